Context: an optimization exercise on an open-source flow, tuned for small area and a short achievable clock period. The choices shown serve that exercise and are no tape-out recipe.
RTL that was checked went through simulation tests only; none was proved equivalent to the original.
Order is by start time. A run may have started before the one above it ended, and the first run may already hold edits.
The series may have gaps, and a smaller design here may also do less where the tests do not look.
No functional check of the RTL was part of run 2.
Power is estimated from default activity; no workload was simulated.

### flow/design.v
package ram_mon_pkg;
   typedef enum logic [1:0] {
      WR_ADDR = 2'b00,
      WR_DATA = 2'b01,
      RD_ADDR = 2'b10,
      RD_DATA = 2'b11
   } cmd_e;
   localparam int CHK_RST_OUT       = 0;
   localparam int CHK_SPURIOUS_TX   = 1;
   localparam int CHK_MISSING_TX    = 2;
   localparam int CHK_WR_ORDER      = 3;
   localparam int CHK_RD_ORDER      = 4;
   localparam int CHK_DATA_MISMATCH = 5;
   localparam int N_CHK             = 6;
   typedef enum logic {W_IDLE, W_ARMED} wr_state_e;
   typedef enum logic {R_IDLE, R_ARMED} rd_state_e;
   localparam int TOK_DATA_W = 32;
   typedef struct packed {
      logic                  exp;    
      logic                  chk;    
      logic [TOK_DATA_W-1:0] data;
   } token_t;
endpackage
module ram_mon_shadow #(
   parameter int unsigned ADDR_WIDTH = 8
) (
   input  logic                  clk,
   input  logic                  rst,
   input  logic                  we,
   input  logic [ADDR_WIDTH-1:0] waddr,
   input  logic [ADDR_WIDTH-1:0] wdata,
   input  logic [ADDR_WIDTH-1:0] raddr,
   output logic [ADDR_WIDTH-1:0] rdata,
   output logic                  rvalid
);
   localparam int unsigned DEPTH = 1 << ADDR_WIDTH;
   logic [ADDR_WIDTH-1:0] mem [DEPTH];
   logic [DEPTH-1:0]      valid;
   always_ff @(posedge clk) begin
      if (we) begin
         mem[waddr] <= wdata;
      end
   end
   always_ff @(posedge clk) begin
      if (rst) begin
         valid <= '0;
      end else if (we) begin
         valid[waddr] <= 1'b1;
      end
   end
   assign rdata  = mem[raddr];
   assign rvalid = valid[raddr];
endmodule
module ram_proto_monitor #(
   parameter int unsigned ADDR_WIDTH = 8,
   parameter int unsigned RD_LATENCY = 1,
   parameter int unsigned CNT_WIDTH  = 16
) (
   input  logic                  clk,
   input  logic                  rst,
   input  logic                  rx_valid,
   input  logic [ADDR_WIDTH+1:0] din,
   input  logic                  tx_valid,
   input  logic [ADDR_WIDTH-1:0] dout,
   input  logic                  clr,
   output logic [ram_mon_pkg::N_CHK-1:0] err_sticky,
   output logic                  err_pulse,
   output logic [CNT_WIDTH-1:0]  err_count,
   output logic [CNT_WIDTH-1:0]  wr_count,
   output logic [CNT_WIDTH-1:0]  rd_count
);
   function automatic logic [CNT_WIDTH-1:0] sat_inc(input logic [CNT_WIDTH-1:0] v);
      sat_inc = (&v) ? v : v + 1'b1;
   endfunction
   ram_mon_pkg::cmd_e                  opcode;
   logic [ADDR_WIDTH-1:0] payload;
   logic                  wr_addr_cmd, wr_data_cmd, rd_addr_cmd, rd_data_cmd;
   ram_mon_pkg::wr_state_e             wr_state_q;
   ram_mon_pkg::rd_state_e             rd_state_q;
   logic [ADDR_WIDTH-1:0] waddr_q, raddr_q;
   logic                  rst_d;
   localparam int unsigned TOK_W = ram_mon_pkg::TOK_DATA_W + 2;
   logic [RD_LATENCY*TOK_W-1:0] pipe_q;
   ram_mon_pkg::token_t                push_tok, head_tok;
   logic                  sh_we;
   logic [ADDR_WIDTH-1:0] sh_rdata;
   logic                  sh_rvalid;
   logic [ram_mon_pkg::N_CHK-1:0]      fail;
   logic [ram_mon_pkg::N_CHK-1:0]      sticky_d;
   logic [CNT_WIDTH-1:0]  err_count_d, wr_count_d, rd_count_d;
   assign opcode  = ram_mon_pkg::cmd_e'(din[ADDR_WIDTH+1:ADDR_WIDTH]);
   assign payload = din[ADDR_WIDTH-1:0];
   assign wr_addr_cmd = rx_valid && !rst && (opcode == ram_mon_pkg::WR_ADDR);
   assign wr_data_cmd = rx_valid && !rst && (opcode == ram_mon_pkg::WR_DATA);
   assign rd_addr_cmd = rx_valid && !rst && (opcode == ram_mon_pkg::RD_ADDR);
   assign rd_data_cmd = rx_valid && !rst && (opcode == ram_mon_pkg::RD_DATA);
   assign sh_we = wr_data_cmd && (wr_state_q == ram_mon_pkg::W_ARMED);
   ram_mon_shadow #(
      .ADDR_WIDTH(ADDR_WIDTH)
   ) u_shadow (
      .clk    (clk),
      .rst    (rst),
      .we     (sh_we),
      .waddr  (waddr_q),
      .wdata  (payload),
      .raddr  (raddr_q),
      .rdata  (sh_rdata),
      .rvalid (sh_rvalid)
   );
   assign head_tok = pipe_q[(RD_LATENCY-1)*TOK_W +: TOK_W];
   always_comb begin
      push_tok = '0;
      if (rd_data_cmd) begin
         push_tok.exp  = 1'b1;
         push_tok.chk  = (rd_state_q == ram_mon_pkg::R_ARMED) && sh_rvalid;
         push_tok.data = ram_mon_pkg::TOK_DATA_W'(sh_rdata);
      end
   end
   always_comb begin
      fail = '0;
      if (!rst) begin
         fail[ram_mon_pkg::CHK_RST_OUT]       = rst_d && (tx_valid || (dout != '0));
         fail[ram_mon_pkg::CHK_SPURIOUS_TX]   = tx_valid && !head_tok.exp;
         fail[ram_mon_pkg::CHK_MISSING_TX]    = head_tok.exp && !tx_valid;
         fail[ram_mon_pkg::CHK_WR_ORDER]      = wr_data_cmd && (wr_state_q == ram_mon_pkg::W_IDLE);
         fail[ram_mon_pkg::CHK_RD_ORDER]      = rd_data_cmd && (rd_state_q == ram_mon_pkg::R_IDLE);
         fail[ram_mon_pkg::CHK_DATA_MISMATCH] = head_tok.exp && head_tok.chk && tx_valid &&
                                   (ram_mon_pkg::TOK_DATA_W'(dout) != head_tok.data);
      end
   end
   always_comb begin
      sticky_d    = (clr ? '0 : err_sticky) | fail;
      err_count_d = clr ? '0 : err_count;
      wr_count_d  = clr ? '0 : wr_count;
      rd_count_d  = clr ? '0 : rd_count;
      if (|fail) begin
         err_count_d = sat_inc(err_count_d);
      end
      if (wr_data_cmd) begin
         wr_count_d = sat_inc(wr_count_d);
      end
      if (rd_data_cmd) begin
         rd_count_d = sat_inc(rd_count_d);
      end
   end
   always_ff @(posedge clk) begin
      rst_d <= rst;
      if (rst) begin
         wr_state_q <= ram_mon_pkg::W_IDLE;
         rd_state_q <= ram_mon_pkg::R_IDLE;
         waddr_q    <= '0;
         raddr_q    <= '0;
         pipe_q     <= '0;
         err_sticky <= '0;
         err_pulse  <= 1'b0;
         err_count  <= '0;
         wr_count   <= '0;
         rd_count   <= '0;
      end else begin
         if (wr_addr_cmd) begin
            waddr_q    <= payload;
            wr_state_q <= ram_mon_pkg::W_ARMED;
         end else if (wr_data_cmd) begin
            wr_state_q <= ram_mon_pkg::W_IDLE;
         end
         if (rd_addr_cmd) begin
            raddr_q    <= payload;
            rd_state_q <= ram_mon_pkg::R_ARMED;
         end else if (rd_data_cmd) begin
            rd_state_q <= ram_mon_pkg::R_IDLE;
         end
         pipe_q[0 +: TOK_W] <= push_tok;
         for (int i = 1; i < RD_LATENCY; i++) begin
            pipe_q[i*TOK_W +: TOK_W] <= pipe_q[(i-1)*TOK_W +: TOK_W];
         end
         err_sticky <= sticky_d;
         err_pulse  <= |fail;
         err_count  <= err_count_d;
         wr_count   <= wr_count_d;
         rd_count   <= rd_count_d;
      end
   end
endmodule
### flow/run.sh
#!/bin/bash
# synth_recipe.tcl (not shown) runs the flow's synth.tcl, then flattens the netlist and writes it again
# the make line also repeats each setting of config.mk as NAME=value (left out here)
make -C /OpenROAD-flow-scripts/flow DESIGN_CONFIG=/design/flow/config.mk WORK_HOME=/design/flow/orfs CLKGATE_MAP_FILE= SYNTH_SCRIPT=/design/flow/synth_recipe.tcl finish
### flow/config.mk
export PLATFORM = sky130hd
export DESIGN_NAME = ram_proto_monitor
export DESIGN_NICKNAME = ram_proto_monitor
export VERILOG_FILES = /design/flow/design.v
export SDC_FILE = /design/flow/constraint.sdc
export NUM_CORES = 4
export LEC_CHECK = 0
export CAP_MARGIN = 20
export CORE_MARGIN = 2
export CORE_UTILIZATION = 40
export SLEW_MARGIN = 20
### flow/constraint.sdc
create_clock -name core_clock -period 5.0 [get_ports {clk}]
set_input_delay 1.0000 -clock core_clock [delete_from_list [all_inputs] [get_ports {clk}]]
set_output_delay 1.0000 -clock core_clock [all_outputs]
set_load 0.01 [all_outputs]
==> results of run 1 <==
worst max-delay path, delay by kind of cell (launching register included):
kind	cells	cell delay, ns
and+or+nand+nor	3	2.06
AOI/OAI and AO/OA	3	0.75
DFF	1	0.73
buffers and inverters	1	0.46
synthesized netlist by cell type, types with 21 or more instances:
library cell	n	area share [%]
sky130_fd_sc_hd__edfxtp_1	2048	66
sky130_fd_sc_hd__nor2_1	638	2.6
sky130_fd_sc_hd__mux4_2	432	10
sky130_fd_sc_hd__dfxtp_1	340	7.3
sky130_fd_sc_hd__a21oi_1	336	1.8
sky130_fd_sc_hd__mux2i_1	291	3.1
sky130_fd_sc_hd__clkbuf_1	209	0.84
sky130_fd_sc_hd__nand2_1	174	0.70
sky130_fd_sc_hd__buf_2	95	0.51
sky130_fd_sc_hd__o221ai_1	91	0.85
sky130_fd_sc_hd__nor3_1	84	0.45
sky130_fd_sc_hd__o21ai_0	77	0.41
sky130_fd_sc_hd__o22ai_1	71	0.47
sky130_fd_sc_hd__a211oi_1	52	0.42
sky130_fd_sc_hd__mux2_2	47	0.56
sky130_fd_sc_hd__nand3_1	46	0.25
sky130_fd_sc_hd__and2_1	37	0.25
sky130_fd_sc_hd__buf_4	35	0.28
sky130_fd_sc_hd__nor2b_1	35	0.23
sky130_fd_sc_hd__nand4_1	32	0.21
sky130_fd_sc_hd__nor4_1	30	0.20
sky130_fd_sc_hd__buf_1	26	0.10
sky130_fd_sc_hd__xor2_1	21	0.20
final cells by class:
type | count | share of cell area [%]
antenna | 4 | 0.009359
clock buffer | 285 | 5.741
clock inverter | 161 | 1.750
inverter | 15 | 0.05967
multi-input combinational | 2759 | 22.34
sequential | 2388 | 63.88
tap | 3132 | 3.664
timing repair buffer | 280 | 2.556
metal layers:
layer	global-route usage (%)	vias to the layer above
met4	7.489	6
met2	33.91	2728
met3	4.885	404
met5	0	-
li1	-	22240
met1	31.21	27630
sequential cells by signal, summed over array words and instances (netlist names), 8 cells and up:
register	count
u_shadow.valid	256
u_shadow.mem	2048
rd_count	16
raddr_q	8
err_count	16
waddr_q	8
wr_count	16
pipe_q	10
cell usage in the layout, fill, tap and decap left out, types with 68 or more instances in the layout:
cell type / instances
sky130_fd_sc_hd__o21ai_0: 75
sky130_fd_sc_hd__buf_4: 171
sky130_fd_sc_hd__edfxtp_1: 2048
sky130_fd_sc_hd__mux4_2: 432
sky130_fd_sc_hd__nor2_1: 636
sky130_fd_sc_hd__clkbuf_16: 236
sky130_fd_sc_hd__nand2_1: 173
sky130_fd_sc_hd__o221ai_1: 91
sky130_fd_sc_hd__clkdlybuf4s50_1: 68
sky130_fd_sc_hd__mux2i_1: 291
sky130_fd_sc_hd__o22ai_1: 71
sky130_fd_sc_hd__a21oi_1: 336
sky130_fd_sc_hd__nor3_1: 83
sky130_fd_sc_hd__dfxtp_1: 336
worst paths after layout:
| path | slack, ns | end | from |
|---|---|---|---|
| setup / recovery | 0.87 | pipe_q[6]$_SDFF_PP0_ | raddr_q[2]$_SDFFE_PP0P_ |
| hold / removal | 0.37 | rst_d$_DFF_P_ | rst |
| setup reg to reg | 0.87 | pipe_q[6]$_SDFF_PP0_ | raddr_q[2]$_SDFFE_PP0P_ |
| hold reg to reg | 0.45 | err_sticky[0]$_SDFF_PP0_ | err_sticky[0]$_SDFF_PP0_ |
cells by family (layout without fill, tap and decap cells):
| logic type | after synthesis | after routing |
|---|---|---|
| simple gates | 1174 | 1174 |
| compound gates | 769 | 769 |
| xor+xnor | 39 | 39 |
| fa+ha+maj | 7 | 7 |
| flops | 2388 | 2388 |
| mux | 770 | 770 |
| buf+inv | 385 | 741 |
| other cells | 0 | 4 |
per-stage QoR:
step / total power [W] / instances / hold slack (ns) / area, um^2
after global placement: 0.02312 / 8572 / 0.4413 / 98870
after CTS: 0.04120 / 9018 / 0.3458 / 106900
after global routing: 0.04204 / 9022 / 0.3555 / 106900
final: 0.04100 / 9024 / 0.3693 / 106900
after floorplan: 0.02249 / 5532 / 0.4315 / 93850
after detailed placement: 0.02313 / 8572 / 0.4406 / 98890
power groups by stage:
stage	Clock [W]	Combinational, W	Sequential (W)
after floorplan	0	0.000455	0.0220
after global placement	0	0.00107	0.0221
after detailed placement	0	0.00108	0.0221
after CTS	0.0185	0.00108	0.0216
after global routing	0.0193	0.00113	0.0216
final	0.0183	0.00108	0.0216
==> run summary, run 1 <==
- Die W: 488.4 um
- Crit path largest cell delay: 1.02 ns
- Crit. End Element: flop
- Floorplan core area: 233000 um^2
- Final HPWL DP: 167500 um
- Initial DRT Pass Iterations: 5
- Critical-path cell list: buf_4, nor2b_1, a221o_1, o22ai_1, nor4_1, nand3_1, o22ai_1
- Metal2 WL: 122200 um
- Critical path's slowest cell: sky130_fd_sc_hd__nor2b_1
- Syn Inst Count: 5532
- Clock Pin Slew Worst Setup and Hold Paths: 0.06 ns
- Share of the synthesized area in compound gates (AO/OA/AOI/OAI): 5.253%
- Vias in the first global route: 51600
- CTS Buf Count: 235
- Via-to-Cell Ratio: 5.875
- Post-cts hold buffer count: 0
- Clock share of power: 44.6%
- Number of antenna violations at the first check in global routing: 13
- Clk Latency, worst-skew pair: 0.89 ns
- Quantity of I/O buffers inserted on ports: 77
- Count of flip-flops with a built-in enable after synthesis: 2048
- Critical path fanouts, max: 29
- Share of cell area taken by muxes after synthesis: 14.03%
- Worst endpoint data arrival time: 4.94 ns
- Switching share of power: 20.93%
- Syn Std Cell Area: 93850 um^2
- Highest Signal Layer: met5
- Post-layout utilization of the core: 45.91%
- Multi-input logic area: 23890 um^2
- Post-Syn Nets: 5562
- Number of cell instances on the worst register-to-register path: 7
- Vertical die dimension: 488.4 um
- Remaining DRCs: 0
- Mapped Avg Cell Area: 16.96 um^2
- Bufs on Longest Clock Path: 3
- Area occupied by registers: 68320 um^2
- Library cell appearing most often on the critical path: sky130_fd_sc_hd__o22ai_1
- Total routing resource utilization after global routing: 22.11%
- Initial standard-cell utilization of the core: 40.28%
- Worst endpoint required time: 5.80 ns
- Fraction of power consumed by combinational cells: 2.6%
- Number of instances resized during post-cts repair: 0
- GRT overflow: 0
- Switching power of the nets: 0.008582 W
- Most frequently used flop master after synthesis: sky130_fd_sc_hd__edfxtp_1
- Share of the clock period used by the worst path after layout: 82.69%
- Portion of total power attributed to sequential cells: 52.7%
- Adder-cell share of the synthesized area: 0.09332%
- Residual antenna-violating net count after detailed routing: 0
- Largest net degree at the start of global routing: 151
- Main combinational cell family by area after synthesis: multiplexers
- Buffer count from post-CTS setup fixing: 0
- Simple-gate share of the synthesized area: 5.627%
- Total number of yosys warnings: 2
- # Max-Cap Violations: 0
- Nets@finish: 5709
- Number of top-level design ports: 78
- Growth of design area from synthesis to finish: 13.96%
- Hold Violations, Final: 0
- Library cell used as clock root buffer: sky130_fd_sc_hd__clkbuf_16
- Post-route met1 wirelength: 110000 um
- Result of the run: complete, no violations
- Slew at the pin with the worst max-slew slack: 1.245 ns
- Wire length of the first global-routing pass: 380700 um
- Pins Over Slew Limit: 0
- TritonCTS clock tree: built
- Per-cell routed wire length: 29.56 um
- Minimum setup slack after placement: 0.6153 ns
- Ys async rst share: 0%
- Portion of the post-synthesis area used by sequential elements: 72.78%
- Setup repair after global routing missed its margin: false
- Fillcell total: 19760
- Setup-violating endpoint count in the final report: 0
- Last weighted congestion value of the routability-driven placer: 0.9078
- Layout Skew: 0.05686 ns
- Hold depth: 1
- Path type of the worst setup path: flop to flop
- Number of H-tree levels: 4
- Worst hold path class: input pin to flop
- VDD IR max: 0.3741 mV
- P per Cell Area: 383.4 nW/um^2
- Full die area: 238500 um^2
- Flip-flop and latch count after synthesis: 2388
- Max Clock Freq: 241.9 MHz
- Met3 WL: 25410 um
- Worst setup margin: 0.8656 ns
- Number of clock sinks: 2388
- Row count: 177
- Xor/xnor share of the synthesized area: 0.3640%
- Library cells used by synthesis: 75
- Total Negative Setup Slacks: 0 ns
- Worst relative slew slack: 16.82%
- Via count: 53010
- Routed wire length: 266800 um
- Min Tclk post-route: 4.134 ns
- Cell internal power dissipation: 0.03242 W
- Fraction of layout instances using a drive strength above 1: 18.65%
- Number of DRC markers in iteration 0: 6987
- Lkg Pwr: 32.28 nW
- Sort of element at the start of the critical path: flop
==> run 2: changes to the inputs <==
==> flow/design.v (replaced) <==
package ram_mon_pkg;
   typedef enum logic [1:0] {
      WR_ADDR = 2'b00,
      WR_DATA = 2'b01,
      RD_ADDR = 2'b10,
      RD_DATA = 2'b11
   } cmd_e;
   localparam int CHK_RST_OUT       = 0;
   localparam int CHK_SPURIOUS_TX   = 1;
   localparam int CHK_MISSING_TX    = 2;
   localparam int CHK_WR_ORDER      = 3;
   localparam int CHK_RD_ORDER      = 4;
   localparam int CHK_DATA_MISMATCH = 5;
   localparam int N_CHK             = 6;
   typedef enum logic {W_IDLE, W_ARMED} wr_state_e;
   typedef enum logic {R_IDLE, R_ARMED} rd_state_e;
   localparam int TOK_DATA_W = 32;
   typedef struct packed {
      logic                  exp;    
      logic                  chk;    
      logic [TOK_DATA_W-1:0] data;
   } token_t;
endpackage
module ram_mon_shadow #(
   parameter int unsigned ADDR_WIDTH = 8,
   parameter int unsigned NPART      = 1,
   parameter int unsigned LO_W       = ADDR_WIDTH / 2,
   parameter int unsigned HI_W       = ADDR_WIDTH - LO_W
) (
   input  logic                          clk,
   input  logic                          rst,
   input  logic                          we,
   input  logic [ADDR_WIDTH-1:0]         waddr,
   input  logic [ADDR_WIDTH-1:0]         wdata,
   input  logic [(1<<HI_W)-1:0]          rhi,
   input  logic [(1<<LO_W)-1:0]          rlo,
   output logic [NPART*ADDR_WIDTH-1:0]   rpart,
   output logic [NPART-1:0]              vpart
);
   localparam int unsigned DEPTH = 1 << ADDR_WIDTH;
   localparam int unsigned GSIZE = DEPTH / NPART;
   logic [ADDR_WIDTH-1:0] mem [DEPTH];
   logic [DEPTH-1:0]      valid;
   logic [(1<<LO_W)-1:0] wlo;
   logic [(1<<HI_W)-1:0] whi;
   logic [DEPTH-1:0]     wsel, rsel;
   always_comb begin
      for (int i = 0; i < (1<<LO_W); i++) begin
         wlo[i] = (waddr[LO_W-1:0] == i);
      end
      for (int i = 0; i < (1<<HI_W); i++) begin
         whi[i] = we && (waddr[ADDR_WIDTH-1:LO_W] == i);
      end
      for (int j = 0; j < DEPTH; j++) begin
         wsel[j] = whi[j >> LO_W] && wlo[j % (1<<LO_W)];
         rsel[j] = rhi[j >> LO_W] && rlo[j % (1<<LO_W)];
      end
   end
   always_ff @(posedge clk) begin
      for (int j = 0; j < DEPTH; j++) begin
         if (wsel[j]) begin
            mem[j] <= wdata;
         end
      end
   end
   always_ff @(posedge clk) begin
      if (rst) begin
         valid <= '0;
      end else begin
         valid <= valid | wsel;
      end
   end
   always_comb begin
      rpart = '0;
      vpart = '0;
      for (int j = 0; j < DEPTH; j++) begin
         rpart[(j/GSIZE)*ADDR_WIDTH +: ADDR_WIDTH] =
            rpart[(j/GSIZE)*ADDR_WIDTH +: ADDR_WIDTH] | (mem[j] & {ADDR_WIDTH{rsel[j]}});
         vpart[j/GSIZE] = vpart[j/GSIZE] | (valid[j] & rsel[j]);
      end
   end
endmodule
module ram_proto_monitor #(
   parameter int unsigned ADDR_WIDTH = 8,
   parameter int unsigned RD_LATENCY = 1,
   parameter int unsigned CNT_WIDTH  = 16
) (
   input  logic                  clk,
   input  logic                  rst,
   input  logic                  rx_valid,
   input  logic [ADDR_WIDTH+1:0] din,
   input  logic                  tx_valid,
   input  logic [ADDR_WIDTH-1:0] dout,
   input  logic                  clr,
   output logic [ram_mon_pkg::N_CHK-1:0] err_sticky,
   output logic                  err_pulse,
   output logic [CNT_WIDTH-1:0]  err_count,
   output logic [CNT_WIDTH-1:0]  wr_count,
   output logic [CNT_WIDTH-1:0]  rd_count
);
   localparam int unsigned NPART = 8;
   localparam int unsigned TOK_W = 2 + NPART * (ADDR_WIDTH + 1);
   function automatic logic [CNT_WIDTH-1:0] sat_inc(input logic [CNT_WIDTH-1:0] v);
      sat_inc = (&v) ? v : v + 1'b1;
   endfunction
   logic [1:0]            opcode;
   logic [ADDR_WIDTH-1:0] payload;
   logic                  wr_addr_cmd, wr_data_cmd, rd_addr_cmd, rd_data_cmd;
   logic                  wr_armed_q, rd_armed_q;
   localparam int unsigned LO_W = ADDR_WIDTH / 2;
   localparam int unsigned HI_W = ADDR_WIDTH - LO_W;
   logic [ADDR_WIDTH-1:0] waddr_q;
   logic [(1<<HI_W)-1:0]  rhi_q, rhi_d;
   logic [(1<<LO_W)-1:0]  rlo_q, rlo_d;
   logic                  rst_d;
   logic [RD_LATENCY*TOK_W-1:0] pipe_q;
   logic [TOK_W-1:0]            push_tok, head_tok;
   logic                        sh_we;
   logic [NPART*ADDR_WIDTH-1:0] sh_rpart;
   logic [NPART-1:0]            sh_vpart;
   logic                  head_exp, head_armed, head_valid;
   logic [ADDR_WIDTH-1:0] head_data;
   logic [ram_mon_pkg::N_CHK-1:0] fail;
   logic                          any_fail;
   assign opcode  = din[ADDR_WIDTH+1:ADDR_WIDTH];
   assign payload = din[ADDR_WIDTH-1:0];
   assign wr_addr_cmd = rx_valid && !rst && (opcode == ram_mon_pkg::WR_ADDR);
   assign wr_data_cmd = rx_valid && !rst && (opcode == ram_mon_pkg::WR_DATA);
   assign rd_addr_cmd = rx_valid && !rst && (opcode == ram_mon_pkg::RD_ADDR);
   assign rd_data_cmd = rx_valid && !rst && (opcode == ram_mon_pkg::RD_DATA);
   assign sh_we = wr_data_cmd && wr_armed_q;
   ram_mon_shadow #(
      .ADDR_WIDTH(ADDR_WIDTH),
      .NPART     (NPART)
   ) u_shadow (
      .clk    (clk),
      .rst    (rst),
      .we     (sh_we),
      .waddr  (waddr_q),
      .wdata  (payload),
      .rhi    (rhi_q),
      .rlo    (rlo_q),
      .rpart  (sh_rpart),
      .vpart  (sh_vpart)
   );
   always_comb begin
      for (int i = 0; i < (1<<HI_W); i++) rhi_d[i] = (payload[ADDR_WIDTH-1:LO_W] == i);
      for (int i = 0; i < (1<<LO_W); i++) rlo_d[i] = (payload[LO_W-1:0] == i);
   end
   assign push_tok = rd_data_cmd ? {sh_vpart, sh_rpart, rd_armed_q, 1'b1} : '0;
   assign head_tok = pipe_q[(RD_LATENCY-1)*TOK_W +: TOK_W];
   always_comb begin
      head_exp   = head_tok[0];
      head_armed = head_tok[1];
      head_data  = '0;
      for (int p = 0; p < NPART; p++) begin
         head_data = head_data | head_tok[2 + p*ADDR_WIDTH +: ADDR_WIDTH];
      end
      head_valid = |head_tok[2 + NPART*ADDR_WIDTH +: NPART];
   end
   always_comb begin
      fail = '0;
      if (!rst) begin
         fail[ram_mon_pkg::CHK_RST_OUT]       = rst_d && (tx_valid || (dout != '0));
         fail[ram_mon_pkg::CHK_SPURIOUS_TX]   = tx_valid && !head_exp;
         fail[ram_mon_pkg::CHK_MISSING_TX]    = head_exp && !tx_valid;
         fail[ram_mon_pkg::CHK_WR_ORDER]      = wr_data_cmd && !wr_armed_q;
         fail[ram_mon_pkg::CHK_RD_ORDER]      = rd_data_cmd && !rd_armed_q;
         fail[ram_mon_pkg::CHK_DATA_MISMATCH] = head_exp && head_armed && head_valid &&
                                                tx_valid && (dout != head_data);
      end
      any_fail = |fail;
   end
   always_ff @(posedge clk) begin
      rst_d <= rst;
      if (rst) begin
         wr_armed_q <= 1'b0;
         rd_armed_q <= 1'b0;
         waddr_q    <= '0;
         rhi_q      <= (1<<HI_W)'(1);
         rlo_q      <= (1<<LO_W)'(1);
         pipe_q     <= '0;
         err_sticky <= '0;
         err_pulse  <= 1'b0;
         err_count  <= '0;
         wr_count   <= '0;
         rd_count   <= '0;
      end else begin
         if (wr_addr_cmd) begin
            waddr_q    <= payload;
            wr_armed_q <= 1'b1;
         end else if (wr_data_cmd) begin
            wr_armed_q <= 1'b0;
         end
         if (rd_addr_cmd) begin
            rhi_q      <= rhi_d;
            rlo_q      <= rlo_d;
            rd_armed_q <= 1'b1;
         end else if (rd_data_cmd) begin
            rd_armed_q <= 1'b0;
         end
         pipe_q[0 +: TOK_W] <= push_tok;
         for (int i = 1; i < RD_LATENCY; i++) begin
            pipe_q[i*TOK_W +: TOK_W] <= pipe_q[(i-1)*TOK_W +: TOK_W];
         end
         err_sticky <= (clr ? '0 : err_sticky) | fail;
         err_pulse  <= any_fail;
         err_count  <= any_fail    ? sat_inc(clr ? '0 : err_count) : (clr ? '0 : err_count);
         wr_count   <= wr_data_cmd ? sat_inc(clr ? '0 : wr_count)  : (clr ? '0 : wr_count);
         rd_count   <= rd_data_cmd ? sat_inc(clr ? '0 : rd_count)  : (clr ? '0 : rd_count);
      end
   end
endmodule
--- a/flow/config.mk
+++ b/flow/config.mk
@@ -8,4 +8,5 @@
 export CAP_MARGIN = 20
 export CORE_MARGIN = 2
-export CORE_UTILIZATION = 40
+export CORE_UTILIZATION = 45
+export SETUP_SLACK_MARGIN = 2.5
 export SLEW_MARGIN = 20
==> run 2 against run 1 <==
The layout now fails its checks (antenna rules). Core utilization grew 8.6 points. Critical path depth shrank 2. Combinational power shrank 27%.
==> run summary, run 2 <==
- Result of the run: complete, but fails checks
- Layout checks that failed: antenna rules
- Largest registers: u_shadow.mem x2048, u_shadow.valid x256, pipe_q x74
- Ys async rst share: 0% (unchanged)
- Row count: 163 (-7.9%)
- Slew at the pin with the worst max-slew slack: 1.101 ns (-0.1444 ns)
- GRT overflow: 0 (unchanged)
- Number of cell instances on the worst register-to-register path: 5 (-2)
- Most common cell after layout, fill and taps aside: sky130_fd_sc_hd__edfxtp_1
- Cell accounting for the most synthesized area: sky130_fd_sc_hd__edfxtp_1
- Largest Register: u_shadow.mem
- Top cells by area, synth: sky130_fd_sc_hd__edfxtp_1, sky130_fd_sc_hd__dfxtp_1, sky130_fd_sc_hd__a22oi_1, sky130_fd_sc_hd__nor2_1, sky130_fd_sc_hd__a22o_1
- Syn Std Cell Area: 89180 um^2 (-5.0%)
- Last weighted congestion value of the routability-driven placer: 0.8890 (-2.1%)
- Critical register-to-register path startpoint: rlo_q[12]$_SDFFE_PP0P_
- Hold depth: 1 (unchanged)
- Total routing resource utilization after global routing: 29.57% (+7.5 points)
- Pins Over Slew Limit: 0 (unchanged)
- Crit. End Element: flop
- Die W: 449.2 um (-8.0%)
- Fraction of layout instances using a drive strength above 1: 20.70% (+2.0 points)
- Initial DRT Pass Iterations: 14 (+9)
- Via count: 58240 (+9.9%)
- Levels on crit path: 5 (-2)
- Area of placed instances: 95310 um^2 (-3.6%)
- Via-to-Cell Ratio: 6.491 (+10%)
- Slack of the worst reg-to-reg path: 2.35 ns (+1.49 ns)
- Share of Yosys cell area claimed by the top area cell type: 68.96% (+3.4 points)
- Syn Inst Count: 5740 (+3.8%)
- Clock Pin Slew Worst Setup and Hold Paths: 0.06 ns (about the same)
- Worst hold path class: input pin to flop
- End of the critical path: pipe_q[36]$_SDFF_PP0_
- Path type of the worst setup path: flop to flop
- Number of DRC markers in iteration 0: 10170 (+45%)
- Number of antenna violations at the first check in global routing: 7 (-6)
- Final HPWL DP: 167500 um (about the same)
- Hold Violations, Final: 0 (unchanged)
- Number of buffer and inverter instances along the worst setup path: 1 (unchanged)
- Total number of yosys warnings: 3 (+1)
- Non-Filler Cell Area, Final: 107400 um^2 (+0.44%)
- Full die area: 201700 um^2 (-15%)
- Clk Latency, worst-skew pair: 0.88 ns (about the same)
- Post-synth top cells: sky130_fd_sc_hd__edfxtp_1, sky130_fd_sc_hd__nor2_1, sky130_fd_sc_hd__a22oi_1
- Setup-violating endpoint count in the final report: 0 (unchanged)
- Post-cts hold buffer count: 0 (unchanged)
- Critical path's slowest cell: sky130_fd_sc_hd__a222oi_1
- Max Clock Freq: 377.8 MHz (+56%)
- Worst setup startpoint: rlo_q[12]$_SDFFE_PP0P_
- Share of the clock period used by the worst path after layout: 52.94% (-30 points)
- Mapped Avg Cell Area: 15.54 um^2 (-8.4%)
- Crit path largest cell delay: 0.75 ns (-0.27 ns)
- Flip-flop and latch count after synthesis: 2476 (+3.7%)
- Total Negative Setup Slacks: 0 ns (unchanged)
- Sort of element at the start of the critical path: flop
- Vertical die dimension: 449.2 um (-8.0%)
- Leading cell types in the layout, fill and taps excluded: sky130_fd_sc_hd__edfxtp_1, sky130_fd_sc_hd__a22oi_1, sky130_fd_sc_hd__nor2_1
- Largest net degree at the start of global routing: 118 (-22%)
- Wire length of the first global-routing pass: 427800 um (+12%)
- Min Tclk post-route: 2.647 ns (-1.488 ns)
- Quantity of I/O buffers inserted on ports: 77 (unchanged)
- Most repeated cell in the gate-level netlist after synthesis: sky130_fd_sc_hd__edfxtp_1
- VDD IR max: 0.3793 mV (+1.4%)
- Layout Skew: 0.02854 ns (-0.02832 ns)
- Critical-path cell list: buf_6, a221oi_1, nand4_1, a222oi_1, a21oi_1
- Library cell used as clock root buffer: sky130_fd_sc_hd__clkbuf_16
- # Max-Cap Violations: 0 (unchanged)
- Setup repair after global routing missed its margin: true
- Bufs on Longest Clock Path: 3 (unchanged)
- Number of H-tree levels: 4 (unchanged)
- TritonCTS clock tree: built
- Number of top-level design ports: 78 (unchanged)
- Routed wire length: 305700 um (+15%)
- Residual antenna-violating net count after detailed routing: 1 (+1)
- Cell family contributing the most delay on the critical path: compound AO/OA/AOI/OAI gates
- Vias in the first global route: 55080 (+6.7%)
- Portion of the post-synthesis area used by sequential elements: 78.57% (+5.8 points)
- Nets@finish: 6137 (+7.5%)
- CTS Buf Count: 237 (+0.85%)
- Library cells used by synthesis: 67 (-11%)
- Total Power: 0.04179 W (+1.9%)
- Lkg Pwr: 33.89 nW (+5.0%)
- Count of flip-flops with a built-in enable after synthesis: 2048 (unchanged)
- Critical path fanouts, max: 29 (unchanged)
- Post-Syn Nets: 5766 (+3.7%)
- Growth of design area from synthesis to finish: 20.46%
- Initial standard-cell utilization of the core: 45.22% (+4.9 points)
- Worst endpoint data arrival time: 3.35 ns (-1.59 ns)
- Fillcell total: 15510 (-21%)
- Per-cell routed wire length: 34.07 um (+15%)
- Critical R2R Capture: pipe_q[36]$_SDFF_PP0_
- Max reg flops: 2048 (unchanged)
- Remaining DRCs: 0 (unchanged)
- Worst relative slew slack: 26.62% (+9.8 points)
- Number of clock sinks: 2476 (+3.7%)
- Most frequently used flop master after synthesis: sky130_fd_sc_hd__edfxtp_1
- Floorplan core area: 197200 um^2 (-15%)
- P per Cell Area: 389.0 nW/um^2 (+1.5%)
- Worst endpoint required time: 5.70 ns (-0.10 ns)
[run 2: changes by cell type after synthesis, moves of 91 or more]
cell                       previous run  this run
sky130_fd_sc_hd__nor2_1             638       775
sky130_fd_sc_hd__mux4_2             432         0
sky130_fd_sc_hd__o221ai_1            91         0
sky130_fd_sc_hd__buf_2               95         0
sky130_fd_sc_hd__a22oi_1             15       648
sky130_fd_sc_hd__a22o_1               0       238
sky130_fd_sc_hd__a221oi_1            16       182
sky130_fd_sc_hd__nand3_1             46       246
sky130_fd_sc_hd__a21oi_1            336       102
sky130_fd_sc_hd__mux2i_1            291         5
[run 2: worst reg2reg max path: stages (launching register included)]
cell,delay [ns]
sky130_fd_sc_hd__dfxtp_4,0.53
sky130_fd_sc_hd__buf_6,0.32
sky130_fd_sc_hd__a221oi_1,0.38
sky130_fd_sc_hd__nand4_1,0.23
sky130_fd_sc_hd__a222oi_1,0.75
sky130_fd_sc_hd__a21oi_1,0.26
[run 2: logic make-up (layout without fill, tap and decap cells)]
group | after synthesis | after routing | share of synthesized area (%)
XOR/XNOR | 30 | 30 | 0.2946
adder cells (fa/ha/maj) | 3 | 3 | 0.04210
multiplexers | 7 | 7 | 0.08558
flip-flops | 2476 | 2476 | 78.57
AO/OA/AOI/OAI | 1449 | 1449 | 12.50
buffers and inverters | 385 | 965 | 1.621
other | 0 | 8 | 0
AND/OR/NAND/NOR | 1390 | 1395 | 6.886
[run 2: layout make-up]
cell class,instances,area [um^2],share of cell area [%]
flip-flops and latches,2476,70230,65.38
multi-input cells,2884,19910,18.53
clock buffers,345,6899,6.422
repair buffers,502,5759,5.361
well taps,2640,3303,3.075
clock inverters,108,1266,1.179
inverters,10,37.54,0.03494
diodes,8,20.02,0.01864
[run 2: repair_timing]
item	4_1_cts	5_1_grt
setup buffers	187	29
pin swaps	83	32
endpoints found under the setup margin	2470	1487
cloned	10	1
resized for setup	419	46
[run 2: how the worst min path moves through the flow]
stage,to,from
global placement,u_shadow.valid[247]$_SDFF_PP0_,u_shadow.valid[247]$_SDFF_PP0_
detailed placement,u_shadow.valid[188]$_SDFF_PP0_,u_shadow.valid[188]$_SDFF_PP0_
global route,rst_d$_DFF_P_,rst
floorplan,u_shadow.valid[169]$_SDFF_PP0_,u_shadow.valid[169]$_SDFF_PP0_
finish,rst_d$_DFF_P_,rst
CTS,rst_d$_DFF_P_,rst
[run 2: report_power, final]
part | switching [W] | total (W) | internal [W]
Sequential | 0.0000283 | 0.0223 | 0.0223
Clock | 0.00788 | 0.0187 | 0.0108
Combinational | 0.000642 | 0.000793 | 0.000150
[run 2: through the flow]
step	utilization (%)	cells	worst slack [ns]	hold WS [ns]
after floorplan	-	5740	2.255	0.4399
after global placement	48.31	8283	0.4644	0.4488
after detailed placement	48.33	8285	0.3415	0.4582
after CTS	54.25	8935	2.398	0.3880
after global routing	54.46	8966	2.475	0.4281
final	54.47	8973	2.353	0.4263
[run 2: metal layers]
layer	GRT usage, %	vias to the layer above	share of wire (%)
met3	6.095	683	12
met5	0	-	0.0043
met1	40.97	29780	38
met2	45.17	4119	45
li1	-	23660	-
met4	13.25	2	5.2
==> run 3: changes to the inputs <==
--- a/flow/design.v
+++ b/flow/design.v
@@ -148,5 +148,5 @@
       for (int i = 0; i < (1<<LO_W); i++) rlo_d[i] = (payload[LO_W-1:0] == i);
    end
-   assign push_tok = rd_data_cmd ? {sh_vpart, sh_rpart, rd_armed_q, 1'b1} : '0;
+   assign push_tok = {sh_vpart, sh_rpart, rd_armed_q, rd_data_cmd};
    assign head_tok = pipe_q[(RD_LATENCY-1)*TOK_W +: TOK_W];
    always_comb begin
@@ -173,4 +173,13 @@
    end
    always_ff @(posedge clk) begin
+      pipe_q[0 +: TOK_W] <= push_tok;
+      for (int i = 1; i < RD_LATENCY; i++) begin
+         pipe_q[i*TOK_W +: TOK_W] <= pipe_q[(i-1)*TOK_W +: TOK_W];
+         if (rst) begin
+            pipe_q[i*TOK_W] <= 1'b0;
+         end
+      end
+   end
+   always_ff @(posedge clk) begin
       rst_d <= rst;
       if (rst) begin
@@ -180,5 +189,4 @@
          rhi_q      <= (1<<HI_W)'(1);
          rlo_q      <= (1<<LO_W)'(1);
-         pipe_q     <= '0;
          err_sticky <= '0;
          err_pulse  <= 1'b0;
@@ -200,8 +208,4 @@
             rd_armed_q <= 1'b0;
          end
-         pipe_q[0 +: TOK_W] <= push_tok;
-         for (int i = 1; i < RD_LATENCY; i++) begin
-            pipe_q[i*TOK_W +: TOK_W] <= pipe_q[(i-1)*TOK_W +: TOK_W];
-         end
          err_sticky <= (clr ? '0 : err_sticky) | fail;
          err_pulse  <= any_fail;
--- a/flow/config.mk
+++ b/flow/config.mk
@@ -9,4 +9,6 @@
 export CORE_MARGIN = 2
 export CORE_UTILIZATION = 45
-export SETUP_SLACK_MARGIN = 2.5
+export CTS_CLUSTER_DIAMETER = 100
+export CTS_CLUSTER_SIZE = 30
+export SETUP_SLACK_MARGIN = 2.75
 export SLEW_MARGIN = 20
==> run 3 against run 2 <==
Now clean on timing, DRC and antenna. Die area up 0.11%. Sequential share of layout area up 0.76 points. Sequential power about the same. Cell count down 1.1%. Clock skew up 0.023 ns. Largest cell class unchanged.
==> run summary, run 3 <==
- Worst setup margin: 2.622 ns (+0.2688 ns)
- Hold Slack: 0.4038 ns (-0.02252 ns)
- Portion of the post-synthesis area used by sequential elements: 78.49% (-0.085 points)
- Main combinational cell family by area after synthesis: compound AO/OA/AOI/OAI gates
- Setup repair after global routing missed its margin: true
- Leading cell types in the layout, fill and taps excluded: sky130_fd_sc_hd__edfxtp_1, sky130_fd_sc_hd__a22oi_1, sky130_fd_sc_hd__nor2_1
- Via-to-Cell Ratio: 6.649 (+2.4%)
- Count of flip-flops with a built-in enable after synthesis: 2048 (unchanged)
- Initial DRT Pass Iterations: 8 (-6)
- Wire length of the first global-routing pass: 427600 um (about the same)
- Min Tclk post-route: 2.378 ns (-0.2688 ns)
- Largest registers: u_shadow.mem x2048, u_shadow.valid x256, pipe_q x74
- Most common cell after layout, fill and taps aside: sky130_fd_sc_hd__edfxtp_1
- Total Power: 0.03332 W (-20%)
- Number of top-level design ports: 78 (unchanged)
- Number of DRC markers in iteration 0: 11630 (+14%)
- Total number of yosys warnings: 3 (unchanged)
- Largest Register: u_shadow.mem
- GRT overflow: 0 (unchanged)
- Critical-path cell list: buf_8, and4bb_4, nand2_8, nor3b_4, buf_6, buf_6, nand3_4, buf_16, nor2_4
- Fillcell total: 15540 (+0.19%)
- Floorplan core area: 197200 um^2 (unchanged)
- Total Negative Setup Slacks: 0 ns (unchanged)
- Minimum setup slack after placement: 0.6962 ns (+0.3547 ns)
- Simple-gate share of the synthesized area: 7.415% (+0.53 points)
- Share of the clock period used by the worst path after layout: 47.56% (-5.4 points)
- P per Cell Area: 313.5 nW/um^2 (-19%)
- Fraction of layout instances using a drive strength above 1: 22.13% (+1.4 points)
- Sort of element at the start of the critical path: input pin
- Hold Violations, Final: 0 (unchanged)
- Cell accounting for the most synthesized area: sky130_fd_sc_hd__edfxtp_1
- Post-synth top cells: sky130_fd_sc_hd__edfxtp_1, sky130_fd_sc_hd__nor2_1, sky130_fd_sc_hd__a22oi_1
- Worst endpoint required time: 5.50 ns (-0.20 ns)
- Max Clock Freq: 420.5 MHz (+11%)
- Share of Yosys cell area claimed by the top area cell type: 68.89% (-0.074 points)
- Total routing resource utilization after global routing: 29.62% (+0.046 points)
- Adder-cell share of the synthesized area: 0.04205% (-0.000045 points)
- Full die area: 202000 um^2 (+0.11%)
- Result of the run: complete, no violations
- # Max-Cap Violations: 0 (unchanged)
- Final HPWL DP: 165600 um (-1.1%)
- Lkg Pwr: 32.97 nW (-2.7%)
- Xor/xnor share of the synthesized area: 0.2747% (-0.020 points)
- Top cells by area, synth: sky130_fd_sc_hd__edfxtp_1, sky130_fd_sc_hd__dfxtp_1, sky130_fd_sc_hd__a22oi_1, sky130_fd_sc_hd__nor2_1, sky130_fd_sc_hd__a22o_1
- Via count: 58980 (+1.3%)
- VDD IR max: 0.2828 mV (-25%)
- Number of buffer and inverter instances along the worst setup path: 4 (+3)
- Post-cts hold buffer count: 0 (unchanged)
- Quantity of I/O buffers inserted on ports: 77 (unchanged)
- Max reg flops: 2048 (unchanged)
- Mapped Avg Cell Area: 15.63 um^2 (+0.60%)
- Clock Pin Slew Worst Setup and Hold Paths: 0.12 ns (+0.06 ns)
- Library cell used as clock root buffer: sky130_fd_sc_hd__clkbuf_16
- Ys async rst share: 0% (unchanged)
- Cell family contributing the most delay on the critical path: simple AND/OR/NAND/NOR gates
- CTS Buf Count: 95 (-60%)
- Most frequently used flop master after synthesis: sky130_fd_sc_hd__edfxtp_1
- Row count: 163 (unchanged)
- Met3 WL: 37910 um (+7.4%)
- Critical path fanouts, max: 8 (-72%)
- Die W: 449.4 um (about the same)
- Setup-violating endpoint count in the final report: 0 (unchanged)
- TritonCTS clock tree: built
- Slew at the pin with the worst max-slew slack: 1.126 ns (+0.02524 ns)
- Clk Latency, worst-skew pair: 0.81 ns (-0.07 ns)
- Worst hold path class: flop to flop
- Number of antenna violations at the first check in global routing: 10 (+3)
- Metal2 WL: 143300 um (+3.7%)
- Vias in the first global route: 54830 (-0.45%)
- Syn Std Cell Area: 89270 um^2 (+0.11%)
- Number of H-tree levels: 3 (-1)
- Growth of design area from synthesis to finish: 19.06%
- Residual antenna-violating net count after detailed routing: 0 (-1)
- Layout Skew: 0.05148 ns (+0.02294 ns)
- Per-cell routed wire length: 35.71 um (+4.8%)
- Remaining DRCs: 0 (unchanged)
- Crit path largest cell delay: 0.44 ns (-0.31 ns)
- Last weighted congestion value of the routability-driven placer: 0.9008 (+1.3%)
- Share of the synthesized area in compound gates (AO/OA/AOI/OAI): 12.08% (-0.42 points)
- Largest net degree at the start of global routing: 159 (+35%)
- Most repeated cell in the gate-level netlist after synthesis: sky130_fd_sc_hd__edfxtp_1
- Library cells used by synthesis: 72 (+7.5%)
- Worst relative slew slack: 24.83% (-1.8 points)
- Syn Inst Count: 5712 (-0.49%)
- Share of cell area taken by muxes after synthesis: 0.09250% (+0.0069 points)
- Vertical die dimension: 449.4 um (about the same)
- Worst endpoint data arrival time: 2.88 ns (-0.47 ns)
- Initial standard-cell utilization of the core: 45.27% (+0.049 points)
- Bufs on Longest Clock Path: 3 (unchanged)
- Critical path's slowest cell: sky130_fd_sc_hd__and4bb_4
- Post-route met1 wirelength: 120600 um (+3.7%)
- Routed wire length: 316800 um (+3.6%)
- Pins Over Slew Limit: 0 (unchanged)
- Library cell appearing most often on the critical path: sky130_fd_sc_hd__buf_6
- Nets@finish: 6171 (+0.55%)
- Path type of the worst setup path: input pin to flop
- Flip-flop and latch count after synthesis: 2476 (unchanged)
- Crit. End Element: flop
- Post-Syn Nets: 5738 (-0.49%)
- Number of clock sinks: 2476 (unchanged)
- Non-Filler Cell Area, Final: 106300 um^2 (-1.1%)
- Highest Signal Layer: met5
- Area of placed instances: 95650 um^2 (+0.36%)
[run 3: path summary, 6_finish.rpt]
check	start	endpoint	slack, ns	cells after the start
setup / recovery	din[9]	u_shadow.mem[217][0]$_DFFE_PP_	2.62	9
hold / removal	rd_armed_q$_SDFFE_PP0P_	pipe_q[1]$_DFF_P_	0.40	0
setup reg to reg	rlo_q[0]$_SDFFE_PP1P_	pipe_q[54]$_DFF_P_	2.63	5
hold reg to reg	rd_armed_q$_SDFFE_PP0P_	pipe_q[1]$_DFF_P_	0.40	0
[run 3: kinds of logic after synthesis]
group	Yosys count
xor+xnor	28
simple gates	1442
buf+inv	379
flops	2476
compound gates	1377
mux	7
fa+ha+maj	3
[run 3: area by class of cell]
| cell class | instances | area [um^2] | share of cell area (%) |
|---|---|---|---|
| diodes | 4 | 10.01 | 0.009418 |
| clock buffers | 166 | 2729 | 2.567 |
| clock inverters | 13 | 152.6 | 0.1436 |
| inverters | 8 | 30.03 | 0.02825 |
| multi-input cells | 2951 | 21870 | 20.58 |
| flip-flops and latches | 2476 | 70290 | 66.14 |
| well taps | 2640 | 3303 | 3.108 |
| repair buffers | 613 | 7895 | 7.428 |
[run 3: repair_timing]
item                       in CTS  in global routing
gates cloned                   65                 52
setup endpoints to repair    2510               1899
gates resized for setup       582                150
setup buffers                 300                100
pin swaps                     199                166
[run 3: report_power, final]
part	internal [W]	switching, W
sequential	0.0223	0.0000237
combinational	0.000192	0.000696
clock	0.00384	0.00631
total	0.0263	0.00703
[run 3: metrics by stage]
stage	std cells	util [%]
6_report	8871	53.89
5_1_grt	8869	53.89
2_1_floorplan	5712	-
3_5_place_dp	8171	48.50
4_1_cts	8715	52.66
3_3_place_gp	8171	48.50
[run 3: per-layer routing]
layer  vias up  GRT usage [%]
li1      23660              -
met1     30120          41.79
met2      4499          45.60
met3       702          5.524
met4         4          11.56
met5         -              0
==> run 4: changes to the inputs <==
--- a/flow/design.v
+++ b/flow/design.v
@@ -100,7 +100,13 @@
 );
    localparam int unsigned NPART = 8;
-   localparam int unsigned TOK_W = 2 + NPART * (ADDR_WIDTH + 1);
+   localparam int unsigned TOK_W = 3 + ADDR_WIDTH + NPART * (ADDR_WIDTH + 1);
    function automatic logic [CNT_WIDTH-1:0] sat_inc(input logic [CNT_WIDTH-1:0] v);
-      sat_inc = (&v) ? v : v + 1'b1;
+      for (int i = 0; i < CNT_WIDTH; i++) begin
+         sat_inc[i] = (v[i] ^ (&(v | ~(((CNT_WIDTH)'(1) << i) - 1'b1)))) | (&v);
+      end
+   endfunction
+   function automatic logic [CNT_WIDTH-1:0] next_count(input logic [CNT_WIDTH-1:0] v,
+                                                       input logic inc, input logic clear);
+      next_count = inc ? (clear ? (CNT_WIDTH)'(1) : sat_inc(v)) : (clear ? '0 : v);
    endfunction
    logic [1:0]            opcode;
@@ -117,8 +123,11 @@
    logic [TOK_W-1:0]            push_tok, head_tok;
    logic                        sh_we;
+   logic                        pend_we_q;
+   logic [ADDR_WIDTH-1:0]       pend_data_q;
+   logic                        rd_hit;
    logic [NPART*ADDR_WIDTH-1:0] sh_rpart;
    logic [NPART-1:0]            sh_vpart;
-   logic                  head_exp, head_armed, head_valid;
-   logic [ADDR_WIDTH-1:0] head_data;
+   logic                  head_exp, head_armed, head_valid, head_hit;
+   logic [ADDR_WIDTH-1:0] head_data, head_pdata;
    logic [ram_mon_pkg::N_CHK-1:0] fail;
    logic                          any_fail;
@@ -136,7 +145,7 @@
       .clk    (clk),
       .rst    (rst),
-      .we     (sh_we),
+      .we     (pend_we_q),
       .waddr  (waddr_q),
-      .wdata  (payload),
+      .wdata  (pend_data_q),
       .rhi    (rhi_q),
       .rlo    (rlo_q),
@@ -148,5 +157,6 @@
       for (int i = 0; i < (1<<LO_W); i++) rlo_d[i] = (payload[LO_W-1:0] == i);
    end
-   assign push_tok = {sh_vpart, sh_rpart, rd_armed_q, rd_data_cmd};
+   assign rd_hit = pend_we_q && rhi_q[waddr_q[ADDR_WIDTH-1:LO_W]] && rlo_q[waddr_q[LO_W-1:0]];
+   assign push_tok = {rd_hit, pend_data_q, sh_vpart, sh_rpart, rd_armed_q, rd_data_cmd};
    assign head_tok = pipe_q[(RD_LATENCY-1)*TOK_W +: TOK_W];
    always_comb begin
@@ -158,4 +168,6 @@
       end
       head_valid = |head_tok[2 + NPART*ADDR_WIDTH +: NPART];
+      head_pdata = head_tok[2 + NPART*(ADDR_WIDTH+1) +: ADDR_WIDTH];
+      head_hit   = head_tok[2 + NPART*(ADDR_WIDTH+1) + ADDR_WIDTH];
    end
    always_comb begin
@@ -167,6 +179,7 @@
          fail[ram_mon_pkg::CHK_WR_ORDER]      = wr_data_cmd && !wr_armed_q;
          fail[ram_mon_pkg::CHK_RD_ORDER]      = rd_data_cmd && !rd_armed_q;
-         fail[ram_mon_pkg::CHK_DATA_MISMATCH] = head_exp && head_armed && head_valid &&
-                                                tx_valid && (dout != head_data);
+         fail[ram_mon_pkg::CHK_DATA_MISMATCH] = head_exp && head_armed && tx_valid &&
+                                                (head_hit ? (dout != head_pdata)
+                                                          : (head_valid && (dout != head_data)));
       end
       any_fail = |fail;
@@ -180,4 +193,8 @@
          end
       end
+   end
+   always_ff @(posedge clk) begin
+      pend_we_q   <= sh_we;
+      pend_data_q <= payload;
    end
    always_ff @(posedge clk) begin
@@ -210,7 +227,7 @@
          err_sticky <= (clr ? '0 : err_sticky) | fail;
          err_pulse  <= any_fail;
-         err_count  <= any_fail    ? sat_inc(clr ? '0 : err_count) : (clr ? '0 : err_count);
-         wr_count   <= wr_data_cmd ? sat_inc(clr ? '0 : wr_count)  : (clr ? '0 : wr_count);
-         rd_count   <= rd_data_cmd ? sat_inc(clr ? '0 : rd_count)  : (clr ? '0 : rd_count);
+         err_count  <= next_count(err_count, any_fail, clr);
+         wr_count   <= next_count(wr_count, wr_data_cmd, clr);
+         rd_count   <= next_count(rd_count, rd_data_cmd, clr);
       end
    end
--- a/flow/config.mk
+++ b/flow/config.mk
@@ -9,6 +9,6 @@
 export CORE_MARGIN = 2
 export CORE_UTILIZATION = 45
-export CTS_CLUSTER_DIAMETER = 100
-export CTS_CLUSTER_SIZE = 30
+export CTS_CLUSTER_DIAMETER = 80
+export CTS_CLUSTER_SIZE = 24
 export SETUP_SLACK_MARGIN = 2.75
 export SLEW_MARGIN = 20
==> run 4 against run 3 <==
Wire length is 8.7% lower. Register-to-register slack worse by 0.12 ns. Worst setup slack worse by 0.11 ns. Clock skew is 0.0098 ns lower. Synthesized area hardly changed. Largest cell class unchanged. Via count is 6.1% lower. Sequential power hardly changed. Critical path type is now flop to flop. Hold slack better by 0.013 ns. Still clean on timing, DRC and antenna.
==> run summary, run 4 <==
- Post-cts hold buffer count: 0 (unchanged)
- Share of Yosys cell area claimed by the top area cell type: 68.95% (about the same)
- Cell accounting for the most synthesized area: sky130_fd_sc_hd__edfxtp_1
- Routed wire length: 289100 um (-8.7%)
- Hold depth: 0 (unchanged)
- Critical path's slowest cell: sky130_fd_sc_hd__nor4_4
- Critical path fanouts, max: 8 (unchanged)
- Total routing resource utilization after global routing: 27.69% (-1.9 points)
- Die W: 449.2 um (about the same)
- Per-cell routed wire length: 34.23 um (-4.2%)
- Result of the run: complete, no violations
- Share of cell area taken by muxes after synthesis: 0.2637% (+0.17 points)
- Initial standard-cell utilization of the core: 45.22% (about the same)
- Growth of design area from synthesis to finish: 15.07%
- Max Clock Freq: 401.3 MHz (-4.6%)
- Number of H-tree levels: 3 (unchanged)
- Vertical die dimension: 449.2 um (about the same)
- Largest net degree at the start of global routing: 161 (+1.3%)
- Worst endpoint required time: 5.70 ns (+0.20 ns)
- Share of the synthesized area in compound gates (AO/OA/AOI/OAI): 14.30% (+2.2 points)
- Worst setup margin: 2.508 ns (-0.1140 ns)
- Total Negative Setup Slacks: 0 ns (unchanged)
- Clk Latency, worst-skew pair: 0.80 ns (about the same)
- Total number of yosys warnings: 3 (unchanged)
- Met2 Use GR: 42.92% (-2.7 points)
- Syn Inst Count: 5421 (-5.1%)
- GRT overflow: 0 (unchanged)
- Post-Syn Nets: 5456 (-4.9%)
- GRT met1 Usage: 39.60% (-2.2 points)
- Ys async rst share: 0% (unchanged)
- Min Tclk post-route: 2.492 ns (+0.1140 ns)
- TritonCTS clock tree: built
- Leading cell types in the layout, fill and taps excluded: sky130_fd_sc_hd__edfxtp_1, sky130_fd_sc_hd__a22oi_1, sky130_fd_sc_hd__dfxtp_1
- Most common cell after layout, fill and taps aside: sky130_fd_sc_hd__edfxtp_1
- Non-Filler Cell Area, Final: 102600 um^2 (-3.4%)
- Main combinational cell family by area after synthesis: compound AO/OA/AOI/OAI gates
- Bufs on Longest Clock Path: 3 (unchanged)
- Most repeated cell in the gate-level netlist after synthesis: sky130_fd_sc_hd__edfxtp_1
- Minimum setup slack after placement: 0.7467 ns (+0.05046 ns)
- Floorplan core area: 197200 um^2 (unchanged)
- Post-synth top cells: sky130_fd_sc_hd__edfxtp_1, sky130_fd_sc_hd__a22oi_1, sky130_fd_sc_hd__dfxtp_1
- Met3 demand-to-capacity share in global routing: 5.562% (+0.037 points)
- Vias in the first global route: 52240 (-4.7%)
- Cell total after placement: 8033 (-1.7%)
- Largest registers: u_shadow.mem x2048, u_shadow.valid x256, pipe_q x83
- Remaining DRCs: 0 (unchanged)
- Critical-path cell list: nor4_4, a21oi_2, nor4_2, nand4_1, buf_6, a221o_4, and2_4, a32o_1
- Largest Register: u_shadow.mem
- Fraction of layout instances using a drive strength above 1: 18.49% (-3.6 points)
- Number of cell instances on the worst register-to-register path: 8 (+3)
- Max reg flops: 2048 (unchanged)
- Setup-violating endpoint count in the final report: 0 (unchanged)
- Full die area: 201800 um^2 (about the same)
- Last weighted congestion value of the routability-driven placer: 0.8799 (-2.3%)
- P per Cell Area: 337.8 nW/um^2 (+7.7%)
- Path type of the worst setup path: flop to flop
- Mapped Avg Cell Area: 16.45 um^2 (+5.3%)
- Via-to-Cell Ratio: 6.556 (-1.4%)
- Setup repair after global routing missed its margin: true
- Number of standard cells in the final layout excluding fillers: 8446 (-4.8%)
- Slew at the pin with the worst max-slew slack: 1.065 ns (-0.06145 ns)
- Hold Violations, Final: 0 (unchanged)
- Most frequently used flop master after synthesis: sky130_fd_sc_hd__edfxtp_1
- Final HPWL DP: 159800 um (-3.5%)
- Simple-gate share of the synthesized area: 4.604% (-2.8 points)
- Library cells used by synthesis: 47 (-35%)
- Count of flip-flops with a built-in enable after synthesis: 2048 (unchanged)
- CTS Buf Count: 119 (+25%)
- Area of placed instances: 94380 um^2 (-1.3%)
- Sort of element at the start of the critical path: flop
- Clock Pin Slew Worst Setup and Hold Paths: 0.10 ns (-0.02 ns)
- Crit. End Element: flop
- Lkg Pwr: 32.29 nW (-2.1%)
- Row count: 163 (unchanged)
- Number of clock sinks: 2494 (+0.73%)
- Crit path largest cell delay: 0.42 ns (-0.02 ns)
- VDD IR max: 0.3079 mV (+8.9%)
- Syn Std Cell Area: 89190 um^2 (about the same)
- Share of the clock period used by the worst path after layout: 49.84% (+2.3 points)
- Flip-flop and latch count after synthesis: 2494 (+0.73%)
- Top cells by area, synth: sky130_fd_sc_hd__edfxtp_1, sky130_fd_sc_hd__dfxtp_1, sky130_fd_sc_hd__a22oi_1, sky130_fd_sc_hd__a22o_1, sky130_fd_sc_hd__a221oi_1
- Number of antenna violations at the first check in global routing: 14 (+4)
- Initial DRT Pass Iterations: 6 (-2)
- Worst relative slew slack: 29.03% (+4.2 points)
- Nets@finish: 5732 (-7.1%)
- Worst hold path class: flop to flop
- Library cell used as clock root buffer: sky130_fd_sc_hd__clkbuf_16
- Quantity of I/O buffers inserted on ports: 77 (unchanged)
- Number of DRC markers in iteration 0: 8694 (-25%)
- Pins Over Slew Limit: 0 (unchanged)
- Via count: 55380 (-6.1%)
- Busiest layer in global routing: met2
- Residual antenna-violating net count after detailed routing: 0 (unchanged)
- Worst endpoint data arrival time: 3.19 ns (+0.31 ns)
- # Max-Cap Violations: 0 (unchanged)
- Layout Skew: 0.04166 ns (-0.009819 ns)
- Number of top-level design ports: 78 (unchanged)
- Portion of the post-synthesis area used by sequential elements: 78.96% (+0.48 points)
- Adder-cell share of the synthesized area: 0.1683% (+0.13 points)
- Xor/xnor share of the synthesized area: 0.07856% (-0.20 points)
- Wire length of the first global-routing pass: 402000 um (-6.0%)
run 4: cell type report:
type | instances | area [um^2]
Multi-Input combinational cell | 2547 | 19470
Tap cell | 2640 | 3303
Clock inverter | 22 | 234.0
Sequential cell | 2494 | 70650
Fill cell | 15890 | 94590
Inverter | 16 | 72.57
Timing Repair Buffer | 519 | 5416
Clock buffer | 201 | 3457
Antenna cell | 7 | 17.52
run 4: power by group:
| group | leakage, nW | internal [W] | switching (W) |
|---|---|---|---|
| logic | 8.45 | 0.000191 | 0.000561 |
| clock network | 1.79 | 0.00488 | 0.00654 |
| registers | 22.1 | 0.0224 | 0.0000809 |
run 4: worst paths after layout:
kind | from | slack (ns) | endpoint
min | rd_armed_q$_SDFFE_PP0P_ | 0.42 | pipe_q[1]$_DFF_P_
max | pipe_q[36]$_DFF_P_ | 2.51 | err_count[9]$_SDFFE_PP0P_
max reg2reg | pipe_q[36]$_DFF_P_ | 2.51 | err_count[9]$_SDFFE_PP0P_
min reg2reg | rd_armed_q$_SDFFE_PP0P_ | 0.42 | pipe_q[1]$_DFF_P_
run 4: worst max-delay path, delay by kind of cell, from the launching register on:
family	cells	cell delay, ns
simple gates	4	1.11
compound gates	3	0.75
flops	1	0.34
buf+inv	1	0.18
run 4: cells by family (layout without fill, tap and decap cells):
group	Yosys count	count (layout)
flops	2494	2494
compound gates	1644	1646
simple gates	870	870
buf+inv	382	758
fa+ha+maj	12	12
mux	11	11
xor+xnor	8	8
other cells	0	7
run 4: timing repair:
action,CTS,global route
endpoints found under the setup margin,2389,415
setup buffers,140,33
cloned,6,3
gates resized for setup,862,111
endpoints found under the hold margin,0,0
pin swaps,58,49
run 4: routing by layer:
metal,vias up,part of all wire [%]
met4,2,3.6
met3,463,11
met5,-,0.0045
met1,28710,40
met2,3579,45
li1,22630,-
run 4: stage by stage:
stage | power, W | hold WS [ns] | utilization (%)
2_1_floorplan | 0.02326 | 0.3511 | -
3_3_place_gp | 0.02360 | 0.3968 | 47.83
3_5_place_dp | 0.02361 | 0.3903 | 47.85
4_1_cts | 0.03469 | 0.4092 | 51.59
5_1_grt | 0.03548 | 0.4202 | 52.03
6_report | 0.03467 | 0.4164 | 52.04
==> run 5: changes to the inputs <==
--- a/flow/design.v
+++ b/flow/design.v
@@ -131,5 +131,6 @@
    logic [ADDR_WIDTH-1:0] head_data, head_pdata;
    logic [ram_mon_pkg::N_CHK-1:0] fail;
-   logic                          any_fail;
+   logic                          any_fail, other_fail;
+   logic [CNT_WIDTH-1:0]          err_count_fail, err_count_nofail;
    assign opcode  = din[ADDR_WIDTH+1:ADDR_WIDTH];
    assign payload = din[ADDR_WIDTH-1:0];
@@ -184,4 +185,9 @@
       end
       any_fail = |fail;
+      other_fail = fail[ram_mon_pkg::CHK_RST_OUT]    || fail[ram_mon_pkg::CHK_SPURIOUS_TX] ||
+                   fail[ram_mon_pkg::CHK_MISSING_TX] || fail[ram_mon_pkg::CHK_WR_ORDER]    ||
+                   fail[ram_mon_pkg::CHK_RD_ORDER];
+      err_count_fail   = next_count(err_count, 1'b1, clr);
+      err_count_nofail = next_count(err_count, other_fail, clr);
    end
    always_ff @(posedge clk) begin
@@ -226,6 +232,6 @@
          end
          err_sticky <= (clr ? '0 : err_sticky) | fail;
-         err_pulse  <= any_fail;
-         err_count  <= next_count(err_count, any_fail, clr);
+         err_pulse  <= fail[ram_mon_pkg::CHK_DATA_MISMATCH] || other_fail;
+         err_count  <= fail[ram_mon_pkg::CHK_DATA_MISMATCH] ? err_count_fail : err_count_nofail;
          wr_count   <= next_count(wr_count, wr_data_cmd, clr);
          rd_count   <= next_count(rd_count, rd_data_cmd, clr);
==> run 5 against run 4 <==
Synthesized cell count increased by 4.2%. Via count up 2.4%. Worst setup slack worse by 0.020 ns. Sequential cell count unchanged. Global-route usage up 0.53 points. Clock power is essentially flat. Non-clock buffer count up 39. Sequential power barely moved. Critical path depth rose by 1. Largest cell class unchanged. Highest routed layer unchanged.
==> run summary, run 5 <==
- Hold Slack: 0.4084 ns (-0.007958 ns)
- Worst min-delay path startpoint: rd_armed_q$_SDFFE_PP0P_
- GRT overflow: 0 (unchanged)
- CTS Buf Count: 119 (unchanged)
- Full die area: 201800 um^2 (about the same)
- Slack of the worst reg-to-reg path: 2.53 ns (+0.02 ns)
- Top cells by area, synth: sky130_fd_sc_hd__edfxtp_1, sky130_fd_sc_hd__dfxtp_1, sky130_fd_sc_hd__a22oi_1, sky130_fd_sc_hd__nor2_1, sky130_fd_sc_hd__a22o_1
- Lkg Pwr: 32.51 nW (+0.68%)
- Cell internal power dissipation: 0.02744 W (-0.14%)
- Min Tclk post-route: 2.512 ns (+0.01999 ns)
- Busiest layer in global routing: met2
- Ys async rst share: 0% (unchanged)
- Sort of element at the start of the critical path: input pin
- Count of flip-flops with a built-in enable after synthesis: 2048 (unchanged)
- Library cell used as clock root buffer: sky130_fd_sc_hd__clkbuf_16
- Clock share of power: 32.8% (about the same)
- Most frequently used flop master after synthesis: sky130_fd_sc_hd__edfxtp_1
- Flip-flop and latch count after synthesis: 2494 (unchanged)
- Per-cell routed wire length: 33.90 um (-0.95%)
- Critical path's slowest cell: sky130_fd_sc_hd__or4_4
- Crit path largest cell delay: 0.50 ns (+0.08 ns)
- Die W: 449.2 um (about the same)
- Clock Pin Slew Worst Setup and Hold Paths: 0.09 ns (about the same)
- Residual antenna-violating net count after detailed routing: 0 (unchanged)
- Portion of the post-synthesis area used by sequential elements: 78.95% (about the same)
- Number of antenna violations at the first check in global routing: 11 (-3)
- Vias in the first global route: 52750 (+0.99%)
- Final HPWL DP: 158200 um (-0.99%)
- Met3 demand-to-capacity share in global routing: 5.463% (-0.098 points)
- Post-layout utilization of the core: 52.20% (+0.16 points)
- Switching power of the nets: 0.007209 W (+0.37%)
- Leading cell types in the layout, fill and taps excluded: sky130_fd_sc_hd__edfxtp_1, sky130_fd_sc_hd__nor2_1, sky130_fd_sc_hd__a22oi_1
- Vertical die dimension: 449.2 um (about the same)
- Share of the clock period used by the worst path after layout: 50.24% (+0.40 points)
- Clk Latency, worst-skew pair: 0.83 ns (+0.03 ns)
- Library cells used by synthesis: 48 (+2.1%)
- Last weighted congestion value of the routability-driven placer: 0.8942 (+1.6%)
- Bufs on Longest Clock Path: 3 (unchanged)
- Most common cell after layout, fill and taps aside: sky130_fd_sc_hd__edfxtp_1
- Met2 Use GR: 43.79% (+0.87 points)
- Via-to-Cell Ratio: 6.508 (-0.74%)
- Largest Register: u_shadow.mem
- Pins Over Slew Limit: 0 (unchanged)
- # Max-Cap Violations: 0 (unchanged)
- Number of clock sinks: 2494 (unchanged)
- Setup-violating endpoint count in the final report: 0 (unchanged)
- Via count: 56730 (+2.4%)
- Number of DRC markers in iteration 0: 9384 (+7.9%)
- Fillcell total: 15990 (+0.64%)
- Critical R2R Capture: pipe_q[55]$_DFF_P_
- Syn Std Cell Area: 89200 um^2 (about the same)
- Hold depth: 0 (unchanged)
- Switching share of power: 20.80% (+0.084 points)
- Number of cell instances on the worst register-to-register path: 5 (-3)
- Result of the run: complete, no violations
- Max Clock Freq: 398.1 MHz (-0.80%)
- Critical-path cell list: clkdlybuf4s15_2, nor2_1, nand3_2, and3_4, or4_4, a221o_2, buf_6, and4b_1, nor3_2
- Layout Skew: 0.05441 ns (+0.01275 ns)
- Most repeated cell in the gate-level netlist after synthesis: sky130_fd_sc_hd__edfxtp_1
- Number of H-tree levels: 3 (unchanged)
- Mapped Avg Cell Area: 15.79 um^2 (-4.0%)
- Nets@finish: 5997 (+4.6%)
- Post-Syn Nets: 5685 (+4.2%)
- Worst hold path class: flop to flop
- Post-synth top cells: sky130_fd_sc_hd__edfxtp_1, sky130_fd_sc_hd__nor2_1, sky130_fd_sc_hd__a22oi_1
- Path type of the worst setup path: input pin to flop
- Critical path fanouts, max: 6 (-2)
- Quantity of I/O buffers inserted on ports: 77 (unchanged)
- Crit. End Element: flop
- P per Cell Area: 336.6 nW/um^2 (-0.35%)
- Fraction of power consumed by combinational cells: 2.2% (about the same)
- WHS Endpoint: pipe_q[1]$_DFF_P_
- Total routing resource utilization after global routing: 28.22% (+0.53 points)
- TritonCTS clock tree: built
- Initial standard-cell utilization of the core: 45.23% (about the same)
- Initial DRT Pass Iterations: 8 (+2)
- Fraction of layout instances using a drive strength above 1: 18.13% (-0.36 points)
- Worst endpoint required time: 5.73 ns (+0.03 ns)
- Growth of design area from synthesis to finish: 15.41%
- Cell family contributing the most delay on the critical path: simple AND/OR/NAND/NOR gates
- Portion of total power attributed to sequential cells: 65.0% (about the same)
- Number of standard cells in the final layout excluding fillers: 8717 (+3.2%)
- Worst endpoint data arrival time: 3.24 ns (+0.05 ns)
- Number of buffer and inverter instances along the worst setup path: 2 (+1)
- Floorplan core area: 197200 um^2 (unchanged)
- Total Power: 0.03465 W (about the same)
- Critical register-to-register path startpoint: rlo_q[15]$_SDFFE_PP0P_
- Wire length of the first global-routing pass: 408500 um (+1.6%)
- Largest net degree at the start of global routing: 165 (+2.5%)
- Remaining DRCs: 0 (unchanged)
- Slew at the pin with the worst max-slew slack: 1.203 ns (+0.1383 ns)
- VDD IR max: 0.3246 mV (+5.4%)
- Worst relative slew slack: 19.81% (-9.2 points)
- GRT met1 Usage: 39.80% (+0.20 points)
- Total Negative Setup Slacks: 0 ns (unchanged)
- Syn Inst Count: 5650 (+4.2%)
- Total number of yosys warnings: 3 (unchanged)
- Hold Violations, Final: 0 (unchanged)
- Largest registers: u_shadow.mem x2048, u_shadow.valid x256, pipe_q x83
- Number of top-level design ports: 78 (unchanged)
- Setup repair after global routing missed its margin: true
- Max reg flops: 2048 (unchanged)
- Row count: 163 (unchanged)
- Share of Yosys cell area claimed by the top area cell type: 68.94% (about the same)
- Cell accounting for the most synthesized area: sky130_fd_sc_hd__edfxtp_1
- Cell total after placement: 8255 (+2.8%)
- Routed wire length: 295500 um (+2.2%)
## run 5: cells by family (layout without fill, tap and decap cells)
family	Yosys count	count (layout)	share of synthesized area, %
and+or+nand+nor	1321	1322	6.491
AOI/OAI and AO/OA	1420	1420	12.42
other	0	9	0
adders and majority gates	12	12	0.1683
muxes	11	11	0.2637
DFF	2494	2494	78.95
buffers and inverters	384	801	1.627
xor gates and xnor gates	8	8	0.07855
## run 5: repair_timing
item                                    in CTS  in global routing
cloned                                       7                  8
pin swaps                                   53                 22
hold buffers                                 0                  0
resized for setup                          872                 99
setup buffers                              163                 48
endpoints found under the setup margin    2431                520
## run 5: worst max path at each step
stage | end | slack [ns] | startpoint | depth (start not counted)
6_report | err_count[14]$_SDFFE_PP0P_ | 2.49 | dout[6] | 9
5_1_grt | err_count[14]$_SDFFE_PP0P_ | 2.44 | pipe_q[4]$_DFF_P_ | 10
4_1_cts | err_count[14]$_SDFFE_PP0P_ | 2.56 | dout[7] | 9
3_5_place_dp | err_count[14]$_SDFFE_PP0P_ | 1.02 | dout[3] | 9
3_3_place_gp | err_count[12]$_SDFFE_PP0P_ | 1.05 | dout[3] | 9
2_1_floorplan | err_count[13]$_SDFFE_PP0P_ | 2.09 | dout[3] | 8
## run 5: layer usage
layer,part of all wire [%],vias to the layer above
met5,0.012,-
met4,3.9,6
met3,11,455
met2,46,3688
met1,39,29410
li1,-,23170
## run 5: metrics by stage
step / instance area (um^2) / setup slack [ns]
after detailed placement: 94320 / 1.015
after floorplan: 89300 / 2.085
final: 103000 / 2.488
after global placement: 94310 / 1.054
after global routing: 102900 / 2.435
after CTS: 101900 / 2.563
## run 5: power by group through the flow
stage / Combinational (W) / Sequential [W] / Clock [W]
final: 0.000765 / 0.0225 / 0.0114
after global placement: 0.000616 / 0.0230 / 0
after CTS: 0.000722 / 0.0225 / 0.0115
after detailed placement: 0.000627 / 0.0230 / 0
after global routing: 0.000795 / 0.0225 / 0.0121
after floorplan: 0.000208 / 0.0231 / 0
## run 5: cell type report
type	count	area (um^2)	share of cell area, %
sequential	2494	70660	68.63
multi-input combinational	2773	19390	18.84
clock inverter	28	331.6	0.3221
antenna	9	22.52	0.02188
timing repair buffer	558	5836	5.668
clock buffer	199	3351	3.255
inverter	16	61.31	0.05955
tap	2640	3303	3.208
==> run 6: changes to the inputs <==
--- a/flow/design.v
+++ b/flow/design.v
@@ -118,4 +118,5 @@
    logic [ADDR_WIDTH-1:0] waddr_q;
    logic [(1<<HI_W)-1:0]  rhi_q, rhi_d;
+   logic [(1<<HI_W)-1:0]  rhi_rd_q;
    logic [(1<<LO_W)-1:0]  rlo_q, rlo_d;
    logic                  rst_d;
@@ -125,5 +126,5 @@
    logic                        pend_we_q;
    logic [ADDR_WIDTH-1:0]       pend_data_q;
-   logic                        rd_hit;
+   logic                        rd_hit_d, rd_hit_q;
    logic [NPART*ADDR_WIDTH-1:0] sh_rpart;
    logic [NPART-1:0]            sh_vpart;
@@ -131,6 +132,5 @@
    logic [ADDR_WIDTH-1:0] head_data, head_pdata;
    logic [ram_mon_pkg::N_CHK-1:0] fail;
-   logic                          any_fail, other_fail;
-   logic [CNT_WIDTH-1:0]          err_count_fail, err_count_nofail;
+   logic                          any_fail;
    assign opcode  = din[ADDR_WIDTH+1:ADDR_WIDTH];
    assign payload = din[ADDR_WIDTH-1:0];
@@ -149,5 +149,5 @@
       .waddr  (waddr_q),
       .wdata  (pend_data_q),
-      .rhi    (rhi_q),
+      .rhi    (rhi_rd_q),
       .rlo    (rlo_q),
       .rpart  (sh_rpart),
@@ -158,17 +158,17 @@
       for (int i = 0; i < (1<<LO_W); i++) rlo_d[i] = (payload[LO_W-1:0] == i);
    end
-   assign rd_hit = pend_we_q && rhi_q[waddr_q[ADDR_WIDTH-1:LO_W]] && rlo_q[waddr_q[LO_W-1:0]];
-   assign push_tok = {rd_hit, pend_data_q, sh_vpart, sh_rpart, rd_armed_q, rd_data_cmd};
+   assign rd_hit_d = sh_we && rhi_q[waddr_q[ADDR_WIDTH-1:LO_W]] && rlo_q[waddr_q[LO_W-1:0]];
+   assign push_tok = {rd_hit_q, pend_data_q, sh_vpart, sh_rpart, rd_armed_q, rd_data_cmd};
    assign head_tok = pipe_q[(RD_LATENCY-1)*TOK_W +: TOK_W];
    always_comb begin
       head_exp   = head_tok[0];
       head_armed = head_tok[1];
-      head_data  = '0;
+      head_pdata = head_tok[2 + NPART*(ADDR_WIDTH+1) +: ADDR_WIDTH];
+      head_hit   = head_tok[2 + NPART*(ADDR_WIDTH+1) + ADDR_WIDTH];
+      head_data  = head_pdata & {ADDR_WIDTH{head_hit}};
       for (int p = 0; p < NPART; p++) begin
          head_data = head_data | head_tok[2 + p*ADDR_WIDTH +: ADDR_WIDTH];
       end
-      head_valid = |head_tok[2 + NPART*ADDR_WIDTH +: NPART];
-      head_pdata = head_tok[2 + NPART*(ADDR_WIDTH+1) +: ADDR_WIDTH];
-      head_hit   = head_tok[2 + NPART*(ADDR_WIDTH+1) + ADDR_WIDTH];
+      head_valid = head_hit || (|head_tok[2 + NPART*ADDR_WIDTH +: NPART]);
    end
    always_comb begin
@@ -180,14 +180,8 @@
          fail[ram_mon_pkg::CHK_WR_ORDER]      = wr_data_cmd && !wr_armed_q;
          fail[ram_mon_pkg::CHK_RD_ORDER]      = rd_data_cmd && !rd_armed_q;
-         fail[ram_mon_pkg::CHK_DATA_MISMATCH] = head_exp && head_armed && tx_valid &&
-                                                (head_hit ? (dout != head_pdata)
-                                                          : (head_valid && (dout != head_data)));
+         fail[ram_mon_pkg::CHK_DATA_MISMATCH] = head_exp && head_armed && head_valid &&
+                                                tx_valid && (dout != head_data);
       end
       any_fail = |fail;
-      other_fail = fail[ram_mon_pkg::CHK_RST_OUT]    || fail[ram_mon_pkg::CHK_SPURIOUS_TX] ||
-                   fail[ram_mon_pkg::CHK_MISSING_TX] || fail[ram_mon_pkg::CHK_WR_ORDER]    ||
-                   fail[ram_mon_pkg::CHK_RD_ORDER];
-      err_count_fail   = next_count(err_count, 1'b1, clr);
-      err_count_nofail = next_count(err_count, other_fail, clr);
    end
    always_ff @(posedge clk) begin
@@ -203,4 +197,5 @@
       pend_we_q   <= sh_we;
       pend_data_q <= payload;
+      rd_hit_q    <= rd_hit_d;
    end
    always_ff @(posedge clk) begin
@@ -211,4 +206,5 @@
          waddr_q    <= '0;
          rhi_q      <= (1<<HI_W)'(1);
+         rhi_rd_q   <= (1<<HI_W)'(1);
          rlo_q      <= (1<<LO_W)'(1);
          err_sticky <= '0;
@@ -225,4 +221,9 @@
          end
          if (rd_addr_cmd) begin
+            rhi_rd_q   <= rhi_d;
+         end else begin
+            rhi_rd_q   <= rd_hit_d ? '0 : rhi_q;
+         end
+         if (rd_addr_cmd) begin
             rhi_q      <= rhi_d;
             rlo_q      <= rlo_d;
@@ -232,6 +233,6 @@
          end
          err_sticky <= (clr ? '0 : err_sticky) | fail;
-         err_pulse  <= fail[ram_mon_pkg::CHK_DATA_MISMATCH] || other_fail;
-         err_count  <= fail[ram_mon_pkg::CHK_DATA_MISMATCH] ? err_count_fail : err_count_nofail;
+         err_pulse  <= any_fail;
+         err_count  <= next_count(err_count, any_fail, clr);
          wr_count   <= next_count(wr_count, wr_data_cmd, clr);
          rd_count   <= next_count(rd_count, rd_data_cmd, clr);
==> run 6 against run 5 <==
Combinational power hardly changed. Power increased by 0.80%. Via count is 1.8% higher. Hold slack got worse by 0.074 ns. Critical path type is now flop to flop.
==> run summary, run 6 <==
- Initial standard-cell utilization of the core: 45.13% (-0.097 points)
- Max reg flops: 2048 (unchanged)
- VDD IR max: 0.3047 mV (-6.1%)
- Fraction of layout instances using a drive strength above 1: 19.59% (+1.5 points)
- Ys async rst share: 0% (unchanged)
- Number of top-level design ports: 78 (unchanged)
- Final HPWL DP: 164500 um (+4.0%)
- Growth of design area from synthesis to finish: 16.18%
- Remaining DRCs: 0 (unchanged)
- Layout Skew: 0.05558 ns (+0.001172 ns)
- Setup repair after global routing missed its margin: true
- Number of H-tree levels: 3 (unchanged)
- Nets@finish: 6099 (+1.7%)
- Area of placed instances: 95400 um^2 (+1.2%)
- # Max-Cap Violations: 0 (unchanged)
- Bufs on Longest Clock Path: 3 (unchanged)
- Row count: 164 (+0.61%)
- Routed wire length: 304700 um (+3.1%)
- Most common cell after layout, fill and taps aside: sky130_fd_sc_hd__edfxtp_1
- Largest Register: u_shadow.mem
- Critical register-to-register path startpoint: rlo_q[3]$_SDFFE_PP0P_
- Full die area: 203200 um^2 (+0.70%)
- Path type of the worst setup path: flop to flop
- Last weighted congestion value of the routability-driven placer: 0.8945 (about the same)
- Worst relative slew slack: 24.01% (+4.2 points)
- P per Cell Area: 334.7 nW/um^2 (-0.57%)
- Sort of element at the start of the critical path: flop
- GRT overflow: 0 (unchanged)
- Critical path fanouts, max: 6 (unchanged)
- Pins Over Slew Limit: 0 (unchanged)
- Total number of yosys warnings: 3 (unchanged)
- Floorplan core area: 199000 um^2 (+0.93%)
- Share of the clock period used by the worst path after layout: 48.21% (-2.0 points)
- Min Tclk post-route: 2.411 ns (-0.1016 ns)
- Post-synth top cells: sky130_fd_sc_hd__edfxtp_1, sky130_fd_sc_hd__nor2_1, sky130_fd_sc_hd__a22oi_1
- Quantity of I/O buffers inserted on ports: 77 (unchanged)
- TritonCTS clock tree: built
- Clk Latency, worst-skew pair: 0.84 ns (about the same)
- Number of antenna violations at the first check in global routing: 13 (+2)
- Result of the run: complete, no violations
- Most repeated cell in the gate-level netlist after synthesis: sky130_fd_sc_hd__edfxtp_1
- Via-to-Cell Ratio: 6.538 (+0.47%)
- Die W: 450.8 um (+0.35%)
- Library cell used as clock root buffer: sky130_fd_sc_hd__clkbuf_16
- Per-cell routed wire length: 34.49 um (+1.7%)
- Critical path's slowest cell: sky130_fd_sc_hd__a222oi_1
- Crit. End Element: flop
- Worst endpoint required time: 5.68 ns (-0.05 ns)
- Worst setup startpoint: rlo_q[3]$_SDFFE_PP0P_
- Setup-violating endpoint count in the final report: 0 (unchanged)
- Leading cell types in the layout, fill and taps excluded: sky130_fd_sc_hd__edfxtp_1, sky130_fd_sc_hd__nor2_1, sky130_fd_sc_hd__a22oi_1
- Worst hold path class: flop to flop
- Vias in the first global route: 53660 (+1.7%)
- Flip-flop and latch count after synthesis: 2511 (+0.68%)
- Critical-path cell list: buf_12, buf_16, a22o_1, a221oi_2, nand4_1, a222oi_1, nand2_1
- Slew at the pin with the worst max-slew slack: 1.140 ns (-0.06302 ns)
- Library cells used by synthesis: 52 (+8.3%)
- Wire length of the first global-routing pass: 417800 um (+2.3%)
- Crit path largest cell delay: 0.77 ns (+0.27 ns)
- Hold Violations, Final: 0 (unchanged)
- Via count: 57760 (+1.8%)
- Residual antenna-violating net count after detailed routing: 0 (unchanged)
- Post-cts hold buffer count: 0 (unchanged)
- CTS Buf Count: 120 (+0.84%)
- Share of Yosys cell area claimed by the top area cell type: 68.46% (-0.49 points)
- Most frequently used flop master after synthesis: sky130_fd_sc_hd__edfxtp_1
- Total routing resource utilization after global routing: 28.81% (+0.59 points)
- Syn Inst Count: 5708 (+1.0%)
- Top cells by area, synth: sky130_fd_sc_hd__edfxtp_1, sky130_fd_sc_hd__dfxtp_1, sky130_fd_sc_hd__a22oi_1, sky130_fd_sc_hd__nor2_1, sky130_fd_sc_hd__a22o_1
- Largest net degree at the start of global routing: 192 (+16%)
- Number of DRC markers in iteration 0: 9549 (+1.8%)
- Max Clock Freq: 414.9 MHz (+4.2%)
- Non-Filler Cell Area, Final: 104400 um^2 (+1.4%)
- Mapped Avg Cell Area: 15.74 um^2 (-0.31%)
- Worst endpoint data arrival time: 3.09 ns (-0.15 ns)
- Portion of the post-synthesis area used by sequential elements: 78.77% (-0.18 points)
- Lkg Pwr: 33.17 nW (+2.0%)
- Clock Pin Slew Worst Setup and Hold Paths: 0.09 ns (about the same)
- Cell accounting for the most synthesized area: sky130_fd_sc_hd__edfxtp_1
- Worst min-delay path startpoint: rd_hit_q$_DFF_P_
- Syn Std Cell Area: 89840 um^2 (+0.71%)
- Count of flip-flops with a built-in enable after synthesis: 2048 (unchanged)
- Largest registers: u_shadow.mem x2048, u_shadow.valid x256, pipe_q x83
- Vertical die dimension: 450.8 um (+0.35%)
- Number of clock sinks: 2511 (+0.68%)
- Post-Syn Nets: 5743 (+1.0%)
- Total Negative Setup Slacks: 0 ns (unchanged)
- Initial DRT Pass Iterations: 9 (+1)
==> run 6: cell count changes in the layout (fill, tap and decap cells not counted), moves of 30 or more <==
cell	delta
sky130_fd_sc_hd__a22oi_1	+61
sky130_fd_sc_hd__a222oi_1	+33
sky130_fd_sc_hd__a221oi_1	-88
sky130_fd_sc_hd__o21ba_2	+30
sky130_fd_sc_hd__nor2_4	-30
sky130_fd_sc_hd__a22o_1	-34
sky130_fd_sc_hd__o21a_1	-31
==> run 6: path summary, 6_finish.rpt <==
check / depth (start not counted) / endpoint / slack (ns)
max: 7 / pipe_q[62]$_DFF_P_ / 2.59
min: 0 / pipe_q[82]$_DFF_P_ / 0.33
max reg2reg: 7 / pipe_q[62]$_DFF_P_ / 2.59
min reg2reg: 0 / pipe_q[82]$_DFF_P_ / 0.33
==> run 6: cell type report <==
cell class	count	area (um^2)
Antenna cell	7	17.52
Clock buffer	200	3421
Clock inverter	29	337.8
Fill cell	16080	94670
Inverter	5	21.27
Multi-Input combinational cell	2819	19740
Sequential cell	2511	70980
Tap cell	2656	3323
Timing Repair Buffer	607	6529
==> run 6: kinds of logic after synthesis <==
logic type,share of synthesized area [%]
DFF,78.77
AOI/OAI and AO/OA,12.38
and+or+nand+nor,6.811
buffers and inverters,1.607
adders and majority gates,0.1671
muxes,0.2618
==> run 6: per-layer routing <==
layer	up-vias	routed length [um]	GRT usage [%]
li1	23440	-	-
met1	29840	116900	40.48
met2	3922	139700	44.68
met3	549	36210	6.045
met4	12	11840	9.955
met5	-	80	0
==> run 6: critical path: cells and delay by family (launching register included) <==
| family | cells | cell delay, ns |
|---|---|---|
| compound gates | 3 | 1.17 |
| buf+inv | 2 | 0.30 |
| simple gates | 2 | 0.35 |
| flops | 1 | 0.42 |
==> run 6: per-stage QoR <==
stage / setup slack (ns) / cells / hold slack, ns / util (%) / power (W)
6_report: 2.590 / 8834 / 0.3349 / 52.44 / 0.03493
5_1_grt: 2.579 / 8830 / 0.3454 / 52.43 / 0.03572
3_3_place_gp: 1.001 / 8364 / 0.3140 / 47.92 / 0.02374
2_1_floorplan: 2.428 / 5708 / 0.3096 / - / 0.02339
4_1_cts: 2.579 / 8762 / 0.3355 / 51.77 / 0.03495
3_5_place_dp: 0.9589 / 8364 / 0.3139 / 47.93 / 0.02376
==> run 6: repair_timing <==
item | CTS | global route
pin swaps | 50 | 65
setup endpoints to repair | 2470 | 701
hold endpoints to repair | 0 | 0
cloned | 8 | 7
setup buffers | 161 | 58
gates resized for setup | 804 | 133
==> run 6: report_power, final <==
group | total (W) | switching (W) | leakage, nW | internal, W
clock | 0.0115 | 0.00660 | 1.79 | 0.00493
combinational | 0.000763 | 0.000564 | 9.19 | 0.000200
sequential | 0.0226 | 0.0000966 | 22.2 | 0.0225
==> run 7: changes to the inputs <==
--- a/flow/design.v
+++ b/flow/design.v
@@ -100,5 +100,5 @@
 );
    localparam int unsigned NPART = 8;
-   localparam int unsigned TOK_W = 3 + ADDR_WIDTH + NPART * (ADDR_WIDTH + 1);
+   localparam int unsigned TOK_W = 2 + NPART * (ADDR_WIDTH + 1);
    function automatic logic [CNT_WIDTH-1:0] sat_inc(input logic [CNT_WIDTH-1:0] v);
       for (int i = 0; i < CNT_WIDTH; i++) begin
@@ -118,5 +118,4 @@
    logic [ADDR_WIDTH-1:0] waddr_q;
    logic [(1<<HI_W)-1:0]  rhi_q, rhi_d;
-   logic [(1<<HI_W)-1:0]  rhi_rd_q;
    logic [(1<<LO_W)-1:0]  rlo_q, rlo_d;
    logic                  rst_d;
@@ -124,11 +123,8 @@
    logic [TOK_W-1:0]            push_tok, head_tok;
    logic                        sh_we;
-   logic                        pend_we_q;
-   logic [ADDR_WIDTH-1:0]       pend_data_q;
-   logic                        rd_hit_d, rd_hit_q;
    logic [NPART*ADDR_WIDTH-1:0] sh_rpart;
    logic [NPART-1:0]            sh_vpart;
-   logic                  head_exp, head_armed, head_valid, head_hit;
-   logic [ADDR_WIDTH-1:0] head_data, head_pdata;
+   logic                  head_exp, head_armed, head_valid;
+   logic [ADDR_WIDTH-1:0] head_data;
    logic [ram_mon_pkg::N_CHK-1:0] fail;
    logic                          any_fail;
@@ -146,8 +142,8 @@
       .clk    (clk),
       .rst    (rst),
-      .we     (pend_we_q),
+      .we     (sh_we),
       .waddr  (waddr_q),
-      .wdata  (pend_data_q),
-      .rhi    (rhi_rd_q),
+      .wdata  (payload),
+      .rhi    (rhi_q),
       .rlo    (rlo_q),
       .rpart  (sh_rpart),
@@ -158,17 +154,14 @@
       for (int i = 0; i < (1<<LO_W); i++) rlo_d[i] = (payload[LO_W-1:0] == i);
    end
-   assign rd_hit_d = sh_we && rhi_q[waddr_q[ADDR_WIDTH-1:LO_W]] && rlo_q[waddr_q[LO_W-1:0]];
-   assign push_tok = {rd_hit_q, pend_data_q, sh_vpart, sh_rpart, rd_armed_q, rd_data_cmd};
+   assign push_tok = {sh_vpart, sh_rpart, rd_armed_q, rd_data_cmd};
    assign head_tok = pipe_q[(RD_LATENCY-1)*TOK_W +: TOK_W];
    always_comb begin
       head_exp   = head_tok[0];
       head_armed = head_tok[1];
-      head_pdata = head_tok[2 + NPART*(ADDR_WIDTH+1) +: ADDR_WIDTH];
-      head_hit   = head_tok[2 + NPART*(ADDR_WIDTH+1) + ADDR_WIDTH];
-      head_data  = head_pdata & {ADDR_WIDTH{head_hit}};
+      head_data  = '0;
       for (int p = 0; p < NPART; p++) begin
          head_data = head_data | head_tok[2 + p*ADDR_WIDTH +: ADDR_WIDTH];
       end
-      head_valid = head_hit || (|head_tok[2 + NPART*ADDR_WIDTH +: NPART]);
+      head_valid = |head_tok[2 + NPART*ADDR_WIDTH +: NPART];
    end
    always_comb begin
@@ -195,9 +188,4 @@
    end
    always_ff @(posedge clk) begin
-      pend_we_q   <= sh_we;
-      pend_data_q <= payload;
-      rd_hit_q    <= rd_hit_d;
-   end
-   always_ff @(posedge clk) begin
       rst_d <= rst;
       if (rst) begin
@@ -206,5 +194,4 @@
          waddr_q    <= '0;
          rhi_q      <= (1<<HI_W)'(1);
-         rhi_rd_q   <= (1<<HI_W)'(1);
          rlo_q      <= (1<<LO_W)'(1);
          err_sticky <= '0;
@@ -221,9 +208,4 @@
          end
          if (rd_addr_cmd) begin
-            rhi_rd_q   <= rhi_d;
-         end else begin
-            rhi_rd_q   <= rd_hit_d ? '0 : rhi_q;
-         end
-         if (rd_addr_cmd) begin
             rhi_q      <= rhi_d;
             rlo_q      <= rlo_d;
==> run 7 against run 6 <==
Combinational power grew 18%. Non-clock buffer count shrank 87. First-iteration DRC count shrank 3.2%. Core utilization grew 0.71 points. Sequential share of layout area shrank 1.0 points. Sequential cell count shrank 35. Synthesized area shrank 0.51%. Wire length shrank 1.5%. Largest power group unchanged.
==> run summary, run 7 <==
- Post-Syn Nets: 5724 (-0.33%)
- Largest net degree at the start of global routing: 116 (-40%)
- Number of antenna violations at the first check in global routing: 9 (-4)
- Slew at the pin with the worst max-slew slack: 1.036 ns (-0.1042 ns)
- Number of cell instances on the worst register-to-register path: 5 (-2)
- Vertical die dimension: 449.7 um (-0.25%)
- Most frequently used flop master after synthesis: sky130_fd_sc_hd__edfxtp_1
- Library cell appearing most often on the critical path: sky130_fd_sc_hd__a22o_1
- Row count: 163 (-0.61%)
- Hold Slack: 0.4201 ns (+0.08524 ns)
- P per Cell Area: 327.8 nW/um^2 (-2.1%)
- Cell accounting for the most synthesized area: sky130_fd_sc_hd__edfxtp_1
- Critical path's slowest cell: sky130_fd_sc_hd__dfxtp_4
- Hold depth: 0 (unchanged)
- Die W: 449.7 um (-0.25%)
- Path type of the worst setup path: flop to flop
- Met2 Use GR: 43.97% (-0.70 points)
- Area occupied by registers: 70260 um^2 (-1.0%)
- Bufs on Longest Clock Path: 3 (unchanged)
- Critical register-to-register path startpoint: rlo_q[6]$_SDFFE_PP0P_
- Total routing resource utilization after global routing: 28.18% (-0.63 points)
- Most common cell after layout, fill and taps aside: sky130_fd_sc_hd__edfxtp_1
- Largest Register: u_shadow.mem
- Lkg Pwr: 32.38 nW (-2.4%)
- Min Tclk post-route: 2.289 ns (-0.1211 ns)
- Max reg flops: 2048 (unchanged)
- Via count: 57370 (-0.68%)
- Clock Pin Slew Worst Setup and Hold Paths: 0.10 ns (about the same)
- Per-cell routed wire length: 34.59 um (+0.28%)
- Met3 demand-to-capacity share in global routing: 4.675% (-1.4 points)
- Setup-violating endpoint count in the final report: 0 (unchanged)
- Library cell used as clock root buffer: sky130_fd_sc_hd__clkbuf_16
- Sort of element at the start of the critical path: flop
- GRT overflow: 0 (unchanged)
- Number of top-level design ports: 78 (unchanged)
- TritonCTS clock tree: built
- Critical path fanouts, max: 32 (+26)
- Worst min-delay path startpoint: rd_armed_q$_SDFFE_PP0P_
- Worst relative slew slack: 30.74% (+6.7 points)
- Worst hold path class: flop to flop
- Max Clock Freq: 436.8 MHz (+5.3%)
- Floorplan core area: 197400 um^2 (-0.81%)
- Vias in the first global route: 53270 (-0.73%)
- Initial DRT Pass Iterations: 6 (-3)
- Syn Std Cell Area: 89380 um^2 (-0.51%)
- Top cells by area, synth: sky130_fd_sc_hd__edfxtp_1, sky130_fd_sc_hd__dfxtp_1, sky130_fd_sc_hd__a22oi_1, sky130_fd_sc_hd__a22o_1, sky130_fd_sc_hd__a221oi_1
- Number of clock sinks: 2476 (-1.4%)
- Total Negative Setup Slacks: 0 ns (unchanged)
- Last weighted congestion value of the routability-driven placer: 0.8931 (-0.16%)
- Most repeated cell in the gate-level netlist after synthesis: sky130_fd_sc_hd__edfxtp_1
- Post-synth top cells: sky130_fd_sc_hd__edfxtp_1, sky130_fd_sc_hd__nor2_1, sky130_fd_sc_hd__a22oi_1
- Total number of yosys warnings: 3 (unchanged)
- Count of flip-flops with a built-in enable after synthesis: 2048 (unchanged)
- Remaining DRCs: 0 (unchanged)
- Residual antenna-violating net count after detailed routing: 0 (unchanged)
- Number of H-tree levels: 3 (unchanged)
- Share of Yosys cell area claimed by the top area cell type: 68.81% (+0.35 points)
- Share of the clock period used by the worst path after layout: 45.79% (-2.4 points)
- CTS Buf Count: 118 (-1.7%)
- Clk Latency, worst-skew pair: 0.82 ns (-0.02 ns)
- Slack of the worst reg-to-reg path: 2.71 ns (+0.12 ns)
- Hold Violations, Final: 0 (unchanged)
- Layout Skew: 0.03843 ns (-0.01714 ns)
- Portion of the post-synthesis area used by sequential elements: 78.39% (-0.38 points)
- Fillcell total: 15770 (-1.9%)
- Number of DRC markers in iteration 0: 9243 (-3.2%)
- Largest registers: u_shadow.mem x2048, u_shadow.valid x256, pipe_q x74
- Flip-flop and latch count after synthesis: 2476 (-1.4%)
- Pins Over Slew Limit: 0 (unchanged)
- Worst endpoint required time: 5.69 ns (about the same)
- Syn Inst Count: 5689 (-0.33%)
- Result of the run: complete, no violations
- Fraction of layout instances using a drive strength above 1: 21.54% (+1.9 points)
- Leading cell types in the layout, fill and taps excluded: sky130_fd_sc_hd__edfxtp_1, sky130_fd_sc_hd__a22oi_1, sky130_fd_sc_hd__nor2_1
- Routed wire length: 300100 um (-1.5%)
- Mapped Avg Cell Area: 15.71 um^2 (-0.18%)
- Critical R2R Capture: pipe_q[57]$_DFF_P_
- Final HPWL DP: 161900 um (-1.6%)
- Ys async rst share: 0% (unchanged)
- Critical-path cell list: buf_4, a22o_1, a221oi_1, nand4_1, a22o_1
- Library cells used by synthesis: 65 (+25%)
- WHS Endpoint: pipe_q[1]$_DFF_P_
- Full die area: 202200 um^2 (-0.50%)
- Busiest layer in global routing: met2
- Setup repair after global routing missed its margin: true
- # Max-Cap Violations: 0 (unchanged)
- VDD IR max: 0.2726 mV (-11%)
- Worst endpoint data arrival time: 2.98 ns (-0.11 ns)
- Wire length of the first global-routing pass: 410500 um (-1.7%)
- Multi-input logic area: 21270 um^2 (+7.8%)
- Growth of design area from synthesis to finish: 17.40%
- Quantity of I/O buffers inserted on ports: 77 (unchanged)
- Post-cts hold buffer count: 0 (unchanged)
- Nets@finish: 5974 (-2.0%)
- Initial standard-cell utilization of the core: 45.27% (+0.14 points)
- Crit. End Element: flop
- GRT met1 Usage: 40.36% (-0.12 points)
- Via-to-Cell Ratio: 6.612 (+1.1%)
- Crit path largest cell delay: 0.51 ns (-0.26 ns)
run 7: report_power, final:
group / internal, W / total (W) / switching [W] / leakage (nW)
sequential: 0.0223 / 0.0223 / 0.0000340 / 21.9
clock: 0.00474 / 0.0112 / 0.00646 / 1.74
combinational: 0.000211 / 0.000898 / 0.000687 / 8.74
run 7: stage by stage:
stage,instance area (um^2),utilization [%],power (W),worst slack (ns),std cells
2_1_floorplan,91830,-,0.02299,2.199,5689
3_3_place_gp,95780,48.52,0.02355,0.5481,8164
3_5_place_dp,95790,48.52,0.02356,0.4406,8164
4_1_cts,103200,52.28,0.03444,2.656,8596
5_1_grt,104900,53.15,0.03519,2.628,8675
6_report,104900,53.15,0.03439,2.711,8676
run 7: worst max-delay path by stage:
| stage | start | to | slack [ns] |
|---|---|---|---|
| after CTS | rd_count[7]$_SDFFE_PP0P_ | rd_count[7] | 2.66 |
| after global routing | pipe_q[11]$_DFF_P_ | err_count[13]$_SDFFE_PP0P_ | 2.63 |
| final | rlo_q[6]$_SDFFE_PP0P_ | pipe_q[57]$_DFF_P_ | 2.71 |
| after floorplan | din[9] | u_shadow.mem[144][0]$_DFFE_PP_ | 2.20 |
| after detailed placement | din[9] | u_shadow.mem[193][5]$_DFFE_PP_ | 0.44 |
| after global placement | din[9] | u_shadow.mem[195][4]$_DFFE_PP_ | 0.55 |
run 7: critical path: cells and delay by family (launching register included):
family	cells	cell delay (ns)
buf+inv	1	0.34
simple gates	1	0.30
flops	1	0.51
compound gates	3	0.96
run 7: layout make-up:
type / count / area share (%)
flip-flops and latches: 2476 / 66.96
clock buffers: 187 / 3.180
multi-input cells: 2810 / 20.28
repair buffers: 520 / 6.139
diodes: 1 / 0.002385
inverters: 13 / 0.04889
well taps: 2640 / 3.148
clock inverters: 29 / 0.2433
run 7: cells by family (layout without fill, tap and decap cells):
family,count (synthesis),count (layout),synth area share [%]
compound gates,1596,1596,13.46
fa+ha+maj,12,12,0.1680
buf+inv,408,749,1.767
flops,2476,2476,78.39
mux,1,1,0.01260
other cells,0,1,0
simple gates,1196,1201,6.199
run 7: what timing repair did:
action,CTS,global route
pin swaps,82,73
setup buffers,206,66
gates resized for setup,627,151
endpoints found under the setup margin,2493,1712
cloned,10,13
run 7: layer usage:
| layer | share of wire (%) | up-vias |
|---|---|---|
| met5 | 0.037 | - |
| met4 | 3.7 | 2 |
| met3 | 11 | 511 |
| met2 | 46 | 3994 |
| met1 | 39 | 29520 |
| li1 | - | 23340 |
==> run 8: changes to the inputs <==
--- a/flow/config.mk
+++ b/flow/config.mk
@@ -11,4 +11,4 @@
 export CTS_CLUSTER_DIAMETER = 80
 export CTS_CLUSTER_SIZE = 24
-export SETUP_SLACK_MARGIN = 2.75
+export SETUP_SLACK_MARGIN = 2.85
 export SLEW_MARGIN = 20
==> run 8 against run 7 <==
Still clean on timing, DRC and antenna. Sequential share of layout area shrank 0.93 points. Die area is the same. Sequential power is essentially flat. Cell area grew 1.4%. Wire length is 1.3% higher. Core utilization grew 0.74 points. Hold slack got worse by 0.015 ns. Critical path type is now flop to output port. Largest cell class unchanged. Largest power group unchanged.
==> run summary, run 8 <==
- Library cells used by synthesis: 65 (unchanged)
- Vias in the first global route: 53910 (+1.2%)
- Number of antenna violations at the first check in global routing: 12 (+3)
- P per Cell Area: 326.1 nW/um^2 (-0.52%)
- Post-Syn Nets: 5724 (unchanged)
- Result of the run: complete, no violations
- Remaining DRCs: 0 (unchanged)
- Per-cell routed wire length: 34.68 um (+0.27%)
- Portion of the post-synthesis area used by sequential elements: 78.39% (unchanged)
- Floorplan core area: 197400 um^2 (unchanged)
- Critical path fanouts, max: 2 (-94%)
- Setup repair after global routing missed its margin: true
- Clock Pin Slew Worst Setup and Hold Paths: 0.10 ns (about the same)
- Hold Violations, Final: 0 (unchanged)
- Library cell used as clock root buffer: sky130_fd_sc_hd__clkbuf_16
- Residual antenna-violating net count after detailed routing: 0 (unchanged)
- Sort of element at the start of the critical path: flop
- Top cells by area, synth: sky130_fd_sc_hd__edfxtp_1, sky130_fd_sc_hd__dfxtp_1, sky130_fd_sc_hd__a22oi_1, sky130_fd_sc_hd__a22o_1, sky130_fd_sc_hd__a221oi_1
- Total routing resource utilization after global routing: 28.41% (+0.22 points)
- Worst relative slew slack: 30.10% (-0.64 points)
- Vertical die dimension: 449.7 um (unchanged)
- Post-synth top cells: sky130_fd_sc_hd__edfxtp_1, sky130_fd_sc_hd__nor2_1, sky130_fd_sc_hd__a22oi_1
- Number of DRC markers in iteration 0: 9474 (+2.5%)
- Growth of design area from synthesis to finish: 19.04%
- Number of clock sinks: 2476 (unchanged)
- Critical R2R Capture: err_count[14]$_SDFFE_PP0P_
- Via count: 57770 (+0.70%)
- Max Clock Freq: 433.8 MHz (-0.68%)
- Cell accounting for the most synthesized area: sky130_fd_sc_hd__edfxtp_1
- Routed wire length: 303900 um (+1.3%)
- Bufs on Longest Clock Path: 3 (unchanged)
- Number of top-level design ports: 78 (unchanged)
- Most repeated cell in the gate-level netlist after synthesis: sky130_fd_sc_hd__edfxtp_1
- Lkg Pwr: 33.01 nW (+1.9%)
- Row count: 163 (unchanged)
- Fraction of layout instances using a drive strength above 1: 23.07% (+1.5 points)
- Ys async rst share: 0% (unchanged)
- Max reg flops: 2048 (unchanged)
- Total Negative Setup Slacks: 0 ns (unchanged)
- Path type of the worst setup path: flop to output port
- Most common cell after layout, fill and taps aside: sky130_fd_sc_hd__edfxtp_1
- Flip-flop and latch count after synthesis: 2476 (unchanged)
- Share of Yosys cell area claimed by the top area cell type: 68.81% (unchanged)
- Worst endpoint data arrival time: 1.31 ns (-1.67 ns)
- Syn Std Cell Area: 89380 um^2 (unchanged)
- Worst hold path class: flop to flop
- Number of buffer and inverter instances along the worst setup path: 1 (unchanged)
- Leading cell types in the layout, fill and taps excluded: sky130_fd_sc_hd__edfxtp_1, sky130_fd_sc_hd__a22oi_1, sky130_fd_sc_hd__nor2_1
- Worst endpoint required time: 4.00 ns (-1.69 ns)
- Mapped Avg Cell Area: 15.71 um^2 (unchanged)
- Quantity of I/O buffers inserted on ports: 77 (unchanged)
- Last weighted congestion value of the routability-driven placer: 0.8906 (-0.28%)
- Layout Skew: 0.04166 ns (+0.003227 ns)
- Crit. End Element: output port
- Nets@finish: 6052 (+1.3%)
- Count of flip-flops with a built-in enable after synthesis: 2048 (unchanged)
- Via-to-Cell Ratio: 6.592 (-0.30%)
- Largest net degree at the start of global routing: 107 (-7.8%)
- Critical register-to-register path startpoint: pipe_q[15]$_DFF_P_
- VDD IR max: 0.3468 mV (+27%)
- Worst setup margin: 2.695 ns (-0.01578 ns)
- Initial standard-cell utilization of the core: 45.27% (unchanged)
- Critical path's slowest cell: sky130_fd_sc_hd__dfxtp_2
- Crit path largest cell delay: 0.37 ns (-0.14 ns)
- Slack of the worst reg-to-reg path: 2.70 ns (about the same)
- Wire length of the first global-routing pass: 414000 um (+0.85%)
- Total number of yosys warnings: 3 (unchanged)
- Number of cell instances on the worst register-to-register path: 9 (+4)
- Largest registers: u_shadow.mem x2048, u_shadow.valid x256, pipe_q x74
- # Max-Cap Violations: 0 (unchanged)
- Share of the clock period used by the worst path after layout: 46.10% (+0.32 points)
- Number of H-tree levels: 3 (unchanged)
- Min Tclk post-route: 2.305 ns (+0.01578 ns)
- Hold depth: 0 (unchanged)
- Critical-path cell list: buf_6
- Clk Latency, worst-skew pair: 0.83 ns (about the same)
- TritonCTS clock tree: built
- Die W: 449.7 um (unchanged)
- Syn Inst Count: 5689 (unchanged)
- Worst min-delay path startpoint: rd_armed_q$_SDFFE_PP0P_
- GRT overflow: 0 (unchanged)
- Pins Over Slew Limit: 0 (unchanged)
- Cell family contributing the most delay on the critical path: flip-flops
- WHS Endpoint: pipe_q[1]$_DFF_P_
- Minimum setup slack after placement: 0.3893 ns (-0.05133 ns)
- Final HPWL DP: 163600 um (+1.1%)
- CTS Buf Count: 121 (+2.5%)
- Initial DRT Pass Iterations: 10 (+4)
- Full die area: 202200 um^2 (unchanged)
- Slew at the pin with the worst max-slew slack: 1.047 ns (+0.01183 ns)
- Most frequently used flop master after synthesis: sky130_fd_sc_hd__edfxtp_1
- Setup-violating endpoint count in the final report: 0 (unchanged)
- Largest Register: u_shadow.mem
==> run 8: kinds of logic after synthesis <==
group	share of synthesized area (%)
muxes	0.01260
and+or+nand+nor	6.199
DFF	78.39
AOI/OAI and AO/OA	13.46
adders and majority gates	0.1680
buffers and inverters	1.767
==> run 8: repair_timing <==
item,CTS,global route
setup endpoints to repair,2519,1747
hold buffers,0,0
gates cloned,7,17
resized for setup,695,160
pin swaps,80,112
setup buffers,198,130
endpoints found under the hold margin,0,0
==> run 8: how the worst max path moves through the flow <==
stage / cells past startpoint / slack (ns) / endpoint / startpoint
after floorplan: 6 / 2.20 / u_shadow.mem[144][0]$_DFFE_PP_ / din[9]
after global placement: 7 / 0.51 / u_shadow.mem[16][4]$_DFFE_PP_ / rx_valid
after detailed placement: 7 / 0.39 / u_shadow.mem[16][0]$_DFFE_PP_ / rx_valid
after CTS: 1 / 2.65 / rd_count[7] / rd_count[7]$_SDFFE_PP0P_
after global routing: 10 / 2.61 / err_count[10]$_SDFFE_PP0P_ / pipe_q[15]$_DFF_P_
final: 1 / 2.69 / err_count[13] / err_count[13]$_SDFFE_PP0P_
==> run 8: report_power, final <==
| group | switching [W] | internal (W) | leakage, nW |
|---|---|---|---|
| clock network | 0.00657 | 0.00488 | 1.82 |
| registers | 0.0000289 | 0.0223 | 21.9 |
| logic | 0.000716 | 0.000235 | 9.29 |
==> run 8: routing by layer <==
metal  share of wire (%)  global-route usage (%)  routed length [um]  vias to the layer above
li1                    -                       -                   -                    23530
met1                  39                   40.42              118000                    29690
met2                  46                   44.82              140900                     4005
met3                  11                   4.459               33580                      542
met4                 3.8                   9.406               11480                        2
met5              0.0043                       0                  13                        -
==> run 8: final cells by class <==
type / instances / area (um^2)
repair buffers: 596 / 7537
clock buffers: 192 / 3422
diodes: 6 / 15.01
well taps: 2640 / 3303
fillers: 15550 / 91020
multi-input cells: 2809 / 21470
clock inverters: 31 / 342.8
inverters: 13 / 51.30
flip-flops and latches: 2476 / 70260
==> run 8: metrics by stage <==
step	hold slack, ns	instances	util, %	power, W	cell area, um^2
after CTS	0.4030	8610	52.53	0.03472	103700
after global placement	0.3979	8181	48.59	0.02357	95930
after detailed placement	0.3963	8182	48.60	0.02358	95940
after floorplan	0.3621	5689	-	0.02300	91850
after global routing	0.4077	8759	53.89	0.03548	106400
final	0.4049	8763	53.89	0.03469	106400
==> run 9: changes to the inputs <==
--- a/flow/config.mk
+++ b/flow/config.mk
@@ -11,4 +11,5 @@
 export CTS_CLUSTER_DIAMETER = 80
 export CTS_CLUSTER_SIZE = 24
-export SETUP_SLACK_MARGIN = 2.85
+export PLACE_DENSITY = 0.75
+export SETUP_SLACK_MARGIN = 2.75
 export SLEW_MARGIN = 20
==> run 9 against run 8 <==
Still clean. Wire length decreased by 2.3%. Sequential share of layout area increased by 0.50 points. Die area unchanged. Combinational power decreased by 4.1%. Clock skew increased by 0.015 ns. Global-route usage decreased by 0.50 points. Critical path depth increased by 8. Synthesized cell count unchanged. First-iteration DRC count increased by 32%. Clock-buffer cell count increased by 13. Sequential power about the same. Sequential cell count unchanged.
==> run summary, run 9 <==
- Library cell used as clock root buffer: sky130_fd_sc_hd__clkbuf_16
- Library cells used by synthesis: 65 (unchanged)
- Syn Inst Count: 5689 (unchanged)
- Area of placed instances: 95510 um^2 (-0.45%)
- Mapped Avg Cell Area: 15.71 um^2 (unchanged)
- Worst hold path class: flop to flop
- VDD IR max: 0.3039 mV (-12%)
- Most common cell after layout, fill and taps aside: sky130_fd_sc_hd__edfxtp_1
- Most frequently used flop master after synthesis: sky130_fd_sc_hd__edfxtp_1
- Leading cell types in the layout, fill and taps excluded: sky130_fd_sc_hd__edfxtp_1, sky130_fd_sc_hd__a22oi_1, sky130_fd_sc_hd__nor2_1
- Syn Std Cell Area: 89380 um^2 (unchanged)
- Cell accounting for the most synthesized area: sky130_fd_sc_hd__edfxtp_1
- Initial standard-cell utilization of the core: 45.27% (unchanged)
- Share of the synthesized area in compound gates (AO/OA/AOI/OAI): 13.46% (unchanged)
- Top cells by area, synth: sky130_fd_sc_hd__edfxtp_1, sky130_fd_sc_hd__dfxtp_1, sky130_fd_sc_hd__a22oi_1, sky130_fd_sc_hd__a22o_1, sky130_fd_sc_hd__a221oi_1
- Main combinational cell family by area after synthesis: compound AO/OA/AOI/OAI gates
- Wire length of the first global-routing pass: 410700 um (-0.81%)
- Post-Syn Nets: 5724 (unchanged)
- Growth of design area from synthesis to finish: 18.15%
- Largest Register: u_shadow.mem
- # Max-Cap Violations: 0 (unchanged)
- Full die area: 202200 um^2 (unchanged)
- Initial DRT Pass Iterations: 10 (unchanged)
- Per-cell routed wire length: 33.99 um (-2.0%)
- Vias in the first global route: 56260 (+4.4%)
- Most repeated cell in the gate-level netlist after synthesis: sky130_fd_sc_hd__edfxtp_1
- Clk Latency, worst-skew pair: 0.83 ns (about the same)
- Share of the clock period used by the worst path after layout: 48.30% (+2.2 points)
- Hold Violations, Final: 0 (unchanged)
- Post-synth top cells: sky130_fd_sc_hd__edfxtp_1, sky130_fd_sc_hd__nor2_1, sky130_fd_sc_hd__a22oi_1
- Setup-violating endpoint count in the final report: 0 (unchanged)
- Fraction of layout instances using a drive strength above 1: 21.86% (-1.2 points)
- Floorplan core area: 197400 um^2 (unchanged)
- Last weighted congestion value of the routability-driven placer: 0.9366 (+5.2%)
- P per Cell Area: 323.1 nW/um^2 (-0.90%)
- Path type of the worst setup path: input pin to flop
- Crit. End Element: flop
- Bufs on Longest Clock Path: 3 (unchanged)
- Ys async rst share: 0% (unchanged)
- Min Tclk post-route: 2.415 ns (+0.1098 ns)
- Number of clock sinks: 2476 (unchanged)
- Pins Over Slew Limit: 0 (unchanged)
- Count of flip-flops with a built-in enable after synthesis: 2048 (unchanged)
- Total Negative Setup Slacks: 0 ns (unchanged)
- Number of H-tree levels: 3 (unchanged)
- Die W: 449.7 um (unchanged)
- CTS Buf Count: 116 (-4.1%)
- GRT overflow: 0 (unchanged)
- Remaining DRCs: 0 (unchanged)
- Vertical die dimension: 449.7 um (unchanged)
- Quantity of I/O buffers inserted on ports: 77 (unchanged)
- Number of top-level design ports: 78 (unchanged)
- Simple-gate share of the synthesized area: 6.199% (unchanged)
- Setup repair after global routing missed its margin: true
- Max Clock Freq: 414.1 MHz (-4.5%)
- Largest registers: u_shadow.mem x2048, u_shadow.valid x256, pipe_q x74
- Number of DRC markers in iteration 0: 12500 (+32%)
- Adder-cell share of the synthesized area: 0.1680% (unchanged)
- Total routing resource utilization after global routing: 27.91% (-0.50 points)
- Worst relative slew slack: 22.52% (-7.6 points)
- Lkg Pwr: 32.60 nW (-1.2%)
- Non-Filler Cell Area, Final: 105600 um^2 (-0.74%)
- Final HPWL DP: 156400 um (-4.4%)
- Number of antenna violations at the first check in global routing: 17 (+5)
- Residual antenna-violating net count after detailed routing: 0 (unchanged)
- TritonCTS clock tree: built
- Worst endpoint data arrival time: 2.92 ns (+1.61 ns)
- Xor/xnor share of the synthesized area: 0% (unchanged)
- Total number of yosys warnings: 3 (unchanged)
- Layout Skew: 0.05675 ns (+0.01508 ns)
- Via count: 59960 (+3.8%)
- Via-to-Cell Ratio: 6.864 (+4.1%)
- Clock Pin Slew Worst Setup and Hold Paths: 0.09 ns (about the same)
- Nets@finish: 6020 (-0.53%)
- Result of the run: complete, no violations
- Routed wire length: 296900 um (-2.3%)
- Largest net degree at the start of global routing: 210 (+96%)
- Max reg flops: 2048 (unchanged)
- Row count: 163 (unchanged)
- Slew at the pin with the worst max-slew slack: 1.161 ns (+0.1135 ns)
- Portion of the post-synthesis area used by sequential elements: 78.39% (unchanged)
- Flip-flop and latch count after synthesis: 2476 (unchanged)
- Share of cell area taken by muxes after synthesis: 0.01260% (unchanged)
- Worst endpoint required time: 5.50 ns (+1.50 ns)
- Sort of element at the start of the critical path: input pin
- Critical path fanouts, max: 14 (+12)
- Share of Yosys cell area claimed by the top area cell type: 68.81% (unchanged)
[run 9: changes by cell type in the layout (fill, tap and decap cells not counted), sizes merged, moves of 5 or more]
cell    previous run  this run
buf              571       537
clkbuf           205       218
inv               27        20
diode              6        11
bufbuf             7        12
clkinv            15         5
[run 9: cell type report]
type | instances | area (um^2)
diodes | 11 | 27.53
clock buffers | 205 | 3289
clock inverters | 12 | 158.9
fillers | 14820 | 91820
inverters | 13 | 53.80
multi-input cells | 2811 | 21310
flip-flops and latches | 2476 | 70260
well taps | 2640 | 3303
repair buffers | 567 | 7198
[run 9: cells by family after synthesis]
logic type | Yosys count
compound gates | 1596
simple gates | 1196
mux | 1
flops | 2476
buf+inv | 408
fa+ha+maj | 12
[run 9: worst max-delay path, stage by stage]
cell	delay [ns]
sky130_fd_sc_hd__buf_16	0.14
sky130_fd_sc_hd__and4bb_4	0.44
sky130_fd_sc_hd__nand2_8	0.12
sky130_fd_sc_hd__nor3b_4	0.35
sky130_fd_sc_hd__buf_4	0.18
sky130_fd_sc_hd__buf_8	0.14
sky130_fd_sc_hd__nand2_8	0.10
sky130_fd_sc_hd__buf_6	0.16
sky130_fd_sc_hd__nor2_4	0.25
[run 9: timing repair]
item	4_1_cts	5_1_grt
setup buffers	246	101
resized for setup	641	154
pin swaps	113	94
endpoints found under the setup margin	2489	1570
gates cloned	17	6
hold buffers	0	0
[run 9: per-stage QoR]
stage          std cells  power [W]  hold WS (ns)  setup WS [ns]  utilization, %
3_3_place_gp        8137    0.02352        0.4192         0.8905           48.38
3_5_place_dp        8137    0.02354        0.4092         0.7241           48.38
6_report            8735    0.03412        0.4372          2.585           53.49
5_1_grt             8731    0.03481        0.4311          2.576           53.49
4_1_cts             8617    0.03401        0.4142          2.688           52.58
2_1_floorplan       5689    0.02299        0.3621          2.199               -
[run 9: path summary, 6_finish.rpt]
| kind | depth (start not counted) | slack (ns) | startpoint | to |
|---|---|---|---|---|
| worst max-delay path | 9 | 2.58 | rst | u_shadow.mem[163][3]$_DFFE_PP_ |
| worst min-delay path | 0 | 0.44 | rd_armed_q$_SDFFE_PP0P_ | pipe_q[1]$_DFF_P_ |
| worst max register to register | 9 | 2.60 | pipe_q[34]$_DFF_P_ | err_count[7]$_SDFFE_PP0P_ |
| worst min register to register | 0 | 0.44 | rd_armed_q$_SDFFE_PP0P_ | pipe_q[1]$_DFF_P_ |
[run 9: per-layer routing]
metal / wire, um / GRT usage (%) / vias up
li1: - / - / 23420
met1: 99730 / 36.33 / 29770
met2: 131000 / 41.47 / 5660
met3: 45870 / 8.611 / 1099
met4: 20220 / 16.03 / 10
met5: 101 / 0 / -
[run 9: power by group]
part	leakage (nW)	internal (W)	switching, W
clock	1.64	0.00455	0.00637
combinational	9.06	0.000213	0.000699
sequential	21.9	0.0223	0.0000331
total	32.6	0.0270	0.00710

## re-timing with driven ports
Ports are ideal in the flow. The routed layouts listed here were re-timed in OpenROAD. Step 1: set_driving_cell puts a clkbuf_16 on clk and a buf_2 on each other input, an assumption about the parent block. Step 2, shift: input delay + t, output delay - t, t = (earliest + latest rising clock arrival at the registers) / 2. This alone moves slack from input paths to output paths. Three values: no drivers, after step 1, after step 2; two values: the first two.
| run | shift t [ns] | slack for setup (ns) | worst register clock-pin slew, ns | cell pins on the clock port's net |
|---|---|---|---|---|
| run 1 | 0.958 | 0.866 / 0.866 / 0.478 | 0.07 / 0.07 | 1 |
| run 2 | 0.951 | 2.353 / 2.353 / 1.631 | 0.07 / 0.07 | 1 |
| run 3 | 0.887 | 2.622 / 2.600 / 1.755 | 0.12 / 0.12 | 1 |
| run 4 | 0.889 | 2.508 / 2.508 / 1.673 | 0.10 / 0.10 | 1 |
| run 5 | 0.890 | 2.488 / 2.449 / 1.559 | 0.10 / 0.10 | 1 |
| run 6 | 0.898 | 2.589 / 2.589 / 1.881 | 0.10 / 0.10 | 1 |
| run 7 | 0.891 | 2.711 / 2.626 / 1.807 | 0.10 / 0.10 | 1 |
| run 8 | 0.903 | 2.695 / 2.606 / 1.724 | 0.10 / 0.10 | 1 |
| run 9 | 0.892 | 2.585 / 2.480 / 1.588 | 0.11 / 0.11 | 1 |
For run 9, which loses most, drivers alone change the setup slack by -0.105 ns; drivers and shift together by -0.997 ns.
